Background: an optimization exercise with open tools, aiming at small area and a short achievable clock period. Do not read the settings as production practice. Function was checked by simulation only, so behaviour that the tests miss may differ from the original. Runs are listed by start time; runs that overlapped did not see each other's results, and the first one shown may already differ from the original design. Not every run is shown, and edits may drop behaviour that the tests do not exercise. No activity file was given, so power comes from the tool's default toggle rates.

`design.v`:
```
module pipe4stage (
  input  logic        clk1,
  input  logic        rst,
  input  logic [3:0]  rs1,
  input  logic [3:0]  rs2,
  input  logic [3:0]  rd,
  input  logic [3:0]  func,
  input  logic [7:0]  addr,
  input  logic        write,
  input  logic [7:0]  dbg_addr,
  output logic [15:0] zout,
  output logic [15:0] dbg_data
);
  logic [15:0] rf_q  [16];
  logic [15:0] mem_q [256];
  logic        v1_q;
  logic [15:0] a1_q, b1_q;
  logic [3:0]  rd1_q, func1_q;
  logic [7:0]  addr1_q;
  logic        v2_q;
  logic [15:0] z2_q;
  logic [3:0]  rd2_q;
  logic [7:0]  addr2_q;
  logic        v3_q;
  logic [15:0] z3_q;
  logic [7:0]  addr3_q;
  logic [15:0] alu_d;
  always_comb begin
    alu_d = '0;
    unique case (func1_q)
      4'd0:    alu_d = a1_q + b1_q;
      4'd1:    alu_d = a1_q - b1_q;
      4'd2:    alu_d = a1_q * b1_q;
      4'd3:    alu_d = a1_q;
      4'd4:    alu_d = b1_q;
      4'd5:    alu_d = a1_q & b1_q;
      4'd6:    alu_d = a1_q | b1_q;
      4'd7:    alu_d = a1_q ^ b1_q;
      4'd8:    alu_d = ~a1_q;
      4'd9:    alu_d = ~b1_q;
      4'd10:   alu_d = a1_q >> 1;
      4'd11:   alu_d = a1_q << 1;
      default: alu_d = '0;
    endcase
  end
  always_ff @(posedge clk1) begin
    if (rst) begin
      for (int unsigned i = 0; i < 16; i++) rf_q[i] <= 16'(i);
      v1_q    <= 1'b0;
      a1_q    <= '0;
      b1_q    <= '0;
      rd1_q   <= '0;
      func1_q <= '0;
      addr1_q <= '0;
      v2_q    <= 1'b0;
      z2_q    <= '0;
      rd2_q   <= '0;
      addr2_q <= '0;
      v3_q    <= 1'b0;
      z3_q    <= '0;
      addr3_q <= '0;
    end else begin
      v1_q <= write;
      if (write) begin
        a1_q    <= rf_q[rs1];
        b1_q    <= rf_q[rs2];
        rd1_q   <= rd;
        func1_q <= func;
        addr1_q <= addr;
      end
      v2_q <= v1_q;
      if (v1_q) begin
        z2_q    <= alu_d;
        rd2_q   <= rd1_q;
        addr2_q <= addr1_q;
      end
      v3_q <= v2_q;
      if (v2_q) begin
        rf_q[rd2_q] <= z2_q;
        z3_q        <= z2_q;
        addr3_q     <= addr2_q;
      end
    end
  end
  logic [15:0] dbg_q;
  always_ff @(posedge clk1) begin
    if (!rst && v3_q) mem_q[addr3_q] <= z3_q;
    dbg_q <= mem_q[dbg_addr];
  end
  assign zout     = z2_q;
  assign dbg_data = dbg_q;
endmodule
```
`run.sh`:
```
#!/bin/bash
# synth_recipe.tcl (not shown) runs the flow's synth.tcl, then flattens the netlist and writes it again
# the make line also repeats each setting of config.mk as NAME=value (left out here)
make -C /OpenROAD-flow-scripts/flow DESIGN_CONFIG=/design/flow/config.mk WORK_HOME=/design/flow/orfs CLKGATE_MAP_FILE= SYNTH_SCRIPT=/design/flow/synth_recipe.tcl finish
```
`config.mk`:
```
export PLATFORM = sky130hd
export DESIGN_NAME = pipe4stage
export DESIGN_NICKNAME = pipe4stage
export VERILOG_FILES = /design/flow/design.v
export SDC_FILE = /design/flow/constraint.sdc
export NUM_CORES = 4
export LEC_CHECK = 0
export CAP_MARGIN = 20
export CORE_MARGIN = 2
export CORE_UTILIZATION = 50
export SLEW_MARGIN = 20
```
`constraint.sdc`:
```
create_clock -name core_clock -period 5.8 [get_ports {clk1}]
set_input_delay 1.1600 -clock core_clock [delete_from_list [all_inputs] [get_ports {clk1}]]
set_output_delay 1.1600 -clock core_clock [all_outputs]
set_load 0.01 [all_outputs]
```
==> reports/results.ini, run 1 <==
[detailed_routing]
drt-met1-wl_mm=201.2
vias=87223
highest_layer=met5
drt-total-wl_mm=472.5
drt-initial-drc-count=10993
wl_met3_mm=37.73
postRouteAntennaNets=0
wl_met2_mm=223.2
via_per_inst=6.254
drt-pass1-iter-count=7
drt-wirelength-per-cell_um=33.88
drc=0

[yosys]
syn_area_per_cell_um2=22.03
synth_top_area_frac=0.7260
synth_cells=8173
yosysMostFrequentCell=edfxtp_1
synth-seq-cells=4471
yosys-top-cells-count=edfxtp_1, mux4_2, nor2_1
synthFlopType=edfxtp_1
ys_top_cells_by_area=edfxtp_1, mux4_2, dfxtp_1
yosysUniqueCellTypes=57
ys_warn_count=1
ys_seq_area_frac=0.7392
synth_edf_count=4352
syn_area_mm2=0.1800
async_reset_ff_frac=0
yosys.area.top_type=edfxtp_1
syn_nets=8386

[min_path]
min_path_cells=2
min_path_type=input port to register

[clock_network]
htree_levels=5
numCtsBuffers=456
clock-sinks=4471
cts_buffer_depth=4
insertion_delay_ns=1.01
ctsRootBufferMaster=clkbuf_16
clkTransAtPathRegs_ns=0.06
cts_tree=built

[global_route]
grt_pass1_vias=88221
grt_max_degree=225
antenna_found_initial=17
grt_usage=0.2605
grt.overflow.total=0
grt_pass1_wl_mm=674.0

[timing]
fmax_ghz=0.1857
fin_setup_tns_ns=0
slew_headroom=0.2240
min_period_ns=5.386
worstMarginPinSlew_ns=1.164
report.final.slew_viol_count=0
finClkSkew_ns=0.06925
setup_viol=0
finalHoldViolCount=0
rsz0062_at_grt=false
min_period_over_period=0.9287

[job]
drv_cap=0

[pwr]
power.leakage_uw=0.06650
p_per_area_mw_per_mm2=333.0
ir_worst_vdd_mv=0.2752

[setup_path]
endpoint_kind=register
critPathMaxFanout=6
cp.required_ns=6.64
arrival_ns=6.23
start_kind=register
crit_type=register to register
ff2ff_path_depth=20

[cells_and_area]
area_delta_synth_final_pct=14.10
layout-drive-gt1-share=0.3197
layout.cells.non_filler=13946
final_nets=8987

[floorplanning]
ios=67
start_util=0.5019
fp-row-count=220
die_h_um=604.0
die_w_um=604.0
fp.dieArea_mm2=0.3648
core_area_mm2=0.3587

[place]
io_buffer_count=66
gp_congestion=0.9004
hpwlAfterDp_mm=287.8
placed_cells=13080

[outcome]
status=no timing/DRC/antenna violations

cell usage in the layout, fill, tap and decap left out, types with 29 or more instances in the layout:
master           synthesis  routed
nor2_2                   0     107
mux2i_1                 98      98
mux4_2                1504    1504
edfxtp_1              4352    4352
fa_1                    81      81
dfxtp_1                119      97
xnor2_1                 49      49
ha_1                    97      97
clkinv_1                 8      99
nor2_1                 471     351
a22oi_1                 51      51
clkinv_2                 0      94
clkdlybuf4s50_1          0      54
clkbuf_16                0     463
bufinv_16                0      48
o21ai_0                 29      29
buf_4                    9     504
buf_12                   0      72
clkbuf_1               332      94
inv_1                  144     144
a21oi_1                 42      41
and2_1                 226     226
or3_1                   34      34
nand2_1                146     145
flip-flops by register name, indices dropped and copies added (netlist names), 4 cells and up:
| register | count |
|---|---|
| rd1_q | 4 |
| rd2_q | 4 |
| addr3_q | 8 |
| addr2_q | 8 |
| z3_q | 16 |
| addr1_q | 8 |
| dbg_q | 16 |
| a1_q | 16 |
| func1_q | 4 |
| z2_q | 16 |
| mem_q | 4096 |
| rf_q | 256 |
| b1_q | 16 |
metrics by stage:
step	setup WS (ns)	total power (uW)	utilization	hold WS, ns	instance area (um^2)
detailed placement	0.09896	39910	0.5305	0.4872	190300
global placement	0.1063	39890	0.5303	0.4815	190200
global route	0.03243	70260	0.5726	0.4568	205400
finish	0.4138	68390	0.5726	0.4759	205400
floorplan	0.4819	38330	-	0.4601	180000
CTS	0.04813	68840	0.5719	0.4088	205100
worst max-delay path, stage by stage (launching register included):
cell	delay (ns)
dfxtp_2	0.43
inv_1	0.12
nor2_1	0.18
fa_1	0.45
inv_1	0.09
fa_1	0.44
fa_1	0.50
fa_1	0.55
inv_1	0.06
fa_1	0.50
inv_1	0.05
fa_1	0.48
inv_1	0.04
ha_1	0.35
nand3_1	0.10
nand2_1	0.06
a41oi_2	0.21
nand2b_1	0.10
xor2_1	0.15
a221oi_1	0.30
nor3_1	0.09
cell families (layout without fill, tap and decap cells):
family / Yosys count / after routing / synth area share
AO/OA/AOI/OAI: 207 / 207 / 0.007980
XOR/XNOR: 63 / 63 / 0.003065
adder cells (fa/ha/maj): 178 / 178 / 0.01575
buffers and inverters: 653 / 1641 / 0.01450
flip-flops: 4471 / 4471 / 0.7392
multiplexers: 1602 / 1602 / 0.1936
other: 0 / 12 / 0
AND/OR/NAND/NOR: 999 / 999 / 0.02587
path summary, 6_finish.rpt:
| check | slack (ns) | start | to |
|---|---|---|---|
| worst max-delay path | 0.41 | b1_q[5]$_SDFFE_PP0P_ | z2_q[12]$_SDFFE_PP0P_ |
| worst min-delay path | 0.48 | rst | rd1_q[1]$_SDFFE_PP0P_ |
| worst max register to register | 0.41 | b1_q[5]$_SDFFE_PP0P_ | z2_q[12]$_SDFFE_PP0P_ |
| worst min register to register | 0.50 | addr2_q[7]$_SDFFE_PP0P_ | addr2_q[7]$_SDFFE_PP0P_ |
power by group:
part           internal [uW]  total [uW]  leakage, uW  switching, uW
registers              35200       35300       0.0414            145
logic                   1710        3910       0.0178           2200
clock network          16900       29200      0.00727          12300
total                  53700       68400       0.0665          14700
cell type report:
cell class | instances | area (um^2)
diodes | 12 | 30.03
clock inverters | 281 | 2824
fillers | 26166 | 153300
inverters | 152 | 574.3
flip-flops and latches | 4471 | 133100
multi-input cells | 3049 | 44770
repair buffers | 644 | 6046
well taps | 4773 | 5972
clock buffers | 564 | 12040
routing by layer:
metal | global-route usage | vias up
met3 | 0.04164 | 568
li1 | - | 35298
met5 | 0 | -
met2 | 0.4045 | 3758
met4 | 0.05758 | 6
met1 | 0.3943 | 47593
timing repair:
item	4_1_cts	5_1_grt
resized for setup	0	8
setup buffers	0	2
endpoints found under the setup margin	0	5
hold buffers	0	0
hold endpoints to repair	0	0
==> run 2: changes to the inputs <==
==> design.v (replaced) <==
module pipe4stage (
  input  logic        clk1,
  input  logic        rst,
  input  logic [3:0]  rs1,
  input  logic [3:0]  rs2,
  input  logic [3:0]  rd,
  input  logic [3:0]  func,
  input  logic [7:0]  addr,
  input  logic        write,
  input  logic [7:0]  dbg_addr,
  output logic [15:0] zout,
  output logic [15:0] dbg_data
);
  logic [15:0][15:0]  rf_q;
  logic [255:0][15:0] mem_q;
  logic          v1_q;
  logic [73-1:0] r1_q;
  logic [3:0]    rd1_q;
  logic [7:0]    addr1_q;
  logic          v2_q;
  logic [15:0]   z2_q;
  logic [3:0]    rd2_q;
  logic [7:0]    addr2_q;
  logic          v3_q;
  logic [15:0]   z3_q;
  logic [7:0]    addr3_q;
  logic [73-1:0] s1_d;
  logic [15:0]   alu_d;
  logic [15:0]   rdw;
  p4_s1 u_s1 (.rf(rf_q), .rs1(rs1), .rs2(rs2), .func(func), .d(s1_d));
  p4_s2 u_s2 (.r(r1_q), .alu_d(alu_d));
  p4_mrd u_mrd (.mem(mem_q), .addr(dbg_addr), .rdw(rdw));
  always_ff @(posedge clk1) begin
    if (rst) begin
      for (int unsigned i = 0; i < 16; i++) rf_q[i] <= 16'(i);
      v1_q <= 1'b0;
      v2_q <= 1'b0;
      v3_q <= 1'b0;
      z2_q <= '0;
    end else begin
      v1_q <= write;
      v2_q <= v1_q;
      v3_q <= v2_q;
      if (v1_q) z2_q <= alu_d;
      if (v2_q) rf_q[rd2_q] <= z2_q;
    end
  end
  always_ff @(posedge clk1) begin
    r1_q    <= s1_d;
    rd1_q   <= rd;
    addr1_q <= addr;
    rd2_q   <= rd1_q;
    addr2_q <= addr1_q;
    z3_q    <= z2_q;
    addr3_q <= addr2_q;
  end
  logic        st_en;
  logic [15:0] dbg_q;
  assign st_en = !rst && v3_q;
  always_ff @(posedge clk1) begin
    for (int w = 0; w < 256; w++)
      if (st_en && addr3_q == 8'(w)) mem_q[w] <= z3_q;
  end
  always_ff @(posedge clk1) dbg_q <= rdw;
  assign zout     = z2_q;
  assign dbg_data = dbg_q;
endmodule
module p4_s1 (
  input  logic [15:0][15:0] rf,
  input  logic [3:0]        rs1,
  input  logic [3:0]        rs2,
  input  logic [3:0]        func,
  output logic [73-1:0]     d
);
  logic [15:0] a, b;
  assign a = rf[rs1];
  assign b = rf[rs2];
  logic        is_mul, is_add, is_sub;
  assign is_mul = (func == 4'd2);
  assign is_add = (func == 4'd0);
  assign is_sub = (func == 4'd1);
  logic [15:0] pp [8];
  always_comb begin
    logic        bl, neg, one, two;
    logic [15:0] m;
    for (int i = 0; i < 8; i++) pp[i] = '0;
    for (int i = 0; i < 8; i++) begin
      bl  = (i == 0) ? 1'b0 : b[2*i-1];
      neg = is_mul & b[2*i+1];
      one = is_mul & (b[2*i] ^ bl);
      two = is_mul & ((b[2*i+1] & ~b[2*i] & ~bl) | (~b[2*i+1] & b[2*i] & bl));
      m   = ({16{one}} & a) | ({16{two}} & {a[14:0], 1'b0});
      if (i < 7) begin
        pp[i]   = pp[i] | ((m ^ {16{neg}}) << (2*i));
        pp[i+1] = pp[i+1] | (16'(neg) << (2*i));
      end else begin
        pp[i][14] = m[0];
        pp[i][15] = m[1] ^ (neg & m[0]);
      end
    end
  end
  logic [3:0]  tt;
  logic        sh_r, sh_l;
  always_comb begin
    tt   = 4'b0000;
    sh_r = 1'b0;
    sh_l = 1'b0;
    case (func)
      4'd0, 4'd1, 4'd3: tt = 4'b1100;    
      4'd4:    tt = 4'b1010;             
      4'd5:    tt = 4'b1000;             
      4'd6:    tt = 4'b1110;             
      4'd7:    tt = 4'b0110;             
      4'd8:    tt = 4'b0011;             
      4'd9:    tt = 4'b0101;             
      4'd10:   sh_r = 1'b1;              
      4'd11:   sh_l = 1'b1;              
      default: ;
    endcase
  end
  logic [15:0] lres, opb;
  always_comb begin
    for (int j = 0; j < 16; j++) begin
      lres[j] = tt[{a[j], b[j]}] | (sh_r & (j < 15 ? a[(j+1)%16] : 1'b0))
                                 | (sh_l & (j > 0 ? a[(j+15)%16] : 1'b0));
      opb[j]  = b[j] ? is_add : is_sub;
    end
  end
  logic [15:0] row0, row1, row2, row3, row4, row5, row6, row7;
  assign row0 = pp[0] | lres;
  assign row1 = pp[1] | opb;
  assign row2 = pp[2] | {15'b0, is_sub};
  assign row3 = pp[3];
  assign row4 = pp[4];
  assign row5 = pp[5];
  assign row6 = pp[6];
  assign row7 = pp[7];
  logic s1n1;
  logic s1n2;
  logic s1n3;
  logic s1n4;
  logic s1n5;
  logic s1n6;
  logic s1n7;
  logic s1n8;
  logic s1n9;
  logic s1n10;
  logic s1n11;
  logic s1n12;
  logic s1n13;
  logic s1n14;
  logic s1n15;
  logic s1n16;
  logic s1n17;
  logic s1n18;
  p4_xor2 u_s1n1 (.a(row0[10]), .b(row1[10]), .y(s1n1));
  assign s1n2 = row0[10] & row1[10];
  p4_xor2 u_s1n3 (.a(row0[11]), .b(row1[11]), .y(s1n3));
  assign s1n4 = row0[11] & row1[11];
  p4_xor3 u_s1n5 (.a(row0[12]), .b(row1[12]), .c(row2[12]), .y(s1n5));
  p4_maj3 u_s1n6 (.a(row0[12]), .b(row1[12]), .c(row2[12]), .y(s1n6));
  p4_xor2 u_s1n7 (.a(row3[12]), .b(row4[12]), .y(s1n7));
  assign s1n8 = row3[12] & row4[12];
  p4_xor3 u_s1n9 (.a(row0[13]), .b(row1[13]), .c(row2[13]), .y(s1n9));
  p4_maj3 u_s1n10 (.a(row0[13]), .b(row1[13]), .c(row2[13]), .y(s1n10));
  p4_xor2 u_s1n11 (.a(row3[13]), .b(row4[13]), .y(s1n11));
  assign s1n12 = row3[13] & row4[13];
  p4_xor3 u_s1n13 (.a(row0[14]), .b(row1[14]), .c(row2[14]), .y(s1n13));
  p4_maj3 u_s1n14 (.a(row0[14]), .b(row1[14]), .c(row2[14]), .y(s1n14));
  p4_xor3 u_s1n15 (.a(row3[14]), .b(row4[14]), .c(row5[14]), .y(s1n15));
  p4_maj3 u_s1n16 (.a(row3[14]), .b(row4[14]), .c(row5[14]), .y(s1n16));
  p4_xor3 u_s1n17 (.a(row0[15]), .b(row1[15]), .c(row2[15]), .y(s1n17));
  p4_xor3 u_s1n18 (.a(row3[15]), .b(row4[15]), .c(row5[15]), .y(s1n18));
  assign d[0] = row0[0];
  assign d[1] = row1[0];
  assign d[2] = row2[0];
  assign d[3] = row0[1];
  assign d[4] = row1[1];
  assign d[5] = row0[2];
  assign d[6] = row1[2];
  assign d[7] = row2[2];
  assign d[8] = row0[3];
  assign d[9] = row1[3];
  assign d[10] = row0[4];
  assign d[11] = row1[4];
  assign d[12] = row2[4];
  assign d[13] = row3[4];
  assign d[14] = row0[5];
  assign d[15] = row1[5];
  assign d[16] = row2[5];
  assign d[17] = row0[6];
  assign d[18] = row1[6];
  assign d[19] = row2[6];
  assign d[20] = row3[6];
  assign d[21] = row4[6];
  assign d[22] = row0[7];
  assign d[23] = row1[7];
  assign d[24] = row2[7];
  assign d[25] = row3[7];
  assign d[26] = row0[8];
  assign d[27] = row1[8];
  assign d[28] = row2[8];
  assign d[29] = row3[8];
  assign d[30] = row4[8];
  assign d[31] = row5[8];
  assign d[32] = row0[9];
  assign d[33] = row1[9];
  assign d[34] = row2[9];
  assign d[35] = row3[9];
  assign d[36] = row4[9];
  assign d[37] = s1n1;
  assign d[38] = row2[10];
  assign d[39] = row3[10];
  assign d[40] = row4[10];
  assign d[41] = row5[10];
  assign d[42] = row6[10];
  assign d[43] = s1n2;
  assign d[44] = s1n3;
  assign d[45] = row2[11];
  assign d[46] = row3[11];
  assign d[47] = row4[11];
  assign d[48] = row5[11];
  assign d[49] = s1n4;
  assign d[50] = s1n5;
  assign d[51] = s1n7;
  assign d[52] = row5[12];
  assign d[53] = row6[12];
  assign d[54] = row7[12];
  assign d[55] = s1n6;
  assign d[56] = s1n8;
  assign d[57] = s1n9;
  assign d[58] = s1n11;
  assign d[59] = row5[13];
  assign d[60] = row6[13];
  assign d[61] = s1n10;
  assign d[62] = s1n12;
  assign d[63] = s1n13;
  assign d[64] = s1n15;
  assign d[65] = row6[14];
  assign d[66] = row7[14];
  assign d[67] = s1n14;
  assign d[68] = s1n16;
  assign d[69] = s1n17;
  assign d[70] = s1n18;
  assign d[71] = row6[15];
  assign d[72] = row7[15];
endmodule
module p4_s2 (
  input  logic [73-1:0] r,
  output logic [15:0]   alu_d
);
  logic s2n1;
  logic s2n2;
  logic s2n3;
  logic s2n4;
  logic s2n5;
  logic s2n6;
  logic s2n7;
  logic s2n8;
  logic s2n9;
  logic s2n10;
  logic s2n11;
  logic s2n12;
  logic s2n13;
  logic s2n14;
  logic s2n15;
  logic s2n16;
  logic s2n17;
  logic s2n18;
  logic s2n19;
  logic s2n20;
  logic s2n21;
  logic s2n22;
  logic s2n23;
  logic s2n24;
  logic s2n25;
  logic s2n26;
  logic s2n27;
  logic s2n28;
  logic s2n29;
  logic s2n30;
  logic s2n31;
  logic s2n32;
  logic s2n33;
  logic s2n34;
  logic s2n35;
  logic s2n36;
  logic s2n37;
  logic s2n38;
  logic s2n39;
  logic s2n40;
  logic s2n41;
  logic s2n42;
  logic s2n43;
  logic s2n44;
  logic s2n45;
  logic s2n46;
  logic s2n47;
  logic s2n48;
  logic s2n49;
  logic s2n50;
  logic s2n51;
  logic s2n52;
  logic s2n53;
  logic s2n54;
  logic s2n55;
  logic s2n56;
  logic s2n57;
  logic s2n58;
  logic s2n59;
  logic s2n60;
  logic s2n61;
  logic s2n62;
  logic s2n63;
  logic s2n64;
  logic s2n65;
  logic s2n66;
  logic s2n67;
  logic s2n68;
  logic s2n69;
  logic s2n70;
  logic s2n71;
  logic s2n72;
  logic s2n73;
  logic s2n74;
  logic s2n75;
  logic s2n76;
  logic s2n77;
  logic s2n78;
  logic s2n79;
  logic s2n80;
  logic s2n81;
  logic s2n82;
  logic s2n83;
  logic s2n84;
  logic s2n85;
  logic s2n86;
  logic s2n87;
  logic s2n88;
  p4_xor2 u_s2n1 (.a(r[17]), .b(r[18]), .y(s2n1));
  assign s2n2 = r[17] & r[18];
  p4_xor2 u_s2n3 (.a(r[22]), .b(r[23]), .y(s2n3));
  assign s2n4 = r[22] & r[23];
  p4_xor3 u_s2n5 (.a(r[26]), .b(r[27]), .c(r[28]), .y(s2n5));
  p4_maj3 u_s2n6 (.a(r[26]), .b(r[27]), .c(r[28]), .y(s2n6));
  p4_xor2 u_s2n7 (.a(r[29]), .b(r[30]), .y(s2n7));
  assign s2n8 = r[29] & r[30];
  p4_xor3 u_s2n9 (.a(r[32]), .b(r[33]), .c(r[34]), .y(s2n9));
  p4_maj3 u_s2n10 (.a(r[32]), .b(r[33]), .c(r[34]), .y(s2n10));
  p4_xor2 u_s2n11 (.a(r[35]), .b(r[36]), .y(s2n11));
  assign s2n12 = r[35] & r[36];
  p4_xor3 u_s2n13 (.a(r[37]), .b(r[38]), .c(r[39]), .y(s2n13));
  p4_maj3 u_s2n14 (.a(r[37]), .b(r[38]), .c(r[39]), .y(s2n14));
  p4_xor3 u_s2n15 (.a(r[40]), .b(r[41]), .c(r[42]), .y(s2n15));
  p4_maj3 u_s2n16 (.a(r[40]), .b(r[41]), .c(r[42]), .y(s2n16));
  p4_xor3 u_s2n17 (.a(r[43]), .b(r[44]), .c(r[45]), .y(s2n17));
  p4_maj3 u_s2n18 (.a(r[43]), .b(r[44]), .c(r[45]), .y(s2n18));
  p4_xor3 u_s2n19 (.a(r[46]), .b(r[47]), .c(r[48]), .y(s2n19));
  p4_maj3 u_s2n20 (.a(r[46]), .b(r[47]), .c(r[48]), .y(s2n20));
  p4_xor3 u_s2n21 (.a(r[49]), .b(r[50]), .c(r[51]), .y(s2n21));
  p4_maj3 u_s2n22 (.a(r[49]), .b(r[50]), .c(r[51]), .y(s2n22));
  p4_xor3 u_s2n23 (.a(r[52]), .b(r[53]), .c(r[54]), .y(s2n23));
  p4_maj3 u_s2n24 (.a(r[52]), .b(r[53]), .c(r[54]), .y(s2n24));
  p4_xor3 u_s2n25 (.a(r[55]), .b(r[56]), .c(r[57]), .y(s2n25));
  p4_maj3 u_s2n26 (.a(r[55]), .b(r[56]), .c(r[57]), .y(s2n26));
  p4_xor3 u_s2n27 (.a(r[58]), .b(r[59]), .c(r[60]), .y(s2n27));
  p4_maj3 u_s2n28 (.a(r[58]), .b(r[59]), .c(r[60]), .y(s2n28));
  p4_xor3 u_s2n29 (.a(r[61]), .b(r[62]), .c(r[63]), .y(s2n29));
  p4_maj3 u_s2n30 (.a(r[61]), .b(r[62]), .c(r[63]), .y(s2n30));
  p4_xor3 u_s2n31 (.a(r[64]), .b(r[65]), .c(r[66]), .y(s2n31));
  p4_maj3 u_s2n32 (.a(r[64]), .b(r[65]), .c(r[66]), .y(s2n32));
  p4_xor3 u_s2n33 (.a(r[67]), .b(r[68]), .c(r[69]), .y(s2n33));
  p4_xor3 u_s2n34 (.a(r[70]), .b(r[71]), .c(r[72]), .y(s2n34));
  p4_xor2 u_s2n35 (.a(r[10]), .b(r[11]), .y(s2n35));
  assign s2n36 = r[10] & r[11];
  p4_xor2 u_s2n37 (.a(r[14]), .b(r[15]), .y(s2n37));
  assign s2n38 = r[14] & r[15];
  p4_xor3 u_s2n39 (.a(s2n1), .b(r[19]), .c(r[20]), .y(s2n39));
  p4_maj3 u_s2n40 (.a(s2n1), .b(r[19]), .c(r[20]), .y(s2n40));
  p4_xor3 u_s2n41 (.a(s2n2), .b(s2n3), .c(r[24]), .y(s2n41));
  p4_maj3 u_s2n42 (.a(s2n2), .b(s2n3), .c(r[24]), .y(s2n42));
  p4_xor3 u_s2n43 (.a(s2n4), .b(s2n5), .c(s2n7), .y(s2n43));
  p4_maj3 u_s2n44 (.a(s2n4), .b(s2n5), .c(s2n7), .y(s2n44));
  p4_xor3 u_s2n45 (.a(s2n6), .b(s2n8), .c(s2n9), .y(s2n45));
  p4_maj3 u_s2n46 (.a(s2n6), .b(s2n8), .c(s2n9), .y(s2n46));
  p4_xor3 u_s2n47 (.a(s2n10), .b(s2n12), .c(s2n13), .y(s2n47));
  p4_maj3 u_s2n48 (.a(s2n10), .b(s2n12), .c(s2n13), .y(s2n48));
  p4_xor3 u_s2n49 (.a(s2n14), .b(s2n16), .c(s2n17), .y(s2n49));
  p4_maj3 u_s2n50 (.a(s2n14), .b(s2n16), .c(s2n17), .y(s2n50));
  p4_xor3 u_s2n51 (.a(s2n18), .b(s2n20), .c(s2n21), .y(s2n51));
  p4_maj3 u_s2n52 (.a(s2n18), .b(s2n20), .c(s2n21), .y(s2n52));
  p4_xor3 u_s2n53 (.a(s2n22), .b(s2n24), .c(s2n25), .y(s2n53));
  p4_maj3 u_s2n54 (.a(s2n22), .b(s2n24), .c(s2n25), .y(s2n54));
  p4_xor3 u_s2n55 (.a(s2n26), .b(s2n28), .c(s2n29), .y(s2n55));
  p4_maj3 u_s2n56 (.a(s2n26), .b(s2n28), .c(s2n29), .y(s2n56));
  p4_xor3 u_s2n57 (.a(s2n30), .b(s2n32), .c(s2n33), .y(s2n57));
  p4_xor2 u_s2n58 (.a(r[0]), .b(r[1]), .y(s2n58));
  assign s2n59 = r[0] & r[1];
  p4_xor2 u_s2n60 (.a(r[3]), .b(r[4]), .y(s2n60));
  assign s2n61 = r[3] & r[4];
  p4_xor3 u_s2n62 (.a(r[5]), .b(r[6]), .c(r[7]), .y(s2n62));
  p4_maj3 u_s2n63 (.a(r[5]), .b(r[6]), .c(r[7]), .y(s2n63));
  p4_xor2 u_s2n64 (.a(r[8]), .b(r[9]), .y(s2n64));
  assign s2n65 = r[8] & r[9];
  p4_xor3 u_s2n66 (.a(s2n35), .b(r[12]), .c(r[13]), .y(s2n66));
  p4_maj3 u_s2n67 (.a(s2n35), .b(r[12]), .c(r[13]), .y(s2n67));
  p4_xor3 u_s2n68 (.a(s2n36), .b(s2n37), .c(r[16]), .y(s2n68));
  p4_maj3 u_s2n69 (.a(s2n36), .b(s2n37), .c(r[16]), .y(s2n69));
  p4_xor3 u_s2n70 (.a(s2n38), .b(s2n39), .c(r[21]), .y(s2n70));
  p4_maj3 u_s2n71 (.a(s2n38), .b(s2n39), .c(r[21]), .y(s2n71));
  p4_xor3 u_s2n72 (.a(s2n40), .b(s2n41), .c(r[25]), .y(s2n72));
  p4_maj3 u_s2n73 (.a(s2n40), .b(s2n41), .c(r[25]), .y(s2n73));
  p4_xor3 u_s2n74 (.a(s2n42), .b(s2n43), .c(r[31]), .y(s2n74));
  p4_maj3 u_s2n75 (.a(s2n42), .b(s2n43), .c(r[31]), .y(s2n75));
  p4_xor3 u_s2n76 (.a(s2n44), .b(s2n45), .c(s2n11), .y(s2n76));
  p4_maj3 u_s2n77 (.a(s2n44), .b(s2n45), .c(s2n11), .y(s2n77));
  p4_xor3 u_s2n78 (.a(s2n46), .b(s2n47), .c(s2n15), .y(s2n78));
  p4_maj3 u_s2n79 (.a(s2n46), .b(s2n47), .c(s2n15), .y(s2n79));
  p4_xor3 u_s2n80 (.a(s2n48), .b(s2n49), .c(s2n19), .y(s2n80));
  p4_maj3 u_s2n81 (.a(s2n48), .b(s2n49), .c(s2n19), .y(s2n81));
  p4_xor3 u_s2n82 (.a(s2n50), .b(s2n51), .c(s2n23), .y(s2n82));
  p4_maj3 u_s2n83 (.a(s2n50), .b(s2n51), .c(s2n23), .y(s2n83));
  p4_xor3 u_s2n84 (.a(s2n52), .b(s2n53), .c(s2n27), .y(s2n84));
  p4_maj3 u_s2n85 (.a(s2n52), .b(s2n53), .c(s2n27), .y(s2n85));
  p4_xor3 u_s2n86 (.a(s2n54), .b(s2n55), .c(s2n31), .y(s2n86));
  p4_maj3 u_s2n87 (.a(s2n54), .b(s2n55), .c(s2n31), .y(s2n87));
  p4_xor3 u_s2n88 (.a(s2n56), .b(s2n57), .c(s2n34), .y(s2n88));
  logic [15:0] x, y;
  assign x = {s2n87, s2n85, s2n83, s2n81, s2n79, s2n77, s2n75, s2n73, s2n71, s2n69, s2n67, s2n65, s2n63, s2n61, s2n59, s2n58};
  assign y = {s2n88, s2n86, s2n84, s2n82, s2n80, s2n78, s2n76, s2n74, s2n72, s2n70, s2n68, s2n66, s2n64, s2n62, s2n60, r[2]};
  always_comb begin
    logic [15:0] g, p;
    g = x & y;
    p = x ^ y;
    for (int k = 1; k < 16; k = k * 2) begin
      g = g | (p & (g << k));
      p = p & ((p << k) | 16'((1 << k) - 1));
    end
    alu_d = (x ^ y) ^ {g[14:0], 1'b0};
  end
endmodule
module p4_xor3 (input logic a, input logic b, input logic c, output logic y);
  assign y = a ^ b ^ c;
endmodule
module p4_maj3 (input logic a, input logic b, input logic c, output logic y);
  assign y = (a & b) | (a & c) | (b & c);
endmodule
module p4_xor2 (input logic a, input logic b, output logic y);
  assign y = a ^ b;
endmodule
module p4_mrd (
  input  logic [255:0][15:0] mem,
  input  logic [7:0]         addr,
  output logic [15:0]        rdw
);
  logic [15:0] lo, hi;
  always_comb begin
    for (int i = 0; i < 16; i++) begin
      lo[i] = (addr[3:0] == 4'(i));
      hi[i] = (addr[7:4] == 4'(i));
    end
  end
  logic [15:0][15:0] grp;
  for (genvar g = 0; g < 16; g++) begin : g_grp
    p4_sel16 u_grp (.d(mem[16*g +: 16]), .sel(lo), .y(grp[g]));
  end
  p4_sel16 u_fin (.d(grp), .sel(hi), .y(rdw));
endmodule
module p4_sel16 (
  input  logic [15:0][15:0] d,
  input  logic [15:0]       sel,
  output logic [15:0]       y
);
  always_comb begin
    y = '0;
    for (int i = 0; i < 16; i++) y = y | (d[i] & {16{sel[i]}});
  end
endmodule
--- a/config.mk
+++ b/config.mk
@@ -7,5 +7,9 @@
 export LEC_CHECK = 0
-export CAP_MARGIN = 20
+export CAP_MARGIN = 40
 export CORE_MARGIN = 2
 export CORE_UTILIZATION = 50
-export SLEW_MARGIN = 20
+export CTS_CLUSTER_DIAMETER = 80
+export CTS_CLUSTER_SIZE = 24
+export SETUP_SLACK_MARGIN = 3.0
+export SLEW_MARGIN = 40
+export SYNTH_HIERARCHICAL = 1
==> run 2 against run 1 <==
  * Sequential power rose by 1%
  * Count of clock-buffer cells in the layout fell by 247
  * Final cell count rose by 6.5%
  * Combinational power fell by 5.6%
  * Clock power fell by about 40%
  * Flip-flop and latch count rose by 37
  * Via count rose by 18%
  * Global-route usage rose by 4.5 points
  * Highest routed layer unchanged
==> reports/results.ini, run 2 <==
[clock_network]
cts_buffer_depth=4  ; unchanged
cts_tree=built
htree_levels=4  ; -1
numCtsBuffers=219  ; -52%
insertion_delay_ns=1.00  ; about the same
clock-sinks=4508  ; +0.83%
clkTransAtPathRegs_ns=0.09  ; +0.03 ns
ctsRootBufferMaster=clkbuf_16

[timing]
rsz0062_at_grt=true
setup_viol=0  ; unchanged
fmax_ghz=0.3205  ; +73%
finClkSkew_ns=0.09360  ; +0.02436 ns
report.final.slew_viol_count=0  ; unchanged
fin_setup_tns_ns=0  ; unchanged
min_period_over_period=0.5380  ; -0.3906
min_period_ns=3.121  ; -2.266 ns
finalHoldViolCount=0  ; unchanged
worstMarginPinSlew_ns=0.9265  ; -0.2375 ns
slew_headroom=0.3823  ; +0.1583
fin_ws_ns=2.679  ; +2.266 ns

[setup_path]
start_kind=input port
arrival_ns=3.94  ; -2.29 ns
slowest_stage=mux4_2
critPathMaxFanout=5  ; -1
slowest_delay_ns=0.59  ; +0.04 ns
cp.required_ns=6.62  ; -0.02 ns
crit_type=input port to register
endpoint_kind=register
crit_chain=buf_16 -> buf_12 -> buf_16 -> mux4_2 -> mux4_2 -> buf_6 -> nand2b_4 -> o22ai_4 -> a32oi_2 -> xnor2_2 -> buf_4 -> maj3_2

[detailed_routing]
drc=0  ; unchanged
drt-initial-drc-count=15744  ; +43%
drt-wirelength-per-cell_um=37.58  ; +11%
drt-pass1-iter-count=7  ; unchanged
drt-total-wl_mm=557.9  ; +18%
postRouteAntennaNets=0  ; unchanged
vias=102533  ; +18%
via_per_inst=6.906  ; +10%

[cells_and_area]
layout-drive-gt1-share=0.2452  ; -0.07454
fillers=25070  ; -4.2%
largest-register=mem_q
mostFrequentLayoutCells=edfxtp_1, a22o_1, a221oi_1
area_delta_synth_final_pct=15.68
largest_reg_flops=4096  ; unchanged
final_nets=10201  ; +14%
multi_input_area_mm2=0.04190  ; -6.4%
seq_area_mm2=0.1314  ; -1.3%
top_regs=mem_q: 4096 flops, rf_q: 256 flops, r1_q: 73 flops
final_common_cell=edfxtp_1

[place]
hpwlAfterDp_mm=316.9  ; +10%
io_buffer_count=66  ; unchanged
dpl_worst_slack_ns=-0.01901  ; -0.1180 ns
gp_congestion=0.8928  ; -0.84%

[global_route]
grt_usage=0.3055  ; +0.04502
antenna_found_initial=32  ; +15
grt_max_degree=193  ; -14%
grt_pass1_vias=96204  ; +9.0%
grt.overflow.total=0  ; unchanged
grt_pass1_wl_mm=756.3  ; +12%

[yosys]
synth-seq-cells=4508  ; +0.83%
syn_nets=9716  ; +16%
ys_warn_count=12  ; +11
yosys.area.top_type=edfxtp_1
synthFlopType=edfxtp_1
syn_area_per_cell_um2=17.87  ; -19%
ys_seq_area_frac=0.7599  ; +0.02068
ys_top_cells_by_area=edfxtp_1, a22o_1, a221oi_1
yosysUniqueCellTypes=97  ; +70%
yosysMostFrequentCell=edfxtp_1
syn_area_mm2=0.1727  ; -4.1%
async_reset_ff_frac=0  ; unchanged
synth_top_area_frac=0.7121  ; -0.01384
synth_edf_count=4096  ; -5.9%
yosys-top-cells-count=edfxtp_1, a22o_1, a221oi_1
synth_cells=9663  ; +18%

[floorplanning]
start_util=0.5028  ; +0.0008900
fp.dieArea_mm2=0.3502  ; -4.0%
die_h_um=591.7  ; -2.0%
fp-row-count=215  ; -2.3%
core_area_mm2=0.3435  ; -4.2%
die_w_um=591.7  ; -2.0%
ios=67  ; unchanged

[pwr]
ir_worst_vdd_mv=0.2791  ; +1.4%
p_per_area_mw_per_mm2=285.4  ; -14%
power.leakage_uw=0.06386  ; -4.0%
power.total_uw=57020  ; -17%

[min_path]
min_path_type=register to register

[job]
drv_cap=0  ; unchanged

[outcome]
status=no timing/DRC/antenna violations

run 2: critical path: cells and delay by family:
kind	cells	cell delay, ns
multiplexers	2	1.11
buffers and inverters	5	0.67
AO/OA/AOI/OAI	2	0.33
adder cells (fa/ha/maj)	1	0.30
XOR/XNOR	1	0.20
AND/OR/NAND/NOR	1	0.16
run 2: repair_timing:
action / 4_1_cts / 5_1_grt
setup buffers: 331 / 152
pin swaps: 325 / 242
gates resized for setup: 874 / 292
gates cloned: 44 / 23
endpoints found under the setup margin: 3112 / 1202
hold buffers: 0 / 0
run 2: through the flow:
stage / cells / util / area [um^2] / hold slack [ns]
6_report: 14846 / 0.5816 / 199800 / 0.3287
5_1_grt: 14843 / 0.5816 / 199800 / 0.3349
4_1_cts: 14654 / 0.5697 / 195700 / 0.3297
3_5_place_dp: 13924 / 0.5259 / 180700 / 0.3132
3_3_place_gp: 13898 / 0.5240 / 180000 / 0.3145
2_1_floorplan: 9663 / - / 175300 / 0.3096
run 2: path summary, 6_finish.rpt:
check                    startpoint                 end  slack [ns]  cells past startpoint
max reg2reg  rf_q[113]$_SDFFE_PP1P_    r1_q[50]$_DFF_P_        2.74                      9
min reg2reg      addr2_q[0]$_DFF_P_  addr3_q[0]$_DFF_P_        0.33                      0
min              addr2_q[0]$_DFF_P_  addr3_q[0]$_DFF_P_        0.33                      0
max                          rs2[0]    r1_q[61]$_DFF_P_        2.68                     12
run 2: cell families after synthesis:
| group | synth area share |
|---|---|
| flops | 0.7599 |
| compound gates | 0.1282 |
| simple gates | 0.03340 |
| buf+inv | 0.03543 |
| mux | 0.02925 |
| xor+xnor | 0.009758 |
| fa+ha+maj | 0.004057 |
run 2: metal layers:
metal | global-route usage | wire length [um] | up-vias
met2 | 0.4746 | 255600 | 6202
met5 | 0 | 126 | -
li1 | - | - | 41395
met3 | 0.05587 | 63100 | 885
met4 | 0.1009 | 21520 | 16
met1 | 0.4385 | 217600 | 54035
run 2: power breakdown:
part | internal [uW] | switching (uW) | leakage [uW]
registers | 35500 | 199 | 0.0412
clock network | 7400 | 10200 | 0.00310
logic | 1220 | 2460 | 0.0196
run 2: layout make-up:
| type | count | area share |
|---|---|---|
| flip-flops and latches | 4508 | 0.6577 |
| clock buffers | 317 | 0.03001 |
| well taps | 4557 | 0.02854 |
| repair buffers | 1089 | 0.06980 |
| diodes | 7 | 0.00008767 |
| clock inverters | 38 | 0.002223 |
| inverters | 95 | 0.001948 |
| multi-input cells | 4235 | 0.2097 |
run 2: per-module statistics from Yosys (local to each module, per instance):
module / flip-flops and latches / area [um^2]
pipe4stage: 4508 / 137200
p4_s1: 0 / 7617
p4_sel16: 0 / 1475
p4_s2: 0 / 857.1
p4_mrd: 0 / 452.9
p4_xor3: 0 / 23.77
p4_maj3: 0 / 11.26
p4_xor2: 0 / 8.758
==> run 3: changes to the inputs <==
--- a/design.v
+++ b/design.v
@@ -28,6 +28,6 @@
   logic [15:0]   alu_d;
-  logic [15:0]   rdw;
+  logic [15:0]   rdw_a, rdw_b;
   p4_s1 u_s1 (.rf(rf_q), .rs1(rs1), .rs2(rs2), .func(func), .d(s1_d));
   p4_s2 u_s2 (.r(r1_q), .alu_d(alu_d));
-  p4_mrd u_mrd (.mem(mem_q), .addr(dbg_addr), .rdw(rdw));
+  p4_mrd u_mrd (.mem(mem_q), .addr(dbg_addr), .rdw_a(rdw_a), .rdw_b(rdw_b));
   always_ff @(posedge clk1) begin
@@ -57,3 +57,3 @@
   logic        st_en;
-  logic [15:0] dbg_q;
+  logic [15:0] dbg_a_q, dbg_b_q;
   assign st_en = !rst && v3_q;
@@ -63,5 +63,8 @@
   end
-  always_ff @(posedge clk1) dbg_q <= rdw;
+  always_ff @(posedge clk1) begin
+    dbg_a_q <= rdw_a;
+    dbg_b_q <= rdw_b;
+  end
   assign zout     = z2_q;
-  assign dbg_data = dbg_q;
+  assign dbg_data = dbg_a_q | dbg_b_q;
 endmodule
@@ -453,3 +456,4 @@
   input  logic [7:0]         addr,
-  output logic [15:0]        rdw
+  output logic [15:0]        rdw_a,
+  output logic [15:0]        rdw_b
 );
@@ -466,3 +470,14 @@
   end
-  p4_sel16 u_fin (.d(grp), .sel(hi), .y(rdw));
+  p4_sel8 u_fin_a (.d(grp[7:0]), .sel(hi[7:0]), .y(rdw_a));
+  p4_sel8 u_fin_b (.d(grp[15:8]), .sel(hi[15:8]), .y(rdw_b));
+endmodule
+module p4_sel8 (
+  input  logic [7:0][15:0] d,
+  input  logic [7:0]       sel,
+  output logic [15:0]      y
+);
+  always_comb begin
+    y = '0;
+    for (int i = 0; i < 8; i++) y = y | (d[i] & {16{sel[i]}});
+  end
 endmodule
==> run 3 against run 2 <==
  * Die area up 0.25%
  * Critical path type is now register to register
  * Area after synthesis up 0.25%
  * Sequential share of layout area up 1.9 points
  * First-iteration DRC count down 10%
  * Critical endpoint is now z2_q[13]$_SDFFE_PP0P_
==> reports/results.ini, run 3 <==
[outcome]
status=no timing/DRC/antenna violations

[timing]
slew_headroom=0.3873  ; +0.004993
finClkSkew_ns=0.04513  ; -0.04848 ns
fin_setup_tns_ns=0  ; unchanged
finalHoldViolCount=0  ; unchanged
fin_ws_ns=2.698  ; +0.01895 ns
worstMarginPinSlew_ns=0.9191  ; -0.007490 ns
min_period_ns=3.102  ; -0.01895 ns
min_period_over_period=0.5348  ; -0.003267
fmax_ghz=0.3224  ; +0.61%
setup_viol=0  ; unchanged
report.final.slew_viol_count=0  ; unchanged
rsz0062_at_grt=true

[place]
gp_congestion=0.8630  ; -3.3%
dpl_worst_slack_ns=0.5644  ; +0.5834 ns
placed_cells=13936  ; +0.086%
hpwlAfterDp_mm=310.9  ; -1.9%
dpl-instance-area_mm2=0.1806  ; about the same
io_buffer_count=66  ; unchanged

[global_route]
grt_max_degree=181  ; -6.2%
grt.overflow.total=0  ; unchanged
grt_usage=0.2942  ; -0.01128
grt_pass1_wl_mm=734.1  ; -2.9%
antenna_found_initial=25  ; -22%
grt_pass1_vias=95104  ; -1.1%

[setup_path]
critPathMaxFanout=5  ; unchanged
crit_type=register to register
endpoint_kind=register
start_kind=register
cp.required_ns=6.68  ; +0.06 ns
arrival_ns=3.98  ; +0.04 ns

[floorplanning]
die_w_um=592.5  ; +0.12%
die_h_um=592.5  ; +0.12%
start_util=0.5013  ; -0.001484
core_area_mm2=0.3454  ; +0.54%
fp.dieArea_mm2=0.3510  ; +0.25%
ios=67  ; unchanged
fp-row-count=216  ; +0.47%

[yosys]
yosysUniqueCellTypes=101  ; +4.1%
synth-xor-area-share=0.009734  ; -0.00002405
synth_edf_count=4096  ; unchanged
synth.area.mux_share=0.02947  ; +0.0002170
synth_cells=9659  ; -0.041%
synth_top_area_frac=0.7104  ; -0.001755
syn_area_per_cell_um2=17.93  ; +0.29%
syn_nets=9712  ; -0.041%
ys_top_cells_by_area=edfxtp_1, a22o_1, a221oi_1
synthFlopType=edfxtp_1
async_reset_ff_frac=0  ; unchanged
yosysMostFrequentCell=edfxtp_1
syn_area_mm2=0.1731  ; +0.25%
yosys.area.top_type=edfxtp_1
synth-seq-cells=4524  ; +0.35%
ys_warn_count=13  ; +1
synth-simple-area-share=0.03433  ; +0.0009366
synth_compound_area_frac=0.1277  ; -0.0005544
yosys-top-cells-count=edfxtp_1, a22o_1, a221oi_1
synth-adder-area-share=0.004047  ; -0.000009997
synth_comb_area_leader=compound AO/OA/AOI/OAI gates
ys_seq_area_frac=0.7599  ; about the same

[detailed_routing]
postRouteAntennaNets=0  ; unchanged
via_per_inst=6.822  ; -1.2%
drt-wirelength-per-cell_um=36.13  ; -3.9%
drc=0  ; unchanged
vias=100442  ; -2.0%
drt-pass1-iter-count=9  ; +2
drt-initial-drc-count=14095  ; -10%
drt-total-wl_mm=531.9  ; -4.7%

[cells_and_area]
final_common_cell=edfxtp_1
final_nets=10018  ; -1.8%
largest-register=mem_q
layout-drive-gt1-share=0.2180  ; -0.02720
mostFrequentLayoutCells=edfxtp_1, a22o_1, a221oi_1
design_area_mm2=0.1948  ; -2.5%
largest_reg_flops=4096  ; unchanged
top_regs=mem_q: 4096 flops, rf_q: 256 flops, r1_q: 73 flops
area_delta_synth_final_pct=12.50
fillers=26059  ; +3.9%
layout.cells.non_filler=14723  ; -0.83%
finish.utilization=0.5640  ; -0.01765

[clock_network]
clkTransAtPathRegs_ns=0.09  ; about the same
insertion_delay_ns=0.98  ; -0.02 ns
cts_buffer_depth=4  ; unchanged
ctsHoldBuffers=0  ; unchanged
cts_tree=built
numCtsBuffers=218  ; -0.46%
ctsRootBufferMaster=clkbuf_16
clock-sinks=4524  ; +0.35%
htree_levels=4  ; unchanged

[pwr]
ir_worst_vdd_mv=0.3007  ; +7.7%
power.leakage_uw=0.06200  ; -2.9%
p_per_area_mw_per_mm2=291.7  ; +2.2%

[min_path]
min_path_type=register to register

[job]
drv_cap=0  ; unchanged

==> run 3: cell count changes after synthesis, moves of 16 or more <==
cell / delta
inv_1: -43
clkbuf_1: -20
a221oi_1: -63
dfxtp_1: +16
a22o_1: -42
or2_2: +19
buf_6: +16
o32ai_1: -35
a31o_2: +46
a22oi_1: +99
==> run 3: modules after synthesis (local to each module, per instance) <==
module,cells,flip-flops and latches
p4_maj3,1,0
p4_xor2,1,0
pipe4stage,5580,4524
p4_mrd,40,0
p4_sel8,96,0
p4_s2,122,0
p4_sel16,176,0
p4_xor3,1,0
p4_s1,816,0
==> run 3: final timing paths <==
| check | start | end | slack (ns) | depth (start not counted) |
|---|---|---|---|---|
| setup / recovery | r1_q[33]$_DFF_P_ | z2_q[13]$_SDFFE_PP0P_ | 2.70 | 12 |
| hold / removal | rd1_q[2]$_DFF_P_ | rd2_q[2]$_DFF_P_ | 0.32 | 0 |
| setup reg to reg | r1_q[33]$_DFF_P_ | z2_q[13]$_SDFFE_PP0P_ | 2.70 | 12 |
| hold reg to reg | rd1_q[2]$_DFF_P_ | rd2_q[2]$_DFF_P_ | 0.32 | 0 |
==> run 3: cell families after synthesis <==
| family | after synthesis |
|---|---|
| compound gates | 2590 |
| xor+xnor | 117 |
| fa+ha+maj | 60 |
| buf+inv | 873 |
| flops | 4524 |
| mux | 317 |
| simple gates | 1178 |
==> run 3: power breakdown <==
part	internal (uW)	leakage, uW	switching (uW)	total (uW)
registers	35600	0.0413	230	35800
logic	1070	0.0176	2270	3340
clock network	7440	0.00310	10200	17600
total	44100	0.0620	12700	56800
==> run 3: cell type report <==
| type | count | area (um^2) | share of cell area |
|---|---|---|---|
| clock inverters | 29 | 322.8 | 0.001657 |
| well taps | 4578 | 5728 | 0.02941 |
| diodes | 16 | 40.04 | 0.0002055 |
| inverters | 52 | 221.5 | 0.001137 |
| repair buffers | 899 | 10600 | 0.05443 |
| clock buffers | 355 | 6148 | 0.03156 |
| multi-input cells | 4270 | 39970 | 0.2052 |
| flip-flops and latches | 4524 | 131800 | 0.6764 |
==> run 3: repair_timing <==
item,in CTS,in global routing
pin swaps,182,145
cloned,19,12
endpoints found under the setup margin,4207,734
setup buffers,246,102
gates resized for setup,585,226
hold endpoints to repair,0,0
==> run 3: through the flow <==
step                total power (uW)  hold slack [ns]
global route                   58110           0.3336
finish                         56810           0.3186
detailed placement             39520           0.3121
global placement               39440           0.3145
floorplan                      38140           0.3096
CTS                            56830           0.3216
==> run 3: layer usage <==
metal	part of all wire	GRT usage	vias to the layer above
met3	0.097	0.04875	894
li1	-	-	40997
met2	0.47	0.4649	5577
met4	0.042	0.1008	16
met1	0.39	0.4170	52958
met5	0.00021	0	-
==> run 3: worst max-delay path, cell delays in order, from the launching register on <==
cell and delay, ns:
dfxtp_2 0.33, buf_4 0.12, maj3_2 0.32, xor3_1 0.39
xor3_1 0.42, ha_4 0.34, nand2_1 0.10, nor2_4 0.17
o2111ai_4 0.19, and2_4 0.21, o311ai_2 0.26, mux2i_1 0.11
nor2_1 0.08
==> run 4: changes to the inputs <==
--- a/config.mk
+++ b/config.mk
@@ -9,3 +9,3 @@
 export CORE_MARGIN = 2
-export CORE_UTILIZATION = 50
+export CORE_UTILIZATION = 60
 export CTS_CLUSTER_DIAMETER = 80
==> run 4 against run 3 <==
  * Count of clock-buffer cells in the layout decreased by 1
  * First-iteration DRC count increased by 12%
  * Via count increased by 2.3%
  * Combinational power increased by 6.9%
  * Power increased by 0.22%
  * Sequential power about the same
==> reports/results.ini, run 4 <==
[outcome]
status=no timing/DRC/antenna violations

[clock_network]
clock-sinks=4524  ; unchanged
insertion_delay_ns=0.98  ; about the same
cts_tree=built
htree_levels=4  ; unchanged
ctsRootBufferMaster=clkbuf_16
cts_buffer_depth=4  ; unchanged
clkTransAtPathRegs_ns=0.09  ; about the same
numCtsBuffers=217  ; -0.46%

[floorplanning]
start_util=0.6019  ; +0.1006
fp.dieArea_mm2=0.2929  ; -17%
fp-row-count=197  ; -8.8%
core_area_mm2=0.2877  ; -17%
die_h_um=541.2  ; -8.7%
die_w_um=541.2  ; -8.7%
ios=67  ; unchanged

[yosys]
ys_seq_area_frac=0.7599  ; unchanged
ys_top_cells_by_area=edfxtp_1, a22o_1, a221oi_1
synth-seq-cells=4524  ; unchanged
synthFlopType=edfxtp_1
syn_area_per_cell_um2=17.93  ; unchanged
syn_nets=9712  ; unchanged
syn_area_mm2=0.1731  ; unchanged
synth_edf_count=4096  ; unchanged
yosys-top-cells-count=edfxtp_1, a22o_1, a221oi_1
synth_cells=9659  ; unchanged
yosysUniqueCellTypes=101  ; unchanged
ys_warn_count=13  ; unchanged
yosysMostFrequentCell=edfxtp_1
yosys.area.top_type=edfxtp_1
synth_top_area_frac=0.7104  ; unchanged
async_reset_ff_frac=0  ; unchanged

[detailed_routing]
drc=0  ; unchanged
drt-total-wl_mm=553.5  ; +4.1%
vias=102721  ; +2.3%
via_per_inst=7.293  ; +6.9%
postRouteAntennaNets=0  ; unchanged
drt-wirelength-per-cell_um=39.30  ; +8.8%
drt-initial-drc-count=15752  ; +12%
drt-pass1-iter-count=7  ; -2

[cells_and_area]
layout.cells.non_filler=14085  ; -4.3%
area_delta_synth_final_pct=13.64
largest-register=mem_q
design_area_mm2=0.1968  ; +1.0%
seq_area_mm2=0.1318  ; about the same
layout-drive-gt1-share=0.2446  ; +0.02659
top_regs=mem_q: 4096 flops, rf_q: 256 flops, r1_q: 73 flops
finish.utilization=0.6840  ; +0.1201
multi_input_area_mm2=0.04096  ; +2.5%
mostFrequentLayoutCells=edfxtp_1, a22o_1, a221oi_1
largest_reg_flops=4096  ; unchanged
final_common_cell=edfxtp_1
final_nets=10173  ; +1.5%
fillers=18593  ; -29%

[timing]
report.final.slew_viol_count=0  ; unchanged
rsz0062_at_grt=true
worstMarginPinSlew_ns=0.9369  ; +0.01789 ns
fin_setup_tns_ns=0  ; unchanged
slew_headroom=0.3754  ; -0.01193
min_period_ns=3.186  ; +0.08446 ns
finClkSkew_ns=0.07718  ; +0.03206 ns
setup_viol=0  ; unchanged
fmax_ghz=0.3139  ; -2.7%
finalHoldViolCount=0  ; unchanged
min_period_over_period=0.5493  ; +0.01456

[global_route]
grt_usage=0.3656  ; +0.07140
grt_pass1_wl_mm=752.0  ; +2.4%
grt_max_degree=187  ; +3.3%
grt.overflow.total=0  ; unchanged
antenna_found_initial=24  ; -4.0%
grt_pass1_vias=95462  ; +0.38%

[min_path]
min_path_type=register to register

[pwr]
p_sw_uw=12760  ; +0.51%
internal_power_uw=44180  ; +0.14%
power.total_uw=56940  ; +0.22%
power.leakage_uw=0.06355  ; +2.5%
switching_share=0.2240  ; +0.0006365
p_clk_frac=0.308  ; -0.002
p_per_area_mw_per_mm2=289.4  ; -0.78%
p_seq_frac=0.630  ; about the same
combPwrFrac=0.063  ; +0.004
ir_worst_vdd_mv=0.2470  ; -18%

[setup_path]
cp.required_ns=6.60  ; -0.08 ns
crit_type=input port to register
arrival_ns=3.98  ; about the same
endpoint_kind=register
start_kind=input port
critPathMaxFanout=5  ; unchanged

[place]
placed_cells=13178  ; -5.4%
gp_congestion=0.9106  ; +5.5%
dpl-instance-area_mm2=0.1798  ; -0.42%
io_buffer_count=66  ; unchanged
hpwlAfterDp_mm=316.9  ; +1.9%

[job]
drv_cap=0  ; unchanged

[run 4: cell counts after synthesis]
Identical to the previous run, type by type.
[run 4: critical path, cell delays in order]
cell     delay [ns]
buf_16         0.12
buf_12         0.12
mux4_2         0.50
mux4_2         0.63
a21o_1         0.24
a21oi_4        0.27
buf_6          0.14
buf_6          0.11
nand3_4        0.08
o31ai_4        0.07
o21ai_2        0.12
xor3_1         0.40
[run 4: per-module statistics from Yosys (local to each module, per instance)]
module	times used	flops+latches	cells	area (um^2)
pipe4stage	1	4524	5580	137500
p4_s1	1	0	816	7619
p4_sel16	16	0	176	1475
p4_s2	1	0	122	857.1
p4_sel8	2	0	96	758.2
p4_mrd	1	0	40	452.9
p4_xor3	43	0	1	23.77
p4_maj3	37	0	1	11.26
p4_xor2	13	0	1	8.758
[run 4: kinds of logic after synthesis]
| family | Yosys count | share of synthesized area |
|---|---|---|
| AND/OR/NAND/NOR | 1178 | 0.03433 |
| buffers and inverters | 873 | 0.03489 |
| flip-flops | 4524 | 0.7599 |
| XOR/XNOR | 117 | 0.009734 |
| adder cells (fa/ha/maj) | 60 | 0.004047 |
| AO/OA/AOI/OAI | 2590 | 0.1277 |
| multiplexers | 317 | 0.02947 |
[run 4: power by group through the flow]
stage                     sequential, uW  combinational [uW]  clock [uW]
after global routing               35800                3650       18700
after CTS                          35900                3260       17600
after floorplan                    36700                1440           0
final                              35800                3570       17500
after global placement             36600                2860           0
after detailed placement           36600                2950           0
[run 4: layout make-up]
cell class | count | share of cell area
Antenna cell | 17 | 0.0002162
Clock inverter | 32 | 0.001622
Sequential cell | 4524 | 0.6698
Timing Repair Buffer | 1057 | 0.06395
Inverter | 52 | 0.001138
Clock buffer | 354 | 0.03106
Tap cell | 3781 | 0.02404
Multi-Input combinational cell | 4268 | 0.2082
[run 4: final timing paths]
kind	start	endpoint	slack (ns)	depth (start not counted)
hold / removal	addr2_q[0]$_DFF_P_	addr3_q[0]$_DFF_P_	0.32	0
hold reg to reg	addr2_q[0]$_DFF_P_	addr3_q[0]$_DFF_P_	0.32	0
setup reg to reg	rf_q[177]$_SDFFE_PP1P_	r1_q[50]$_DFF_P_	2.77	10
setup / recovery	rs2[0]	r1_q[50]$_DFF_P_	2.61	12
[run 4: routing by layer]
metal / vias up / global-route usage / part of all wire
met5: - / 0 / 0.00056
met4: 14 / 0.1357 / 0.044
met3: 967 / 0.08150 / 0.12
met2: 6622 / 0.5464 / 0.45
met1: 53797 / 0.5322 / 0.38
li1: 41321 / - / -
[run 4: through the flow]
stage / worst slack (ns) / hold WS, ns
global route: 2.586 / 0.3286
global placement: 0.3631 / 0.3102
floorplan: 1.942 / 0.3096
finish: 2.614 / 0.3196
detailed placement: 0.4827 / 0.3120
CTS: 2.705 / 0.3183
[run 4: timing repair]
item                                     CTS  global route
hold buffers                               0             0
setup buffers                            316           123
gates resized for setup                  743           307
pin swaps                                237           230
cloned                                    30            20
endpoints found under the setup margin  4383           542
==> run 5: changes to the inputs <==
--- a/design.v
+++ b/design.v
@@ -38,3 +38,2 @@
       v3_q <= 1'b0;
-      z2_q <= '0;
     end else begin
@@ -43,3 +42,2 @@
       v3_q <= v2_q;
-      if (v1_q) z2_q <= alu_d;
       if (v2_q) rf_q[rd2_q] <= z2_q;
@@ -47,2 +45,7 @@
   end
+  logic        z2_en;
+  logic [15:0] z2_d;
+  assign z2_en = v1_q | rst;
+  assign z2_d  = alu_d & {16{~rst}};
+  always_ff @(posedge clk1) if (z2_en) z2_q <= z2_d;
   always_ff @(posedge clk1) begin
@@ -78,4 +81,4 @@
   logic [15:0] a, b;
-  assign a = rf[rs1];
-  assign b = rf[rs2];
+  p4_rfrd u_rda (.rf(rf), .rs(rs1), .q(a));
+  p4_rfrd u_rdb (.rf(rf), .rs(rs2), .q(b));
   logic        is_mul, is_add, is_sub;
@@ -433,12 +436,53 @@
   assign y = {s2n88, s2n86, s2n84, s2n82, s2n80, s2n78, s2n76, s2n74, s2n72, s2n70, s2n68, s2n66, s2n64, s2n62, s2n60, r[2]};
-  always_comb begin
-    logic [15:0] g, p;
-    g = x & y;
-    p = x ^ y;
-    for (int k = 1; k < 16; k = k * 2) begin
-      g = g | (p & (g << k));
-      p = p & ((p << k) | 16'((1 << k) - 1));
+  logic [15:0] p0;
+  logic [4:0][15:0] gl, pl;    
+  for (genvar i = 0; i < 16; i++) begin : g_pg
+    p4_xor2 u_p (.a(x[i]), .b(y[i]), .y(p0[i]));
+    assign gl[0][i] = x[i] & y[i];
+    assign pl[0][i] = p0[i];
+  end
+  for (genvar k = 1; k <= 4; k++) begin : g_lvl
+    localparam int D = 1 << (k - 1);
+    for (genvar i = 0; i < 16; i++) begin : g_bit
+      if (i >= D) begin : g_node
+        if (k % 2 == 1) begin : g_inv
+          p4_pfx_n u_n (.g(gl[k-1][i]), .p(pl[k-1][i]), .gi(gl[k-1][i-D]), .pi(pl[k-1][i-D]),
+                        .go(gl[k][i]), .po(pl[k][i]));
+        end else begin : g_true
+          p4_pfx_t u_n (.g(gl[k-1][i]), .p(pl[k-1][i]), .gi(gl[k-1][i-D]), .pi(pl[k-1][i-D]),
+                        .go(gl[k][i]), .po(pl[k][i]));
+        end
+      end else begin : g_pass
+        assign gl[k][i] = ~gl[k-1][i];
+        assign pl[k][i] = ~pl[k-1][i];
+      end
     end
-    alu_d = (x ^ y) ^ {g[14:0], 1'b0};
   end
+  for (genvar i = 0; i < 16; i++) begin : g_sum
+    if (i == 0) begin : g_lsb
+      assign alu_d[i] = p0[i];
+    end else begin : g_rest
+      p4_xor2 u_s (.a(p0[i]), .b(gl[4][i-1]), .y(alu_d[i]));
+    end
+  end
+endmodule
+module p4_rfrd (
+  input  logic [15:0][15:0] rf,
+  input  logic [3:0]        rs,
+  output logic [15:0]       q
+);
+  always_comb begin
+    q = '0;
+    for (int i = 0; i < 16; i++) q = q | (rf[i] & {16{rs == 4'(i)}});
+  end
+endmodule
+module p4_pfx_n (input logic g, input logic p, input logic gi, input logic pi,
+                 output logic go, output logic po);
+  assign go = ~(g | (p & gi));
+  assign po = ~(p & pi);
+endmodule
+module p4_pfx_t (input logic g, input logic p, input logic gi, input logic pi,
+                 output logic go, output logic po);
+  assign go = ~(g & (p | gi));
+  assign po = ~(p | pi);
 endmodule
--- a/config.mk
+++ b/config.mk
@@ -9,3 +9,3 @@
 export CORE_MARGIN = 2
-export CORE_UTILIZATION = 60
+export CORE_UTILIZATION = 50
 export CTS_CLUSTER_DIAMETER = 80
==> run 5 against run 4 <==
  * Largest cell class unchanged
  * First-iteration DRC count grew 6.0%
  * Final cell count up 9.1%
  * Critical path type unchanged
  * Sequential share of layout area is 1.9 points lower
  * Global-route usage decreased by 5.7 points
  * Combinational power is 75% higher
  * Clock skew rose by 0.023 ns
  * Fmax is 1.4% higher
  * Setup slack improved by 0.045 ns
  * Power rose by 7.6%
  * Still clean on timing, DRC and antenna
  * Synthesized cell count grew 6.1%
  * Die area up 21%
  * Clock power is essentially flat
==> reports/results.ini, run 5 <==
[timing]
min_period_ns=3.141  ; -0.04482 ns
slew_headroom=0.3394  ; -0.03600
rsz0062_at_grt=true
finalHoldViolCount=0  ; unchanged
timing.hold.ws_ns=0.3315  ; +0.01198 ns
report.final.slew_viol_count=0  ; unchanged
finClkSkew_ns=0.09991  ; +0.02272 ns
min_period_over_period=0.5416  ; -0.007728
worstMarginPinSlew_ns=0.9910  ; +0.05400 ns
fmax_ghz=0.3183  ; +1.4%
fin_setup_tns_ns=0  ; unchanged
setup_viol=0  ; unchanged

[floorplanning]
die_w_um=595.6  ; +10%
fp-row-count=217  ; +10%
die_h_um=595.6  ; +10%
ios=67  ; unchanged
core_area_mm2=0.3489  ; +21%
fp.dieArea_mm2=0.3547  ; +21%
start_util=0.5015  ; -0.1004

[setup_path]
critPathMaxFanout=7  ; +2
cpMostUsedCell=buf_12
slowest_delay_ns=0.47  ; -0.16 ns
slowest_stage=xor3_1
endpoint_kind=register
cp.required_ns=6.63  ; +0.03 ns
arrival_ns=3.97  ; about the same
ff2ff_path_depth=10  ; unchanged
start_kind=input port
crit_type=input port to register
crit_chain=buf_12 -> buf_6 -> and2_4 -> buf_12 -> buf_16 -> buf_12 -> a32oi_4 -> a21oi_2 -> a211o_4 -> or2_4 -> o21ai_0 -> o21ai_0 -> a21oi_1 -> xor3_1

[clock_network]
ctsRootBufferMaster=clkbuf_16
cts_buffer_depth=4  ; unchanged
ctsHoldBuffers=0  ; unchanged
cts_tree=built
clock-sinks=4524  ; unchanged
numCtsBuffers=221  ; +1.8%
clkTransAtPathRegs_ns=0.09  ; about the same
htree_levels=4  ; unchanged
insertion_delay_ns=1.01  ; +0.03 ns

[cells_and_area]
final_common_cell=edfxtp_1
layout-drive-gt1-share=0.2500  ; +0.005396
largest-register=mem_q
layout.cells.non_filler=15368  ; +9.1%
top_regs=mem_q: 4096 flops, rf_q: 256 flops, r1_q: 73 flops
largest_reg_flops=4096  ; unchanged
mostFrequentLayoutCells=edfxtp_1, a22o_1, a221oi_1
fillers=25794  ; +39%
final_nets=10656  ; +4.7%
area_delta_synth_final_pct=15.84
finish.utilization=0.5810  ; -0.1031

[pwr]
ir_worst_vdd_mv=0.2725  ; +10%
combPwrFrac=0.102  ; +0.039
power.leakage_uw=0.06405  ; +0.78%
p_seq_frac=0.607  ; -0.023
p_per_area_mw_per_mm2=302.3  ; +4.5%
switching_share=0.2463  ; +0.02225
p_clk_frac=0.291  ; -0.017
internal_power_uw=46180  ; +4.5%
p_sw_uw=15090  ; +18%

[global_route]
grt.overflow.total=0  ; unchanged
grt_usage=0.3088  ; -0.05687
grt_max_degree=190  ; +1.6%
grt_pass1_vias=100032  ; +4.8%
grt_pass1_wl_mm=781.7  ; +3.9%
antenna_found_initial=26  ; +8.3%

[job]
drv_cap=0  ; unchanged

[yosys]
syn_area_per_cell_um2=17.07  ; -4.8%
syn_area_mm2=0.1750  ; +1.1%
ys_warn_count=13  ; unchanged
synth_cells=10248  ; +6.1%
syn_nets=10285  ; +5.9%

[detailed_routing]
drc=0  ; unchanged
drt-wirelength-per-cell_um=37.61  ; -4.3%
drt-pass1-iter-count=8  ; +1
drt-initial-drc-count=16692  ; +6.0%
vias=107628  ; +4.8%
via_per_inst=7.003  ; -4.0%
drt-total-wl_mm=578.0  ; +4.4%
postRouteAntennaNets=0  ; unchanged

[place]
gp_congestion=0.9986  ; +9.7%
io_buffer_count=66  ; unchanged
placed_cells=14471  ; +9.8%
hpwlAfterDp_mm=331.3  ; +4.5%

[outcome]
status=no timing/DRC/antenna violations

[min_path]
min_path_type=register to register
min_path_cells=0  ; unchanged

[run 5: repair_timing]
item | in CTS | in global routing
pin swaps | 356 | 336
resized for setup | 972 | 496
setup buffers | 308 | 138
cloned | 42 | 30
setup endpoints to repair | 4309 | 755
[run 5: critical path: cells and delay by family]
kind	cells	cell delay, ns
AND/OR/NAND/NOR	2	0.48
AO/OA/AOI/OAI	6	1.21
XOR/XNOR	1	0.47
buffers and inverters	5	0.63
[run 5: layout make-up]
| type | instances | area [um^2] | area share |
|---|---|---|---|
| flip-flops and latches | 4524 | 131900 | 0.6507 |
| multi-input cells | 4740 | 43930 | 0.2168 |
| repair buffers | 1105 | 14430 | 0.07120 |
| clock buffers | 328 | 6070 | 0.02994 |
| well taps | 4599 | 5754 | 0.02839 |
| clock inverters | 33 | 447.9 | 0.002210 |
| inverters | 27 | 126.4 | 0.0006235 |
| diodes | 12 | 30.03 | 0.0001482 |
[run 5: final timing paths]
kind                            slack [ns]                 end          startpoint
worst min register to register        0.33  addr3_q[7]$_DFF_P_  addr2_q[7]$_DFF_P_
worst min-delay path                  0.33  addr3_q[7]$_DFF_P_  addr2_q[7]$_DFF_P_
worst max-delay path                  2.66    r1_q[57]$_DFF_P_              rs2[0]
worst max register to register        2.71  z2_q[14]$_DFFE_PP_    r1_q[45]$_DFF_P_
[run 5: through the flow]
stage	total power [uW]	instance area [um^2]	setup slack, ns
3_3_place_gp	42840	181700	0.3867
6_report	61280	202700	2.659
3_5_place_dp	43040	182500	0.3354
4_1_cts	60840	197500	2.719
5_1_grt	62610	202700	2.636
2_1_floorplan	40610	177600	1.965
[run 5: layer usage]
| metal | part of all wire | track usage | up-vias |
|---|---|---|---|
| met5 | 0.00011 | 0 | - |
| met4 | 0.046 | 0.1114 | 8 |
| met3 | 0.11 | 0.06237 | 1035 |
| met2 | 0.45 | 0.4774 | 6831 |
| met1 | 0.39 | 0.4364 | 56299 |
| li1 | - | - | 43455 |
[run 5: power groups by stage]
stage	combinational (uW)	clock [uW]	sequential, uW
after global placement	4870	0	38000
after detailed placement	5100	0	37900
final	6240	17800	37200
after CTS	5700	17900	37200
after floorplan	2160	0	38400
after global routing	6420	19000	37200
==> run 6: changes to the inputs <==
--- a/config.mk
+++ b/config.mk
@@ -10,6 +10,7 @@
 export CORE_UTILIZATION = 50
-export CTS_CLUSTER_DIAMETER = 80
-export CTS_CLUSTER_SIZE = 24
-export SETUP_SLACK_MARGIN = 3.0
+export CTS_CLUSTER_DIAMETER = 100
+export CTS_CLUSTER_SIZE = 30
+export SETUP_SLACK_MARGIN = 2.85
 export SLEW_MARGIN = 40
 export SYNTH_HIERARCHICAL = 1
+export TNS_END_PERCENT = 20
==> run 6 against run 5 <==
  * Still clean on timing, DRC and antenna
  * First-iteration DRC count shrank 3.9%
  * Hold slack improved by 0.0038 ns
  * Sequential power is essentially flat
  * Sequential share of layout area is 2.8 points higher
  * Synthesized cell count is the same
  * Non-clock buffer count grew 41
  * Via count is 0.94% lower
  * Utilization is 2.4 points lower
  * Critical path depth is 4 lower
  * Final area fell by 4.1%
  * Critical endpoint is now dbg_a_q[7]$_DFF_P_
==> reports/results.ini, run 6 <==
[detailed_routing]
drt-total-wl_mm=565.9  ; -2.1%
drt-wirelength-per-cell_um=36.82  ; -2.1%
postRouteAntennaNets=0  ; unchanged
vias=106612  ; -0.94%
drc=0  ; unchanged
via_per_inst=6.937  ; -0.95%
drt-initial-drc-count=16047  ; -3.9%
drt-pass1-iter-count=6  ; -2

[yosys]
syn_nets=10285  ; unchanged
ys_warn_count=13  ; unchanged
syn_area_per_cell_um2=17.07  ; unchanged
synth_cells=10248  ; unchanged
syn_area_mm2=0.1750  ; unchanged

[cells_and_area]
fillers=26761  ; +3.7%
finish.utilization=0.5572  ; -0.02380
area_delta_synth_final_pct=11.10
largest_reg_flops=4096  ; unchanged
largest-register=mem_q
layout-drive-gt1-share=0.1877  ; -0.06223
layout.cells.non_filler=15369  ; +0.0065%
final_common_cell=edfxtp_1
top_regs=mem_q: 4096 flops, rf_q: 256 flops, r1_q: 73 flops
final_nets=10662  ; +0.056%
mostFrequentLayoutCells=edfxtp_1, a22o_1, a221oi_1
design_area_mm2=0.1944  ; -4.1%

[clock_network]
cts_tree=built
numCtsBuffers=181  ; -18%
htree_levels=4  ; unchanged
ctsRootBufferMaster=clkbuf_16
ctsHoldBuffers=0  ; unchanged
clkTransAtPathRegs_ns=0.12  ; +0.03 ns
clock-sinks=4524  ; unchanged
insertion_delay_ns=0.98  ; -0.03 ns
cts_buffer_depth=4  ; unchanged

[pwr]
power.leakage_uw=0.06208  ; -3.1%
p_per_area_mw_per_mm2=304.7  ; +0.80%
ir_worst_vdd_mv=0.2503  ; -8.1%
power.total_uw=59240  ; -3.3%

[global_route]
grt_pass1_vias=99025  ; -1.0%
antenna_found_initial=34  ; +31%
grt_pass1_wl_mm=776.6  ; -0.66%
grt_usage=0.3075  ; -0.001256
grt.overflow.total=0  ; unchanged
grt_max_degree=197  ; +3.7%

[place]
placed_cells=14735  ; +1.8%
hpwlAfterDp_mm=336.6  ; +1.6%
io_buffer_count=66  ; unchanged
gp_congestion=0.9498  ; -4.9%
dpl-instance-area_mm2=0.1820  ; -0.26%

[min_path]
min_path_cells=0  ; unchanged
hold_path.startpoint=addr2_q[3]$_DFF_P_
whs_endpoint=addr3_q[3]$_DFF_P_
min_path_type=register to register

[setup_path]
arrival_ns=4.08  ; +0.11 ns
slowest_delay_ns=0.62  ; +0.15 ns
crit_family=simple AND/OR/NAND/NOR gates
r2r_end=mem_q[1730]$_DFFE_PP_
ff2ff_path_depth=4  ; -6
crit_chain=buf_16 -> buf_12 -> and4bb_4 -> buf_12 -> buf_16 -> buf_4 -> a221oi_2 -> nand4_1 -> a22oi_2 -> nand4_1
critPathMaxFanout=42  ; +35
crit_path_start=dbg_addr[0]
timing.rr.start=addr3_q[6]$_DFF_P_
start_kind=input port
endpoint_kind=register
worst-path-buf-inv=5  ; unchanged
crit_type=input port to register
cp.required_ns=6.48  ; -0.15 ns
slowest_stage=a22oi_2
regToRegSetupSlack_ns=2.71  ; about the same

[floorplanning]
die_w_um=595.6  ; unchanged
fp-row-count=217  ; unchanged
start_util=0.5015  ; unchanged
ios=67  ; unchanged
die_h_um=595.6  ; unchanged
fp.dieArea_mm2=0.3547  ; unchanged
core_area_mm2=0.3489  ; unchanged

[timing]
worstMarginPinSlew_ns=0.9457  ; -0.04523 ns
timing.hold.ws_ns=0.3353  ; +0.003751 ns
rsz0062_at_grt=true
slew_headroom=0.3695  ; +0.03015
report.final.slew_viol_count=0  ; unchanged
fmax_ghz=0.2948  ; -7.4%
min_period_ns=3.392  ; +0.2512 ns
finClkSkew_ns=0.08987  ; -0.01003 ns
min_period_over_period=0.5849  ; +0.04331
setup_viol=0  ; unchanged
finalHoldViolCount=0  ; unchanged

[outcome]
status=no timing/DRC/antenna violations

[job]
drv_cap=0  ; unchanged

[run 6: cell types whose count changed in the layout (fill, tap and decap cells not counted), sizes merged, moves of 2 or more]
cell | previous run | this run
bufinv | 2 | 0
clkinvlp | 6 | 4
clkinv | 16 | 9
diode | 12 | 32
clkdlybuf4s15 | 0 | 8
clkbuf | 356 | 292
buf | 1045 | 1073
and4bb | 13 | 15
dlygate4sd2 | 2 | 11
bufbuf | 17 | 22
[run 6: power breakdown]
part / total [uW] / internal, uW / leakage [uW] / switching (uW)
registers: 37200 / 36800 / 0.0407 / 427
logic: 5820 / 1720 / 0.0188 / 4100
clock network: 16200 / 6220 / 0.00258 / 9970
total: 59200 / 44700 / 0.0621 / 14500
[run 6: stage by stage]
stage / setup TNS, ns / setup WS [ns]
2_1_floorplan: 0 / 1.823
3_3_place_gp: -0.2910 / -0.1407
3_5_place_dp: -0.02814 / -0.02814
4_1_cts: 0 / 2.722
5_1_grt: 0 / 2.690
6_report: 0 / 2.408
[run 6: worst max-delay path by stage]
| stage | to | cells after the start |
|---|---|---|
| after floorplan | r1_q[69]$_DFF_P_ | 14 |
| after global placement | dbg_a_q[7]$_DFF_P_ | 10 |
| after detailed placement | dbg_a_q[12]$_DFF_P_ | 10 |
| after CTS | zout[3] | 2 |
| after global routing | dbg_a_q[7]$_DFF_P_ | 9 |
| final | dbg_a_q[7]$_DFF_P_ | 10 |
[run 6: routing by layer]
metal	share of wire	GRT usage	vias up
met1	0.39	0.4351	55852
met4	0.042	0.1003	10
li1	-	-	43326
met3	0.11	0.05811	926
met2	0.46	0.4828	6498
met5	0.00013	0	-
[run 6: area by class of cell]
type	instances	area [um^2]	area share
timing repair buffer	1146	11880	0.06111
multi-input combinational	4745	39310	0.2022
tap	4599	5754	0.02960
clock inverter	22	337.8	0.001738
antenna	32	80.08	0.0004119
clock buffer	274	5037	0.02591
sequential	4524	131900	0.6783
inverter	27	123.9	0.0006372
[run 6: what timing repair did]
item                       in CTS  in global routing
resized for setup             636                280
setup endpoints to repair    3822                436
setup buffers                 154                 89
pin swaps                     108                164
gates cloned                   35                 14
hold endpoints to repair        0                  0
==> run 7: changes to the inputs <==
--- a/design.v
+++ b/design.v
@@ -28,6 +28,6 @@
   logic [15:0]   alu_d;
-  logic [15:0]   rdw_a, rdw_b;
+  logic [3:0][15:0] rdw;
   p4_s1 u_s1 (.rf(rf_q), .rs1(rs1), .rs2(rs2), .func(func), .d(s1_d));
   p4_s2 u_s2 (.r(r1_q), .alu_d(alu_d));
-  p4_mrd u_mrd (.mem(mem_q), .addr(dbg_addr), .rdw_a(rdw_a), .rdw_b(rdw_b));
+  p4_mrd u_mrd (.mem(mem_q), .addr(dbg_addr), .rdw(rdw));
   always_ff @(posedge clk1) begin
@@ -60,3 +60,3 @@
   logic        st_en;
-  logic [15:0] dbg_a_q, dbg_b_q;
+  logic [3:0][15:0] dbg_q;
   assign st_en = !rst && v3_q;
@@ -66,8 +66,5 @@
   end
-  always_ff @(posedge clk1) begin
-    dbg_a_q <= rdw_a;
-    dbg_b_q <= rdw_b;
-  end
+  always_ff @(posedge clk1) dbg_q <= rdw;
   assign zout     = z2_q;
-  assign dbg_data = dbg_a_q | dbg_b_q;
+  assign dbg_data = (dbg_q[0] | dbg_q[1]) | (dbg_q[2] | dbg_q[3]);
 endmodule
@@ -81,4 +78,4 @@
   logic [15:0] a, b;
-  p4_rfrd u_rda (.rf(rf), .rs(rs1), .q(a));
-  p4_rfrd u_rdb (.rf(rf), .rs(rs2), .q(b));
+  assign a = rf[rs1];
+  assign b = rf[rs2];
   logic        is_mul, is_add, is_sub;
@@ -468,12 +465,2 @@
 endmodule
-module p4_rfrd (
-  input  logic [15:0][15:0] rf,
-  input  logic [3:0]        rs,
-  output logic [15:0]       q
-);
-  always_comb begin
-    q = '0;
-    for (int i = 0; i < 16; i++) q = q | (rf[i] & {16{rs == 4'(i)}});
-  end
-endmodule
 module p4_pfx_n (input logic g, input logic p, input logic gi, input logic pi,
@@ -500,4 +487,3 @@
   input  logic [7:0]         addr,
-  output logic [15:0]        rdw_a,
-  output logic [15:0]        rdw_b
+  output logic [3:0][15:0]   rdw
 );
@@ -514,8 +500,9 @@
   end
-  p4_sel8 u_fin_a (.d(grp[7:0]), .sel(hi[7:0]), .y(rdw_a));
-  p4_sel8 u_fin_b (.d(grp[15:8]), .sel(hi[15:8]), .y(rdw_b));
+  for (genvar q = 0; q < 4; q++) begin : g_fin
+    p4_sel4 u_fin (.d(grp[4*q +: 4]), .sel(hi[4*q +: 4]), .y(rdw[q]));
+  end
 endmodule
-module p4_sel8 (
-  input  logic [7:0][15:0] d,
-  input  logic [7:0]       sel,
+module p4_sel4 (
+  input  logic [3:0][15:0] d,
+  input  logic [3:0]       sel,
   output logic [15:0]      y
@@ -524,3 +511,3 @@
     y = '0;
-    for (int i = 0; i < 8; i++) y = y | (d[i] & {16{sel[i]}});
+    for (int i = 0; i < 4; i++) y = y | (d[i] & {16{sel[i]}});
   end
--- a/config.mk
+++ b/config.mk
@@ -10,7 +10,6 @@
 export CORE_UTILIZATION = 50
-export CTS_CLUSTER_DIAMETER = 100
-export CTS_CLUSTER_SIZE = 30
-export SETUP_SLACK_MARGIN = 2.85
+export CTS_CLUSTER_DIAMETER = 80
+export CTS_CLUSTER_SIZE = 24
+export SETUP_SLACK_MARGIN = 3.0
 export SLEW_MARGIN = 40
 export SYNTH_HIERARCHICAL = 1
-export TNS_END_PERCENT = 20
==> run 7 against run 6 <==
  * Synthesized cell count is 5.0% lower
  * Utilization grew 0.92 points
  * Non-clock buffer count down 258
  * Still clean
  * Combinational power is 32% lower
  * Critical path type is now register to primary output
  * Die area fell by 0.61%
  * Clock power rose by about 10%
  * Hold slack got worse by 0.0022 ns
  * Final cell count is 3.8% lower
  * Setup slack gained 0.066 ns
  * Fmax up 2.0%
  * Sequential power shrank 1%
  * Critical path depth shrank 8
==> reports/results.ini, run 7 <==
[detailed_routing]
drt-pass1-iter-count=9  ; +3
via_per_inst=6.786  ; -2.2%
vias=100352  ; -5.9%
highest_layer=met5
postRouteAntennaNets=0  ; unchanged
drc=0  ; unchanged
wl_met3_mm=49.96  ; -17%
drt-initial-drc-count=14050  ; -12%
drt-wirelength-per-cell_um=35.73  ; -3.0%
drt-total-wl_mm=528.4  ; -6.6%
drt-met1-wl_mm=208.4  ; -5.8%
wl_met2_mm=245.5  ; -5.8%

[setup_path]
ff2ff_path_depth=10  ; +6
timing.rr.start=r1_q[43]$_DFF_P_
cp.required_ns=4.64  ; -1.84 ns
slowest_stage=or4_4
regToRegSetupSlack_ns=2.80  ; +0.09 ns
slowest_delay_ns=0.62  ; about the same
crit_family=simple AND/OR/NAND/NOR gates
endpoint_kind=primary output
r2r_end=z2_q[15]$_DFFE_PP_
worst-path-buf-inv=1  ; -4
critPathMaxFanout=1  ; -98%
arrival_ns=2.17  ; -1.91 ns
crit_chain=or4_4 -> buf_6
start_kind=register
crit_type=register to primary output

[floorplanning]
fp.dieArea_mm2=0.3525  ; -0.61%
start_util=0.5023  ; +0.0007833
die_w_um=593.7  ; -0.31%
ios=67  ; unchanged
die_h_um=593.7  ; -0.31%
core_area_mm2=0.3462  ; -0.77%
fp-row-count=216  ; -0.46%

[pwr]
power.leakage_uw=0.06142  ; -1.1%
p_per_area_mw_per_mm2=298.8  ; -2.0%
ir_worst_vdd_mv=0.2701  ; +7.9%

[job]
drv_cap=0  ; unchanged

[cells_and_area]
layout-drive-gt1-share=0.2116  ; +0.02388
final_nets=10064  ; -5.6%
area_delta_synth_final_pct=12.76
top_regs=mem_q: 4096 flops, rf_q: 256 flops, r1_q: 73 flops
largest-register=mem_q
mostFrequentLayoutCells=edfxtp_1, a22o_1, a221oi_1
finish.utilization=0.5664  ; +0.009221
final_common_cell=edfxtp_1
largest_reg_flops=4096  ; unchanged

[global_route]
grt_pass1_vias=95447  ; -3.6%
grt_usage=0.2904  ; -0.01716
grt_max_degree=193  ; -2.0%
antenna_found_initial=22  ; -35%
grt_pass1_wl_mm=734.8  ; -5.4%
grt.overflow.total=0  ; unchanged

[clock_network]
clkTransAtPathRegs_ns=0.10  ; -0.02 ns
insertion_delay_ns=0.98  ; about the same
ctsHoldBuffers=0  ; unchanged
numCtsBuffers=222  ; +23%
cts_tree=built
htree_levels=4  ; unchanged
cts_buffer_depth=4  ; unchanged
ctsRootBufferMaster=clkbuf_16
clock-sinks=4556  ; +0.71%

[min_path]
whs_endpoint=rd2_q[0]$_DFF_P_
min_path_cells=0  ; unchanged
hold_path.startpoint=rd1_q[0]$_DFF_P_
min_path_type=register to register

[timing]
fmax_ghz=0.3007  ; +2.0%
finClkSkew_ns=0.07605  ; -0.01383 ns
setup_viol=0  ; unchanged
rsz0062_at_grt=true
slew_headroom=0.3855  ; +0.01600
worstMarginPinSlew_ns=0.9217  ; -0.02400 ns
finalHoldViolCount=0  ; unchanged
report.final.slew_viol_count=0  ; unchanged
min_period_ns=3.326  ; -0.06630 ns
timing.hold.ws_ns=0.3331  ; -0.002227 ns
min_period_over_period=0.5735  ; -0.01143
fin_setup_tns_ns=0  ; unchanged

[yosys]
ys_warn_count=12  ; -1
synth_cells=9740  ; -5.0%
syn_area_per_cell_um2=17.85  ; +4.6%
syn_nets=9777  ; -4.9%
syn_area_mm2=0.1739  ; -0.62%

[place]
hpwlAfterDp_mm=315.7  ; -6.2%
gp_congestion=0.8757  ; -7.8%
io_buffer_count=66  ; unchanged

[outcome]
status=no timing/DRC/antenna violations

-- run 7: area by class of cell --
class	count	area [um^2]
repair buffers	888	10730
multi-input cells	4297	40150
clock buffers	362	6176
clock inverters	37	469.2
well taps	4578	5728
flip-flops and latches	4556	132500
fillers	25931	150100
inverters	62	254.0
diodes	9	22.52
-- run 7: worst max-delay path by stage --
| stage | startpoint | endpoint | slack [ns] | depth (start not counted) |
|---|---|---|---|---|
| 6_report | dbg_q[8]$_DFF_P_ | dbg_data[8] | 2.47 | 2 |
| 5_1_grt | dbg_q[8]$_DFF_P_ | dbg_data[8] | 2.47 | 2 |
| 4_1_cts | dbg_q[7]$_DFF_P_ | dbg_data[7] | 2.40 | 2 |
| 3_5_place_dp | dbg_addr[3] | dbg_q[58]$_DFF_P_ | 0.62 | 10 |
| 3_3_place_gp | dbg_addr[2] | dbg_q[4]$_DFF_P_ | 0.32 | 9 |
| 2_1_floorplan | rs2[0] | r1_q[64]$_DFF_P_ | 1.94 | 13 |
-- run 7: worst reg2reg max path, stage by stage, from the launching register on --
cell and delay, ns:
dfxtp_4 0.38, maj3_2 0.34, xor3_2 0.42, xor3_2 0.49
xor2_4 0.24, a21oi_2 0.20, o21ai_2 0.08, a21oi_2 0.11
o21ai_2 0.08, xor2_2 0.22, nor2b_2 0.22
-- run 7: layer usage --
metal  global-route usage  vias up
met5                    0        -
met4               0.1134       16
met3              0.04552      868
met2               0.4550     5417
met1               0.4106    52802
li1                     -    41249
-- run 7: what timing repair did --
item / 4_1_cts / 5_1_grt
setup buffers: 271 / 105
pin swaps: 210 / 152
gates resized for setup: 562 / 213
gates cloned: 8 / 9
endpoints found under the setup margin: 4195 / 993
-- run 7: through the flow --
stage | std cells | worst slack (ns) | area, um^2 | total power [uW]
2_1_floorplan | 9740 | 1.942 | 176400 | 39230
3_3_place_gp | 13943 | 0.3195 | 180500 | 40870
3_5_place_dp | 13978 | 0.6175 | 181500 | 41010
4_1_cts | 14656 | 2.405 | 193300 | 58600
5_1_grt | 14782 | 2.466 | 196100 | 59960
6_report | 14789 | 2.474 | 196100 | 58590
-- run 7: power by group --
group          leakage, uW  internal (uW)  switching, uW  total [uW]
logic               0.0172           1170           2810        3980
clock network      0.00317           7530          10400       17900
registers           0.0410          36400            329       36700
==> run 8: changes to the inputs <==
==> design.v: back to that of run 3 <==
--- a/config.mk
+++ b/config.mk
@@ -12,4 +12,5 @@
 export CTS_CLUSTER_SIZE = 24
-export SETUP_SLACK_MARGIN = 3.0
+export SETUP_SLACK_MARGIN = 2.85
 export SLEW_MARGIN = 40
 export SYNTH_HIERARCHICAL = 1
+export TNS_END_PERCENT = 20
==> run 8 against run 7 <==
  * Final area down 2.2%
  * Via count is 0.48% higher
  * Clock skew is 0.0054 ns higher
  * Utilization fell by 1.1 points
  * Power decreased by 2.5%
  * Combinational power shrank 17%
  * Global-route usage increased by 0.88 points
  * Sequential power is 2% lower
  * Critical path depth up 8
  * Register-to-register slack worse by 0.08 ns
  * First-iteration DRC count rose by 11%
  * Critical path type is now input port to register
  * Largest power group unchanged
==> reports/results.ini, run 8 <==
[outcome]
status=no timing/DRC/antenna violations

[yosys]
synth_compound_area_frac=0.1277
synth-xor-area-share=0.009734
syn_nets=9712  ; -0.66%
yosys-top-cells-count=edfxtp_1, a22o_1, a221oi_1
synth-simple-area-share=0.03433
synth-seq-cells=4524
synth_top_area_frac=0.7104
syn_area_mm2=0.1731  ; -0.43%
syn_area_per_cell_um2=17.93  ; +0.40%
synth_cells=9659  ; -0.83%
ys_seq_area_frac=0.7599
synthFlopType=edfxtp_1
synth-adder-area-share=0.004047
yosysUniqueCellTypes=101
ys_warn_count=13  ; +1
synth_comb_area_leader=compound AO/OA/AOI/OAI gates
yosys.area.top_type=edfxtp_1
yosysMostFrequentCell=edfxtp_1
ys_top_cells_by_area=edfxtp_1, a22o_1, a221oi_1
synth.area.mux_share=0.02947
synth_edf_count=4096
async_reset_ff_frac=0

[pwr]
p_sw_uw=12920  ; -4.3%
p_seq_frac=0.627  ; about the same
combPwrFrac=0.058  ; -0.010
internal_power_uw=44200  ; -2.0%
ir_worst_vdd_mv=0.2759  ; +2.2%
power.leakage_uw=0.06201  ; +0.96%
p_clk_frac=0.314  ; +0.009
switching_share=0.2262  ; -0.004231
p_per_area_mw_per_mm2=297.8  ; -0.33%

[timing]
finClkSkew_ns=0.08145  ; +0.005405 ns
fin_setup_tns_ns=0  ; unchanged
min_period_ns=3.143  ; -0.1828 ns
min_period_over_period=0.5419  ; -0.03152
fmax_ghz=0.3181  ; +5.8%
fin_ws_ns=2.657  ; +0.1828 ns
timing.hold.ws_ns=0.3280  ; -0.005047 ns
report.final.slew_viol_count=0  ; unchanged
slew_headroom=0.2899  ; -0.09567
setup_viol=0  ; unchanged
finalHoldViolCount=0  ; unchanged
worstMarginPinSlew_ns=1.065  ; +0.1435 ns
rsz0062_at_grt=true

[clock_network]
clkTransAtPathRegs_ns=0.09  ; about the same
clock-sinks=4524  ; -0.70%
ctsRootBufferMaster=clkbuf_16
insertion_delay_ns=1.01  ; +0.03 ns
cts_tree=built
numCtsBuffers=224  ; +0.90%
cts_buffer_depth=4  ; unchanged
htree_levels=4  ; unchanged
ctsHoldBuffers=0  ; unchanged

[cells_and_area]
fillers=26436  ; +1.9%
final_nets=10122  ; +0.58%
design_area_mm2=0.1918  ; -2.2%
area_delta_synth_final_pct=10.78
layout-drive-gt1-share=0.1893  ; -0.02236
final_common_cell=edfxtp_1
largest_reg_flops=4096  ; unchanged
top_regs=mem_q: 4096 flops, rf_q: 256 flops, r1_q: 73 flops
layout.cells.non_filler=14818  ; +0.20%
largest-register=mem_q
mostFrequentLayoutCells=edfxtp_1, a22o_1, a221oi_1

[setup_path]
arrival_ns=3.98  ; +1.81 ns
crit_chain=buf_16 -> nor4b_4 -> buf_12 -> buf_4 -> buf_4 -> a22o_1 -> a221oi_2 -> nand4_1 -> a22oi_2 -> nand4_1
endpoint_kind=register
crit_type=input port to register
slowest_delay_ns=0.58  ; -0.04 ns
start_kind=input port
slowest_stage=a22oi_2
critPathMaxFanout=29  ; +28
r2r_end=r1_q[69]$_DFF_P_
timing.rr.start=rf_q[177]$_SDFFE_PP1P_
cp.required_ns=6.64  ; +2.00 ns
ff2ff_path_depth=10  ; unchanged
regToRegSetupSlack_ns=2.72  ; -0.08 ns

[floorplanning]
ios=67  ; unchanged
fp.dieArea_mm2=0.3510  ; -0.43%
die_h_um=592.5  ; -0.21%
fp-row-count=216  ; unchanged
die_w_um=592.5  ; -0.21%
core_area_mm2=0.3454  ; -0.23%
start_util=0.5013  ; -0.0009908

[global_route]
grt_pass1_vias=95006  ; -0.46%
antenna_found_initial=28  ; +27%
grt_max_degree=150  ; -22%
grt_pass1_wl_mm=745.7  ; +1.5%
grt.overflow.total=0  ; unchanged
grt_usage=0.2992  ; +0.008841

[place]
io_buffer_count=66  ; unchanged
dpl_worst_slack_ns=0.4252  ; -0.1922 ns
gp_congestion=0.9106  ; +4.0%
hpwlAfterDp_mm=324.4  ; +2.7%
dpl-instance-area_mm2=0.1807  ; -0.47%
placed_cells=14220  ; +1.7%

[min_path]
min_path_type=register to register
whs_endpoint=addr2_q[6]$_DFF_P_
hold_path.startpoint=addr1_q[6]$_DFF_P_
min_path_cells=0  ; unchanged

[detailed_routing]
drc=0  ; unchanged
drt-wirelength-per-cell_um=36.15  ; +1.2%
postRouteAntennaNets=0  ; unchanged
drt-initial-drc-count=15562  ; +11%
drt-total-wl_mm=535.7  ; +1.4%
vias=100838  ; +0.48%
via_per_inst=6.805  ; +0.29%
drt-pass1-iter-count=10  ; +1

[job]
drv_cap=0  ; unchanged

[run 8: worst max path at each step]
stage | start | endpoint | slack (ns) | cells after the start
floorplan | rs2[0] | r1_q[69]$_DFF_P_ | 1.65 | 12
global placement | dbg_addr[0] | dbg_b_q[12]$_DFF_P_ | 0.12 | 9
detailed placement | dbg_addr[0] | dbg_b_q[12]$_DFF_P_ | 0.43 | 9
CTS | addr3_q[7]$_DFF_P_ | mem_q[1009]$_DFFE_PP_ | 2.61 | 4
global route | r1_q[27]$_DFF_P_ | z2_q[13]$_SDFFE_PP0P_ | 2.59 | 11
finish | dbg_addr[0] | dbg_b_q[10]$_DFF_P_ | 2.66 | 10
[run 8: logic make-up after synthesis]
| kind of cell | after synthesis |
|---|---|
| AO/OA/AOI/OAI | 2590 |
| XOR/XNOR | 117 |
| adder cells (fa/ha/maj) | 60 |
| buffers and inverters | 873 |
| flip-flops | 4524 |
| multiplexers | 317 |
| AND/OR/NAND/NOR | 1178 |
[run 8: critical path: cells and delay by family]
| family | cells | cell delay [ns] |
|---|---|---|
| simple gates | 3 | 0.67 |
| compound gates | 3 | 1.09 |
| buf+inv | 4 | 0.90 |
[run 8: what timing repair did]
| item | CTS | global route |
|---|---|---|
| setup endpoints to repair | 1338 | 1382 |
| pin swaps | 78 | 71 |
| resized for setup | 487 | 137 |
| setup buffers | 106 | 47 |
| cloned | 27 | 6 |
[run 8: stage by stage]
stage / total power [uW] / utilization
CTS: 57170 / 0.5509
global placement: 39490 / 0.5213
finish: 57120 / 0.5554
floorplan: 38080 / -
global route: 58440 / 0.5552
detailed placement: 39560 / 0.5230
[run 8: per-module statistics from Yosys (local to each module, per instance)]
module | cells | area (um^2)
p4_sel8 | 96 | 758.2
p4_s1 | 816 | 7619
p4_maj3 | 1 | 11.26
p4_xor3 | 1 | 23.77
p4_sel16 | 176 | 1475
p4_xor2 | 1 | 8.758
pipe4stage | 5580 | 137500
p4_mrd | 40 | 452.9
p4_s2 | 122 | 857.1
[run 8: area by class of cell]
class	instances	area (um^2)	share of cell area
antenna	32	80.08	0.0004175
clock buffer	324	6086	0.03173
clock inverter	41	566.8	0.002955
inverter	52	211.5	0.001102
multi-input combinational	4270	37510	0.1956
sequential	4524	131700	0.6868
tap	4578	5728	0.02986
timing repair buffer	996	9886	0.05154
timing repair inverter	1	5.005	0.00002609
[run 8: per-layer routing]
| layer | track usage | vias up | wire length (um) |
|---|---|---|---|
| met4 | 0.1098 | 14 | 21600 |
| met3 | 0.05058 | 790 | 56330 |
| met5 | 0 | - | 101 |
| met1 | 0.4317 | 52856 | 211200 |
| met2 | 0.4602 | 5993 | 246400 |
| li1 | - | 41185 | - |
[run 8: power by group through the flow]
stage	logic (uW)	registers [uW]	clock network, uW
after floorplan	1380	36700	0
after global placement	2860	36600	0
after detailed placement	2950	36600	0
after CTS	3150	35900	18100
after global routing	3430	35800	19200
final	3320	35800	18000
==> run 9: changes to the inputs <==
--- a/design.v
+++ b/design.v
@@ -28,6 +28,6 @@
   logic [15:0]   alu_d;
-  logic [15:0]   rdw_a, rdw_b;
+  logic [3:0][15:0] rdw;
   p4_s1 u_s1 (.rf(rf_q), .rs1(rs1), .rs2(rs2), .func(func), .d(s1_d));
   p4_s2 u_s2 (.r(r1_q), .alu_d(alu_d));
-  p4_mrd u_mrd (.mem(mem_q), .addr(dbg_addr), .rdw_a(rdw_a), .rdw_b(rdw_b));
+  p4_mrd u_mrd (.mem(mem_q), .addr(dbg_addr), .rdw(rdw));
   always_ff @(posedge clk1) begin
@@ -38,3 +38,2 @@
       v3_q <= 1'b0;
-      z2_q <= '0;
     end else begin
@@ -43,3 +42,2 @@
       v3_q <= v2_q;
-      if (v1_q) z2_q <= alu_d;
       if (v2_q) rf_q[rd2_q] <= z2_q;
@@ -47,2 +45,7 @@
   end
+  logic        z2_en;
+  logic [15:0] z2_d;
+  assign z2_en = v1_q | rst;
+  assign z2_d  = alu_d & {16{~rst}};
+  always_ff @(posedge clk1) if (z2_en) z2_q <= z2_d;
   always_ff @(posedge clk1) begin
@@ -57,3 +60,3 @@
   logic        st_en;
-  logic [15:0] dbg_a_q, dbg_b_q;
+  logic [3:0][15:0] dbg_q;
   assign st_en = !rst && v3_q;
@@ -63,8 +66,10 @@
   end
-  always_ff @(posedge clk1) begin
-    dbg_a_q <= rdw_a;
-    dbg_b_q <= rdw_b;
+  always_ff @(posedge clk1) dbg_q <= rdw;
+  assign zout = z2_q;
+  logic [15:0] dbg_n01, dbg_n23;
+  for (genvar i = 0; i < 16; i++) begin : g_dbg_or
+    p4_nor2  u_n01 (.a(dbg_q[0][i]), .b(dbg_q[1][i]), .y(dbg_n01[i]));
+    p4_nor2  u_n23 (.a(dbg_q[2][i]), .b(dbg_q[3][i]), .y(dbg_n23[i]));
+    p4_nand2 u_or  (.a(dbg_n01[i]), .b(dbg_n23[i]), .y(dbg_data[i]));
   end
-  assign zout     = z2_q;
-  assign dbg_data = dbg_a_q | dbg_b_q;
 endmodule
@@ -433,13 +438,50 @@
   assign y = {s2n88, s2n86, s2n84, s2n82, s2n80, s2n78, s2n76, s2n74, s2n72, s2n70, s2n68, s2n66, s2n64, s2n62, s2n60, r[2]};
-  always_comb begin
-    logic [15:0] g, p;
-    g = x & y;
-    p = x ^ y;
-    for (int k = 1; k < 16; k = k * 2) begin
-      g = g | (p & (g << k));
-      p = p & ((p << k) | 16'((1 << k) - 1));
+  logic [15:0] p0;
+  logic [4:0][15:0] gl, pl;    
+  for (genvar i = 0; i < 16; i++) begin : g_pg
+    p4_xor2 u_p (.a(x[i]), .b(y[i]), .y(p0[i]));
+    assign gl[0][i] = x[i] & y[i];
+    assign pl[0][i] = p0[i];
+  end
+  for (genvar k = 1; k <= 4; k++) begin : g_lvl
+    localparam int D = 1 << (k - 1);
+    for (genvar i = 0; i < 16; i++) begin : g_bit
+      if (i >= D) begin : g_node
+        if (k % 2 == 1) begin : g_inv
+          p4_pfx_n u_n (.g(gl[k-1][i]), .p(pl[k-1][i]), .gi(gl[k-1][i-D]), .pi(pl[k-1][i-D]),
+                        .go(gl[k][i]), .po(pl[k][i]));
+        end else begin : g_true
+          p4_pfx_t u_n (.g(gl[k-1][i]), .p(pl[k-1][i]), .gi(gl[k-1][i-D]), .pi(pl[k-1][i-D]),
+                        .go(gl[k][i]), .po(pl[k][i]));
+        end
+      end else begin : g_pass
+        assign gl[k][i] = ~gl[k-1][i];
+        assign pl[k][i] = ~pl[k-1][i];
+      end
+    end
+  end
+  for (genvar i = 0; i < 16; i++) begin : g_sum
+    if (i == 0) begin : g_lsb
+      assign alu_d[i] = p0[i];
+    end else begin : g_rest
+      p4_xor2 u_s (.a(p0[i]), .b(gl[4][i-1]), .y(alu_d[i]));
     end
-    alu_d = (x ^ y) ^ {g[14:0], 1'b0};
   end
 endmodule
+module p4_pfx_n (input logic g, input logic p, input logic gi, input logic pi,
+                 output logic go, output logic po);
+  assign go = ~(g | (p & gi));
+  assign po = ~(p & pi);
+endmodule
+module p4_pfx_t (input logic g, input logic p, input logic gi, input logic pi,
+                 output logic go, output logic po);
+  assign go = ~(g & (p | gi));
+  assign po = ~(p | pi);
+endmodule
+module p4_nor2 (input logic a, input logic b, output logic y);
+  assign y = ~(a | b);
+endmodule
+module p4_nand2 (input logic a, input logic b, output logic y);
+  assign y = ~(a & b);
+endmodule
 module p4_xor3 (input logic a, input logic b, input logic c, output logic y);
@@ -456,4 +498,3 @@
   input  logic [7:0]         addr,
-  output logic [15:0]        rdw_a,
-  output logic [15:0]        rdw_b
+  output logic [3:0][15:0]   rdw
 );
@@ -470,8 +511,9 @@
   end
-  p4_sel8 u_fin_a (.d(grp[7:0]), .sel(hi[7:0]), .y(rdw_a));
-  p4_sel8 u_fin_b (.d(grp[15:8]), .sel(hi[15:8]), .y(rdw_b));
+  for (genvar q = 0; q < 4; q++) begin : g_fin
+    p4_sel4 u_fin (.d(grp[4*q +: 4]), .sel(hi[4*q +: 4]), .y(rdw[q]));
+  end
 endmodule
-module p4_sel8 (
-  input  logic [7:0][15:0] d,
-  input  logic [7:0]       sel,
+module p4_sel4 (
+  input  logic [3:0][15:0] d,
+  input  logic [3:0]       sel,
   output logic [15:0]      y
@@ -480,3 +522,3 @@
     y = '0;
-    for (int i = 0; i < 8; i++) y = y | (d[i] & {16{sel[i]}});
+    for (int i = 0; i < 4; i++) y = y | (d[i] & {16{sel[i]}});
   end
--- a/config.mk
+++ b/config.mk
@@ -12,5 +12,4 @@
 export CTS_CLUSTER_SIZE = 24
-export SETUP_SLACK_MARGIN = 2.85
+export SETUP_SLACK_MARGIN = 3.0
 export SLEW_MARGIN = 40
 export SYNTH_HIERARCHICAL = 1
-export TNS_END_PERCENT = 20
==> run 9 against run 8 <==
  * Sequential share of layout area is 0.068 points lower
  * Hold slack better by 0.0023 ns
  * Non-clock buffer count is 278 lower
  * First-iteration DRC count is 13% lower
  * Sequential power is 3% higher
  * Global-route usage is 1.3 points lower
  * Combinational power is 15% higher
  * Setup slack worse by 0.049 ns
  * Critical path depth is 7 lower
  * Clock skew is 0.013 ns lower
  * Still clean
==> reports/results.ini, run 9 <==
[clock_network]
ctsRootBufferMaster=clkbuf_16
cts_tree=built
numCtsBuffers=224  ; unchanged
clkTransAtPathRegs_ns=0.09  ; about the same
htree_levels=4  ; unchanged
cts_buffer_depth=4  ; unchanged
clock-sinks=4556  ; +0.71%
insertion_delay_ns=1.01  ; about the same
ctsHoldBuffers=0  ; unchanged

[pwr]
p_clk_frac=0.308  ; -0.006
internal_power_uw=45030  ; +1.9%
combPwrFrac=0.065  ; +0.007
switching_share=0.2317  ; +0.005432
ir_worst_vdd_mv=0.2749  ; -0.37%
power.leakage_uw=0.06038  ; -2.6%
p_per_area_mw_per_mm2=303.4  ; +1.9%
p_seq_frac=0.627  ; about the same
p_sw_uw=13580  ; +5.1%

[place]
io_buffer_count=66  ; unchanged
gp_congestion=0.8876  ; -2.5%
dpl-instance-area_mm2=0.1811  ; +0.25%
dpl_worst_slack_ns=0.7244  ; +0.2992 ns
hpwlAfterDp_mm=308.7  ; -4.8%

[timing]
setup_viol=0  ; unchanged
fin_setup_tns_ns=0  ; unchanged
report.final.slew_viol_count=0  ; unchanged
min_period_over_period=0.5504  ; +0.008452
timing.hold.ws_ns=0.3303  ; +0.002285 ns
fin_ws_ns=2.608  ; -0.04902 ns
slew_headroom=0.3601  ; +0.07024
worstMarginPinSlew_ns=0.9599  ; -0.1054 ns
finalHoldViolCount=0  ; unchanged
rsz0062_at_grt=true
fmax_ghz=0.3133  ; -1.5%
min_period_ns=3.192  ; +0.04902 ns
finClkSkew_ns=0.06824  ; -0.01321 ns

[floorplanning]
ios=67  ; unchanged
die_h_um=594.4  ; +0.33%
fp-row-count=216  ; unchanged
die_w_um=594.4  ; +0.33%
start_util=0.5030  ; +0.001747
core_area_mm2=0.3465  ; +0.31%
fp.dieArea_mm2=0.3533  ; +0.66%

[yosys]
ys_warn_count=12  ; -1
syn_nets=9853  ; +1.5%
synth_cells=9816  ; +1.6%
syn_area_mm2=0.1743  ; +0.66%
syn_area_per_cell_um2=17.76  ; -0.95%

[detailed_routing]
drt-pass1-iter-count=10  ; unchanged
drt-total-wl_mm=522.3  ; -2.5%
drt-initial-drc-count=13561  ; -13%
drc=0  ; unchanged
via_per_inst=6.779  ; -0.39%
drt-wirelength-per-cell_um=35.50  ; -1.8%
vias=99733  ; -1.1%
postRouteAntennaNets=0  ; unchanged

[cells_and_area]
largest-register=mem_q
fillers=26391  ; -0.17%
final_nets=9978  ; -1.4%
layout-drive-gt1-share=0.1904  ; +0.001171
area_delta_synth_final_pct=10.83  ; about the same
seq_area_mm2=0.1325  ; +0.61%
multi_input_area_mm2=0.03965  ; +5.7%
largest_reg_flops=4096  ; unchanged
top_regs=mem_q: 4096 flops, rf_q: 256 flops, r1_q: 73 flops
finish.utilization=0.5575  ; +0.002186
design_area_mm2=0.1932  ; +0.71%
mostFrequentLayoutCells=edfxtp_1, a22o_1, a221oi_1
final_common_cell=edfxtp_1

[global_route]
grt_pass1_vias=93926  ; -1.1%
grt_max_degree=192  ; +28%
grt_pass1_wl_mm=725.9  ; -2.7%
grt_usage=0.2865  ; -0.01271
grt.overflow.total=0  ; unchanged
antenna_found_initial=17  ; -39%

[setup_path]
slowest_delay_ns=0.39  ; -0.19 ns
slowest_stage=dfxtp_4
arrival_ns=2.03  ; -1.95 ns
critPathMaxFanout=1  ; -97%
cp.required_ns=4.64  ; -2.00 ns
crit_type=register to primary output
start_kind=register
crit_chain=nor2_4 -> nand2_4 -> buf_6
endpoint_kind=primary output

[outcome]
status=no timing/DRC/antenna violations

[min_path]
min_path_type=register to register

[job]
drv_cap=0  ; unchanged

==> run 9: layout make-up <==
| type | count | area share |
|---|---|---|
| antenna | 16 | 0.0002073 |
| clock buffer | 366 | 0.03215 |
| timing repair buffer | 718 | 0.04235 |
| clock inverter | 38 | 0.002830 |
| sequential | 4556 | 0.6861 |
| tap | 4578 | 0.02965 |
| multi-input combinational | 4375 | 0.2052 |
| inverter | 66 | 0.001444 |
==> run 9: worst max-delay path: cells and delay by family, from the launching register on <==
family / cells / cell delay, ns
buffers and inverters: 1 / 0.14
AND/OR/NAND/NOR: 2 / 0.49
flip-flops: 1 / 0.39
==> run 9: repair_timing <==
action	in CTS	in global routing
setup buffers	186	65
gates cloned	14	5
gates resized for setup	552	130
setup endpoints to repair	3996	707
pin swaps	167	109
==> run 9: power by group through the flow <==
stage | clock [uW] | combinational [uW] | sequential (uW)
2_1_floorplan | 0 | 1500 | 37700
3_3_place_gp | 0 | 3260 | 37500
3_5_place_dp | 0 | 3430 | 37500
4_1_cts | 18300 | 3680 | 36700
5_1_grt | 19300 | 3970 | 36700
6_report | 18100 | 3830 | 36700
==> run 9: worst paths after layout <==
path	startpoint	to	slack (ns)	cells after the start
setup / recovery	dbg_q[3]$_DFF_P_	dbg_data[3]	2.61	3
hold / removal	addr2_q[4]$_DFF_P_	addr3_q[4]$_DFF_P_	0.33	0
setup reg to reg	r1_q[50]$_DFF_P_	z2_q[14]$_DFFE_PP_	2.81	11
hold reg to reg	addr2_q[4]$_DFF_P_	addr3_q[4]$_DFF_P_	0.33	0
==> run 9: per-layer routing <==
metal | vias up | part of all wire | GRT usage
met1 | 52564 | 0.40 | 0.4020
li1 | 41035 | - | -
met4 | 2 | 0.045 | 0.1070
met2 | 5299 | 0.47 | 0.4528
met3 | 833 | 0.092 | 0.04732
met5 | - | 0.000023 | 0
==> run 9: through the flow <==
| stage | instances | power, uW |
|---|---|---|
| finish | 14713 | 58610 |
| global route | 14701 | 60040 |
| CTS | 14621 | 58680 |
| detailed placement | 14017 | 40910 |
| global placement | 13996 | 40780 |
| floorplan | 9816 | 39240 |
==> run 10: changes to the inputs <==
--- a/config.mk
+++ b/config.mk
@@ -12,4 +12,5 @@
 export CTS_CLUSTER_SIZE = 24
-export SETUP_SLACK_MARGIN = 3.0
+export SETUP_SLACK_MARGIN = 2.85
 export SLEW_MARGIN = 40
 export SYNTH_HIERARCHICAL = 1
+export TNS_END_PERCENT = 20
==> run 10 against run 9 <==
  * Fmax increased by 3.1%
  * Power down 0.49%
  * Largest cell class unchanged
  * Highest routed layer unchanged
  * Die area is the same
  * Critical path type unchanged
  * Flip-flop and latch count did not move
==> reports/results.ini, run 10 <==
[outcome]
status=no timing/DRC/antenna violations

[floorplanning]
ios=67  ; unchanged
fp.dieArea_mm2=0.3533  ; unchanged
core_area_mm2=0.3465  ; unchanged
fp-row-count=216  ; unchanged
die_w_um=594.4  ; unchanged
start_util=0.5030  ; unchanged
die_h_um=594.4  ; unchanged

[pwr]
p_per_area_mw_per_mm2=304.6  ; +0.40%
power.total_uw=58320  ; -0.49%
power.leakage_uw=0.06088  ; +0.83%
ir_worst_vdd_mv=0.2848  ; +3.6%

[setup_path]
crit_chain=nor2_4 -> nand2_4 -> buf_6
slowest_stage=dfxtp_1
ff2ff_path_depth=5  ; -6
cp.required_ns=4.64  ; about the same
critPathMaxFanout=1  ; unchanged
regToRegSetupSlack_ns=2.79  ; -0.02 ns
worst-path-buf-inv=1  ; unchanged
crit_type=register to primary output
crit_family=simple AND/OR/NAND/NOR gates
endpoint_kind=primary output
crit_path_start=dbg_q[31]$_DFF_P_
slowest_delay_ns=0.36  ; -0.03 ns
timing.rr.start=addr3_q[0]$_DFF_P_
r2r_end=mem_q[3394]$_DFFE_PP_
arrival_ns=1.94  ; -0.09 ns
start_kind=register

[yosys]
ys_warn_count=12  ; unchanged
syn_area_per_cell_um2=17.76  ; unchanged
synth_cells=9816  ; unchanged
syn_nets=9853  ; unchanged
syn_area_mm2=0.1743  ; unchanged

[cells_and_area]
largest_reg_flops=4096  ; unchanged
layout-drive-gt1-share=0.1709  ; -0.01958
fillers=26669  ; +1.1%
area_delta_synth_final_pct=9.851
mostFrequentLayoutCells=edfxtp_1, a22o_1, a221oi_1
largest-register=mem_q
final_common_cell=edfxtp_1
top_regs=mem_q: 4096 flops, rf_q: 256 flops, r1_q: 73 flops
final_nets=10131  ; +1.5%

[timing]
rsz0062_at_grt=true
min_period_over_period=0.5338  ; -0.01665
finClkSkew_ns=0.07615  ; +0.007909 ns
worstMarginPinSlew_ns=0.9558  ; -0.004086 ns
fmax_ghz=0.3230  ; +3.1%
slew_headroom=0.3628  ; +0.002724
setup_viol=0  ; unchanged
min_period_ns=3.096  ; -0.09657 ns
report.final.slew_viol_count=0  ; unchanged
finalHoldViolCount=0  ; unchanged
fin_setup_tns_ns=0  ; unchanged

[place]
gp_congestion=0.9095  ; +2.5%
io_buffer_count=66  ; unchanged
hpwlAfterDp_mm=314.4  ; +1.9%

[detailed_routing]
drt-total-wl_mm=522.3  ; about the same
drc=0  ; unchanged
via_per_inst=6.751  ; -0.41%
drt-initial-drc-count=14112  ; +4.1%
postRouteAntennaNets=0  ; unchanged
drt-pass1-iter-count=6  ; -4
vias=100334  ; +0.60%
drt-wirelength-per-cell_um=35.14  ; -1.0%

[clock_network]
ctsRootBufferMaster=clkbuf_16
clock-sinks=4556  ; unchanged
htree_levels=4  ; unchanged
clkTransAtPathRegs_ns=0.09  ; about the same
numCtsBuffers=220  ; -1.8%
cts_tree=built
cts_buffer_depth=4  ; unchanged
insertion_delay_ns=1.00  ; about the same
ctsHoldBuffers=0  ; unchanged

[global_route]
antenna_found_initial=24  ; +7
grt_max_degree=189  ; -1.6%
grt_pass1_vias=95214  ; +1.4%
grt_pass1_wl_mm=729.6  ; +0.50%
grt.overflow.total=0  ; unchanged
grt_usage=0.2874  ; +0.0009518

[min_path]
min_path_type=register to register
hold_path.startpoint=addr2_q[5]$_DFF_P_
min_path_cells=0  ; unchanged
whs_endpoint=addr3_q[5]$_DFF_P_

[job]
drv_cap=0  ; unchanged

run 10: per-stage QoR:
| step | util | setup WS (ns) | instances | hold WS (ns) | cell area (um^2) |
|---|---|---|---|---|---|
| 3_3_place_gp | 0.5213 | 0.5028 | 14240 | 0.3148 | 180600 |
| 4_1_cts | 0.5483 | 2.638 | 14777 | 0.3321 | 190000 |
| 6_report | 0.5526 | 2.704 | 14863 | 0.3295 | 191500 |
| 3_5_place_dp | 0.5228 | 0.6141 | 14267 | 0.3121 | 181100 |
| 5_1_grt | 0.5526 | 2.684 | 14857 | 0.3422 | 191400 |
| 2_1_floorplan | - | 1.651 | 9816 | 0.3096 | 174300 |
run 10: how the worst max path moves through the flow:
stage                                      end  slack (ns)  depth (start not counted)
after floorplan               r1_q[69]$_DFF_P_        1.65                         12
after global placement       dbg_q[54]$_DFF_P_        0.50                         10
after detailed placement     dbg_q[35]$_DFF_P_        0.61                          9
after CTS                 mem_q[318]$_DFFE_PP_        2.64                          7
after global routing        z2_q[10]$_DFFE_PP_        2.68                         10
final                             dbg_data[15]        2.70                          3
run 10: where the power goes:
part	internal [uW]	switching [uW]
Clock	7580	10200
Sequential	36400	294
Combinational	1110	2720
run 10: per-layer routing:
metal	wire [um]	GRT usage	vias to the layer above
li1	-	-	41243
met1	205800	0.4098	52670
met2	241400	0.4492	5566
met3	52100	0.04422	847
met4	22900	0.1083	8
met5	50	0	-
run 10: area by class of cell:
cell class | count | area [um^2] | area share
well taps | 4578 | 5728 | 0.02992
clock inverters | 28 | 342.8 | 0.001791
inverters | 66 | 265.3 | 0.001385
flip-flops and latches | 4556 | 132500 | 0.6921
diodes | 7 | 17.52 | 0.00009149
multi-input cells | 4369 | 37350 | 0.1951
repair buffers | 881 | 8976 | 0.04688
clock buffers | 378 | 6266 | 0.03273
run 10: repair_timing:
item,CTS,global route
pin swaps,103,37
resized for setup,506,99
cloned,8,9
setup buffers,96,56
setup endpoints to repair,1616,1752
run 10: worst reg2reg max path, cell delays in order, from the launching register on:
cell and delay (ns):
dfxtp_1 0.43, nor2_1 0.60, nand2_2 0.66, buf_4 0.44, nor2_2 0.12, buf_4 0.39
==> run 11: changes to the inputs <==
--- a/config.mk
+++ b/config.mk
@@ -12,5 +12,5 @@
 export CTS_CLUSTER_SIZE = 24
-export SETUP_SLACK_MARGIN = 2.85
+export SETUP_SLACK_MARGIN = 2.75
 export SLEW_MARGIN = 40
 export SYNTH_HIERARCHICAL = 1
-export TNS_END_PERCENT = 20
+export TNS_END_PERCENT = 10
==> run 11 against run 10 <==
  * Still clean on timing, DRC and antenna
  * Critical path depth is 6 higher
  * Global-route usage shrank 0.11 points
  * First-iteration DRC count shrank 0.94%
  * Clock power is essentially flat
  * Die area unchanged
  * Final area shrank 0.85%
  * Critical endpoint is now dbg_q[41]$_DFF_P_
  * Largest cell class unchanged
  * Highest routed layer unchanged
==> reports/results.ini, run 11 <==
[timing]
setup_viol=0  ; unchanged
min_period_ns=3.286  ; +0.1900 ns
rsz0062_at_grt=true
slew_headroom=0.3724  ; +0.009635
finClkSkew_ns=0.07260  ; -0.003552 ns
timing.hold.ws_ns=0.3268  ; -0.002707 ns
fin_setup_tns_ns=0  ; unchanged
report.final.slew_viol_count=0  ; unchanged
finalHoldViolCount=0  ; unchanged
worstMarginPinSlew_ns=0.9413  ; -0.01445 ns
fmax_ghz=0.3043  ; -5.8%
min_period_over_period=0.5665  ; +0.03277

[clock_network]
htree_levels=4  ; unchanged
clkTransAtPathRegs_ns=0.10  ; about the same
ctsRootBufferMaster=clkbuf_16
numCtsBuffers=220  ; unchanged
clock-sinks=4556  ; unchanged
cts_tree=built
cts_buffer_depth=4  ; unchanged
insertion_delay_ns=0.99  ; about the same
ctsHoldBuffers=0  ; unchanged

[min_path]
min_path_type=register to register

[detailed_routing]
drt-wirelength-per-cell_um=35.08  ; -0.18%
drt-initial-drc-count=13979  ; -0.94%
postRouteAntennaNets=0  ; unchanged
drc=0  ; unchanged
drt-total-wl_mm=518.0  ; -0.82%
via_per_inst=6.761  ; +0.16%
drt-pass1-iter-count=6  ; unchanged
vias=99852  ; -0.48%

[setup_path]
cpMostUsedCell=buf_4
crit_type=input port to register
start_kind=input port
cp.required_ns=6.68  ; +2.04 ns
critPathMaxFanout=22  ; +21
slowest_stage=a221oi_1
endpoint_kind=register
slowest_delay_ns=0.56  ; +0.20 ns
crit_chain=buf_4 -> and4b_4 -> buf_12 -> buf_4 -> a22o_1 -> a221oi_1 -> nand4_1 -> a22oi_1 -> nand2_1
arrival_ns=4.17  ; +2.23 ns

[yosys]
syn_area_mm2=0.1743  ; unchanged
ys_warn_count=12  ; unchanged
synth_cells=9816  ; unchanged
syn_nets=9853  ; unchanged
syn_area_per_cell_um2=17.76  ; unchanged

[cells_and_area]
top_regs=mem_q: 4096 flops, rf_q: 256 flops, r1_q: 73 flops
layout-drive-gt1-share=0.1550  ; -0.01585
finish.utilization=0.5479  ; -0.004716
final_nets=10027  ; -1.0%
largest-register=mem_q
area_delta_synth_final_pct=8.914
final_common_cell=edfxtp_1
fillers=26822  ; +0.57%
design_area_mm2=0.1898  ; -0.85%
largest_reg_flops=4096  ; unchanged
mostFrequentLayoutCells=edfxtp_1, a22o_1, a221oi_1

[place]
gp_congestion=0.9095  ; unchanged
hpwlAfterDp_mm=314.4  ; unchanged
io_buffer_count=66  ; unchanged
dpl-instance-area_mm2=0.1811  ; unchanged

[global_route]
grt_max_degree=189  ; unchanged
grt_pass1_vias=94822  ; -0.41%
antenna_found_initial=26  ; +8.3%
grt_pass1_wl_mm=726.9  ; -0.36%
grt.overflow.total=0  ; unchanged
grt_usage=0.2863  ; -0.001123

[floorplanning]
die_w_um=594.4  ; unchanged
fp.dieArea_mm2=0.3533  ; unchanged
die_h_um=594.4  ; unchanged
start_util=0.5030  ; unchanged
core_area_mm2=0.3465  ; unchanged
ios=67  ; unchanged
fp-row-count=216  ; unchanged

[pwr]
power.leakage_uw=0.06006  ; -1.4%
ir_worst_vdd_mv=0.2849  ; about the same
p_per_area_mw_per_mm2=306.6  ; +0.67%

[outcome]
status=no timing/DRC/antenna violations

[job]
drv_cap=0  ; unchanged

## run 11: worst max-delay path, delay by kind of cell
kind / cells / cell delay, ns
and+or+nand+nor: 3 / 1.01
buffers and inverters: 3 / 0.80
AOI/OAI and AO/OA: 3 / 1.13
## run 11: final timing paths
path	from	endpoint	slack [ns]	depth (start not counted)
setup / recovery	dbg_addr[1]	dbg_q[41]$_DFF_P_	2.51	9
setup reg to reg	addr3_q[3]$_DFF_P_	mem_q[1991]$_DFFE_PP_	2.58	6
hold / removal	addr2_q[5]$_DFF_P_	addr3_q[5]$_DFF_P_	0.33	0
hold reg to reg	addr2_q[5]$_DFF_P_	addr3_q[5]$_DFF_P_	0.33	0
## run 11: power by group
| part | total, uW | leakage, uW | switching [uW] | internal, uW |
|---|---|---|---|---|
| logic | 3700 | 0.0159 | 2660 | 1040 |
| clock network | 17800 | 0.00315 | 10200 | 7580 |
| registers | 36700 | 0.0410 | 307 | 36400 |
| total | 58200 | 0.0601 | 13200 | 45000 |
## run 11: metrics by stage
stage               power [uW]  cells  worst slack (ns)
detailed placement       40890  14267            0.6141
global route             59620  14753             2.508
floorplan                39180   9816             1.651
global placement         40760  14240            0.5028
CTS                      58250  14724             2.490
finish                   58210  14768             2.514
## run 11: timing repair
item	CTS	global route
pin swaps	60	23
hold endpoints to repair	0	0
gates cloned	8	0
setup buffers	43	14
setup endpoints to repair	987	1306
gates resized for setup	337	80
## run 11: layer usage
layer,routed length (um),vias up,track usage
met5,13,-,0
met4,19900,2,0.09885
met3,50590,827,0.04281
met2,242300,5662,0.4517
met1,205300,52314,0.4090
li1,-,41047,-
## run 11: cell type report
type                       count  area, um^2  share of cell area
tap                         4578        5728             0.03018
clock inverter                28       342.8            0.001806
sequential                  4556      132500              0.6981
antenna                       16       40.04           0.0002109
multi-input combinational   4369       37070              0.1953
timing repair buffer         777        7607             0.04008
inverter                      66       251.5            0.001325
clock buffer                 378        6266             0.03301
==> run 12: changes to the inputs <==
--- a/config.mk
+++ b/config.mk
@@ -12,5 +12,4 @@
 export CTS_CLUSTER_SIZE = 24
-export SETUP_SLACK_MARGIN = 2.75
+export SETUP_SLACK_MARGIN = 3.15
 export SLEW_MARGIN = 40
 export SYNTH_HIERARCHICAL = 1
-export TNS_END_PERCENT = 10
==> run 12 against run 11 <==
  * Largest cell class unchanged
  * Routed wire length is 5.5% higher
  * First-iteration DRC count grew 7.2%
  * Power grew 1.2%
  * Largest power group unchanged
  * Flip-flop and latch count is the same
  * Hold slack lost 0.016 ns
==> reports/results.ini, run 12 <==
[outcome]
status=no timing/DRC/antenna violations

[clock_network]
clock-sinks=4556  ; unchanged
numCtsBuffers=220  ; unchanged
cts_buffer_depth=4  ; unchanged
insertion_delay_ns=0.99  ; about the same
cts_tree=built
clkTransAtPathRegs_ns=0.10  ; about the same
htree_levels=4  ; unchanged
ctsHoldBuffers=0  ; unchanged
ctsRootBufferMaster=clkbuf_16

[timing]
rsz0062_at_grt=true
slew_headroom=0.3363  ; -0.03618
setup_viol=0  ; unchanged
finClkSkew_ns=0.06444  ; -0.008163 ns
fin_setup_tns_ns=0  ; unchanged
report.final.slew_viol_count=0  ; unchanged
fmax_ghz=0.3131  ; +2.9%
min_period_ns=3.194  ; -0.09220 ns
finalHoldViolCount=0  ; unchanged
worstMarginPinSlew_ns=0.9956  ; +0.05428 ns
min_period_over_period=0.5506  ; -0.01590

[place]
hpwlAfterDp_mm=310.1  ; -1.4%
io_buffer_count=66  ; unchanged
gp_congestion=0.8852  ; -2.7%

[yosys]
ys_warn_count=12  ; unchanged
syn_area_mm2=0.1743  ; unchanged
syn_nets=9853  ; unchanged
syn_area_per_cell_um2=17.76  ; unchanged
synth_cells=9816  ; unchanged

[setup_path]
endpoint_kind=primary output
crit_type=register to primary output
arrival_ns=2.03  ; -2.14 ns
crit_family=simple AND/OR/NAND/NOR gates
crit_chain=nor2_4 -> nand2_4 -> buf_6
slowest_stage=dfxtp_4
worst-path-buf-inv=1  ; -2
start_kind=register
slowest_delay_ns=0.39  ; -0.17 ns
cp.required_ns=4.64  ; -2.04 ns
critPathMaxFanout=1  ; -95%

[cells_and_area]
top_regs=mem_q: 4096 flops, rf_q: 256 flops, r1_q: 73 flops
largest-register=mem_q
finish.utilization=0.5765  ; +0.02861
layout-drive-gt1-share=0.2365  ; +0.08146
final_common_cell=edfxtp_1
area_delta_synth_final_pct=14.60
mostFrequentLayoutCells=edfxtp_1, a22o_1, a221oi_1
final_nets=10296  ; +2.7%
largest_reg_flops=4096  ; unchanged
fillers=25777  ; -3.9%

[detailed_routing]
drt-wirelength-per-cell_um=36.37  ; +3.7%
postRouteAntennaNets=0  ; unchanged
vias=102521  ; +2.7%
drt-pass1-iter-count=15  ; +9
drc=0  ; unchanged
drt-initial-drc-count=14989  ; +7.2%
via_per_inst=6.823  ; +0.91%
drt-total-wl_mm=546.4  ; +5.5%

[global_route]
grt_max_degree=191  ; +1.1%
grt.overflow.total=0  ; unchanged
grt_pass1_vias=95950  ; +1.2%
grt_usage=0.2959  ; +0.009578
antenna_found_initial=19  ; -27%
grt_pass1_wl_mm=747.6  ; +2.8%

[pwr]
p_per_area_mw_per_mm2=294.9  ; -3.8%
combPwrFrac=0.071  ; +0.007
internal_power_uw=45330  ; +0.73%
p_clk_frac=0.306  ; about the same
power.leakage_uw=0.06319  ; +5.2%
ir_worst_vdd_mv=0.2543  ; -11%
p_seq_frac=0.623  ; -0.007
p_sw_uw=13570  ; +2.7%
switching_share=0.2304  ; +0.003458

[floorplanning]
ios=67  ; unchanged
core_area_mm2=0.3465  ; unchanged
die_h_um=594.4  ; unchanged
die_w_um=594.4  ; unchanged
fp-row-count=216  ; unchanged
fp.dieArea_mm2=0.3533  ; unchanged
start_util=0.5030  ; unchanged

[job]
drv_cap=0  ; unchanged

[min_path]
min_path_type=register to register

## run 12: cell count changes in the layout (fill, tap and decap cells not counted), moves of 51 or more
cell / change
nor2_1: -242
nor2_4: +234
a221oi_2: +133
buf_12: +176
a22oi_1: -51
buf_6: +67
a22oi_2: +51
a221oi_1: -144
## run 12: per-stage QoR
stage | cell area (um^2) | total power, uW | std cells | worst slack [ns] | hold slack [ns]
3_3_place_gp | 180600 | 40840 | 13966 | 0.2803 | 0.3109
4_1_cts | 196000 | 58760 | 14849 | 2.538 | 0.2986
3_5_place_dp | 181100 | 40960 | 13987 | 0.5379 | 0.3136
6_report | 199700 | 58900 | 15026 | 2.606 | 0.3105
5_1_grt | 199700 | 60220 | 15018 | 2.612 | 0.3059
2_1_floorplan | 176900 | 39250 | 9816 | 1.942 | 0.3096
## run 12: worst reg2reg max path, cell delays in order, from the launching register on
cell and delay (ns):
dfxtp_2 0.34, xor3_1 0.43, buf_4 0.15, xor3_1 0.22, xor3_2 0.51, xor2_4 0.30
nand2_4 0.11, nor2_4 0.15, nand2_2 0.07, o21ai_2 0.21, xor2_1 0.09, nor2b_1 0.13
## run 12: cell type report
class | instances | area (um^2) | share of cell area
Multi-Input combinational cell | 4375 | 41320 | 0.2069
Sequential cell | 4556 | 132500 | 0.6635
Antenna cell | 11 | 27.53 | 0.0001378
Clock buffer | 364 | 6161 | 0.03084
Timing Repair Buffer | 1040 | 13150 | 0.06584
Clock inverter | 36 | 541.8 | 0.002712
Inverter | 66 | 281.5 | 0.001409
Tap cell | 4578 | 5728 | 0.02868
## run 12: what timing repair did
| item | 4_1_cts | 5_1_grt |
|---|---|---|
| setup buffers | 430 | 134 |
| endpoints found under the hold margin | 0 | 0 |
| gates cloned | 32 | 19 |
| pin swaps | 286 | 243 |
| setup endpoints to repair | 4508 | 726 |
| gates resized for setup | 710 | 336 |
## run 12: final timing paths
| path | from | to | slack, ns | cells past startpoint |
|---|---|---|---|---|
| worst max-delay path | dbg_q[4]$_DFF_P_ | dbg_data[4] | 2.61 | 3 |
| worst min-delay path | addr2_q[1]$_DFF_P_ | addr3_q[1]$_DFF_P_ | 0.31 | 0 |
| worst max register to register | r1_q[33]$_DFF_P_ | z2_q[14]$_DFFE_PP_ | 2.83 | 11 |
| worst min register to register | addr2_q[1]$_DFF_P_ | addr3_q[1]$_DFF_P_ | 0.31 | 0 |
## run 12: power groups by stage
stage               Combinational (uW)  Clock [uW]  Sequential, uW
floorplan                         1510           0           37700
global placement                  3270           0           37600
detailed placement                3460           0           37500
CTS                               3860       18200           36700
global route                      4310       19200           36700
finish                            4180       18000           36700
## run 12: metal layers
metal / track usage / part of all wire / up-vias
met5: 0 / 0.00052 / -
met1: 0.4148 / 0.38 / 53923
met2: 0.4754 / 0.47 / 5971
li1: - / - / 41712
met3: 0.04212 / 0.095 / 911
met4: 0.1057 / 0.046 / 4

-- re-timing with driven ports --
No port has a modelled driver above. Below, the same layouts with a new extraction and two added sets of constraints. Step 1, drivers: a clkbuf_16 drives clk1 and a buf_2 each remaining input, both assumed. Step 2 times the ports against the registers' clock, not the clock port: input delays grow and output delays shrink by t, the midpoint of the rising clock arrivals with the driver on. a / b / c = no drivers / after step 1 / after step 2; a / b = the first two.
run	t (ns)	setup slack, ns	worst setup path at the end
run 1	1.082	0.414 / 0.414 / 0.414	register to register
run 2	1.065	2.679 / 2.492 / 1.428	input to register
run 3	1.061	2.698 / 2.538 / 1.477	input to register
run 4	1.046	2.614 / 2.419 / 1.373	input to register
run 5	1.076	2.659 / 2.628 / 1.552	input to register
run 6	1.043	2.408 / 2.206 / 1.163	input to register
run 7	1.067	2.474 / 2.364 / 1.525	input to register
run 8	1.075	2.657 / 2.433 / 1.359	input to register
run 9	1.106	2.608 / 2.482 / 1.586	input to register
run 10	1.056	2.704 / 2.546 / 1.490	input to register
run 11	1.054	2.514 / 2.446 / 1.484	input to register
run 12	1.058	2.606 / 2.509 / 1.568	input to register
After both steps setup and hold are still met in every run listed. For run 8, which loses most, drivers alone change the setup slack by -0.224 ns; drivers and shift together by -1.298 ns.
